Source: an optimization exercise on an open RTL-to-GDS flow (aim: small area). Production flows keep margins and buffers that such runs may drop.
Function was checked by simulation only, so behaviour that the tests miss may differ from the original.
Order is by start time. A run may have started before the one above it ended, and the first run may already hold edits.
Some runs may be left out. An edit can pass the tests and still lose a function that they never use.
Power and IR drop assume default switching activity. The clock port is modelled as an ideal driver; clocking choices that lean on that would not hold on a real chip.

## flow/config.mk

```make
export PLATFORM = sky130hd
export DESIGN_NAME = peak_result_streamer
export DESIGN_NICKNAME = peak_result_streamer
export VERILOG_FILES = /design/flow/design.v
export SDC_FILE = /design/flow/constraint.sdc
export NUM_CORES = 4
export LEC_CHECK = 0
export CAP_MARGIN = 20
export CORE_MARGIN = 2
export CORE_UTILIZATION = 40
export SLEW_MARGIN = 20
```

## flow/constraint.sdc

```tcl
create_clock -name core_clock -period 12.0 [get_ports {clk_i}]
set_input_delay 2.4000 -clock core_clock [delete_from_list [all_inputs] [get_ports {clk_i}]]
set_output_delay 2.4000 -clock core_clock [all_outputs]
set_load 0.01 [all_outputs]
```

## flow/design.v

```verilog
package peak_result_streamer_pkg;
  localparam int          NOF_RANGE_BINS = 16;
  localparam logic [15:0] HEADER_TAG     = 16'hA55A;
  localparam int BIN_W   = 4;
  localparam int VALUE_W = 32;
  localparam int ADDR_W  = 10;
  localparam int ENTRY_W = VALUE_W + ADDR_W;
  localparam int NOF_SLOTS = NOF_RANGE_BINS + 1;
  localparam int BEAT_COUNT = NOF_RANGE_BINS + 2;
  localparam logic [1:0] ST_IDLE    = 2'd0;
  localparam logic [1:0] ST_HEADER  = 2'd1;
  localparam logic [1:0] ST_RECORD  = 2'd2;
  localparam logic [1:0] ST_TRAILER = 2'd3;
  typedef struct packed {
    logic [VALUE_W-1:0] value;
    logic [ADDR_W-1:0]  addr;
  } peak_entry_t;
endpackage
import peak_result_streamer_pkg::*;
module peak_result_bank
#(
  parameter int Slots = NOF_SLOTS
) (
  input  logic               clk_i,
  input  logic               rst_i,
  input  logic               clr_w_i,
  input  logic               wr_en_i,
  input  logic [BIN_W-1:0]   wr_bin_i,
  input  logic [ENTRY_W-1:0] wr_entry_i,
  input  logic               swap_i,
  input  logic               rd_en_i,
  input  logic [BIN_W-1:0]   rd_bin_i,
  output logic [ENTRY_W-1:0] rd_entry_o
);
  logic [ENTRY_W-1:0] entries [Slots];
  logic [BIN_W-1:0]   tags    [Slots];
  logic [Slots-1:0]   live_w;
  logic [Slots-1:0]   live_r;
  logic [Slots-1:0]   w_hit;
  logic [Slots-1:0]   r_hit;
  logic [Slots-1:0]   free;
  logic [Slots-1:0]   first_free;
  logic [Slots-1:0]   slot_we;
  logic [Slots-1:0]   live_w_nxt;
  logic               any_w_hit;
  always_comb begin
    for (int s = 0; s < Slots; s++) begin
      w_hit[s] = live_w[s] & (tags[s] == wr_bin_i);
      r_hit[s] = live_r[s] & (tags[s] == rd_bin_i);
      free[s]  = ~live_w[s] & (~live_r[s] | (rd_en_i & r_hit[s]));
    end
  end
  assign any_w_hit = |w_hit;
  always_comb begin
    logic seen;
    seen = 1'b0;
    for (int s = 0; s < Slots; s++) begin
      first_free[s] = free[s] & ~seen;
      seen          = seen | free[s];
    end
  end
  assign slot_we    = {Slots{wr_en_i}} & (any_w_hit ? w_hit : first_free);
  assign live_w_nxt = (clr_w_i ? '0 : live_w) | slot_we;
  always_ff @(posedge clk_i) begin
    for (int s = 0; s < Slots; s++) begin
      if (slot_we[s]) begin
        entries[s] <= wr_entry_i;
        tags[s]    <= wr_bin_i;
      end
    end
  end
  always_ff @(posedge clk_i or posedge rst_i) begin
    if (rst_i) begin
      live_w <= '0;
      live_r <= '0;
    end else if (swap_i) begin
      live_w <= '0;
      live_r <= live_w_nxt;
    end else begin
      live_w <= live_w_nxt;
      if (rd_en_i) begin
        live_r <= live_r & ~r_hit;
      end
    end
  end
  always_comb begin
    rd_entry_o = '0;
    for (int s = 0; s < Slots; s++) begin
      rd_entry_o = rd_entry_o | (r_hit[s] ? entries[s] : '0);
    end
  end
endmodule
import peak_result_streamer_pkg::*;
module peak_result_streamer
#(
  parameter int          NofRangeBins = NOF_RANGE_BINS,
  parameter logic [15:0] HeaderTag    = HEADER_TAG
) (
  input  logic               clk_i,
  input  logic               rst_i,
  input  logic               group_start_i,
  input  logic               pk_valid_i,
  input  logic [BIN_W-1:0]   pk_bin_i,
  input  logic [VALUE_W-1:0] pk_value_i,
  input  logic [ADDR_W-1:0]  pk_addr_i,
  input  logic               group_done_i,
  output logic [15:0]        y0_o,
  output logic [15:0]        y0z_o,
  output logic [15:0]        y1_o,
  output logic [15:0]        y1z_o,
  output logic               data_valid_o,
  output logic               busy_o,
  output logic               overrun_o,
  output logic [15:0]        frame_cnt_o
);
  localparam logic [BIN_W-1:0] LastBin = BIN_W'(NofRangeBins - 1);
  logic                    wr_sel;
  logic                    accept;
  logic                    drop;
  logic                    bin_ok;
  logic                    wr_en;
  logic                    clr0;
  logic                    clr1;
  logic                    wr0;
  logic                    wr1;
  logic [ENTRY_W-1:0]      wr_entry;
  logic [NofRangeBins-1:0] mask0;
  logic [NofRangeBins-1:0] mask1;
  logic [NofRangeBins-1:0] rd_mask;
  peak_result_streamer_pkg::peak_entry_t rd_entry;
  logic [1:0]              state;
  logic [BIN_W-1:0]        rec_bin;
  logic [15:0]             checksum;
  logic [15:0]             beat_y0;
  logic [15:0]             beat_y0z;
  logic [15:0]             beat_y1;
  logic [15:0]             beat_y1z;
  logic [15:0]             beat_sum;
  function automatic logic [4:0] popcount16(input logic [15:0] v);
    logic [4:0] n;
    n = '0;
    for (int i = 0; i < 16; i++) begin
      n = n + {4'd0, v[i]};
    end
    popcount16 = n;
  endfunction
  assign busy_o = (state != ST_IDLE) | data_valid_o;
  assign accept = group_done_i & ~busy_o;
  assign drop   = group_done_i & busy_o;
  assign bin_ok   = ({1'b0, pk_bin_i} < 5'(NofRangeBins));
  assign wr_en    = pk_valid_i & bin_ok & ~drop;
  assign wr_entry = {pk_value_i, pk_addr_i};
  assign wr0  = wr_en & ~wr_sel;
  assign wr1  = wr_en & wr_sel;
  assign clr0 = wr_sel ? accept : (group_start_i | drop);
  assign clr1 = wr_sel ? (group_start_i | drop) : accept;
  always_ff @(posedge clk_i or posedge rst_i) begin
    if (rst_i) begin
      mask0 <= '0;
      mask1 <= '0;
    end else begin
      if (clr0) begin
        mask0 <= '0;
      end
      if (wr0) begin
        mask0[pk_bin_i] <= 1'b1;
      end
      if (clr1) begin
        mask1 <= '0;
      end
      if (wr1) begin
        mask1[pk_bin_i] <= 1'b1;
      end
    end
  end
  peak_result_bank #(.Slots(NOF_SLOTS)) u_pool (
    .clk_i      (clk_i),
    .rst_i      (rst_i),
    .clr_w_i    (group_start_i | drop),
    .wr_en_i    (wr_en),
    .wr_bin_i   (pk_bin_i),
    .wr_entry_i (wr_entry),
    .swap_i     (accept),
    .rd_en_i    (state == ST_RECORD),
    .rd_bin_i   (rec_bin),
    .rd_entry_o (rd_entry)
  );
  assign rd_mask  = wr_sel ? mask0 : mask1;
  always_comb begin
    beat_y0  = '0;
    beat_y0z = '0;
    beat_y1  = '0;
    beat_y1z = '0;
    case (state)
      ST_HEADER: begin
        beat_y0  = HeaderTag;
        beat_y0z = frame_cnt_o;
        beat_y1  = 16'(rd_mask);
        beat_y1z = 16'(NofRangeBins);
      end
      ST_RECORD: begin
        beat_y0  = rd_entry.value[15:0];
        beat_y0z = rd_entry.value[31:16];
        beat_y1  = 16'(rd_entry.addr);
        beat_y1z = 16'(rec_bin);
      end
      ST_TRAILER: begin
        beat_y0  = checksum;
        beat_y0z = ~HeaderTag;
        beat_y1  = 16'(NofRangeBins) - 16'(popcount16(16'(rd_mask)));
        beat_y1z = '0;
      end
      default: begin
      end
    endcase
  end
  assign beat_sum = beat_y0 + beat_y0z + beat_y1 + beat_y1z;
  always_ff @(posedge clk_i or posedge rst_i) begin
    if (rst_i) begin
      state        <= ST_IDLE;
      wr_sel       <= 1'b0;
      rec_bin      <= '0;
      checksum     <= '0;
      y0_o         <= '0;
      y0z_o        <= '0;
      y1_o         <= '0;
      y1z_o        <= '0;
      data_valid_o <= 1'b0;
      overrun_o    <= 1'b0;
      frame_cnt_o  <= '0;
    end else begin
      y0_o         <= beat_y0;
      y0z_o        <= beat_y0z;
      y1_o         <= beat_y1;
      y1z_o        <= beat_y1z;
      data_valid_o <= (state != ST_IDLE);
      if (accept) begin
        wr_sel <= ~wr_sel;
      end
      if (drop) begin
        overrun_o <= 1'b1;
      end
      case (state)
        ST_IDLE: begin
          if (accept) begin
            state <= ST_HEADER;
          end
        end
        ST_HEADER: begin
          checksum <= beat_sum;
          rec_bin  <= '0;
          state    <= ST_RECORD;
        end
        ST_RECORD: begin
          checksum <= checksum + beat_sum;
          rec_bin  <= rec_bin + 4'd1;
          if (rec_bin == LastBin) begin
            state <= ST_TRAILER;
          end
        end
        default: begin
          frame_cnt_o <= frame_cnt_o + 16'd1;
          state       <= ST_IDLE;
        end
      endcase
    end
  end
endmodule
```

## flow/run.sh

```bash
#!/bin/bash
# synth_recipe.tcl (not shown) runs the flow's synth.tcl, then flattens the netlist and writes it again
# the make line also repeats each setting of config.mk as NAME=value (left out here)
make -C /OpenROAD-flow-scripts/flow DESIGN_CONFIG=/design/flow/config.mk WORK_HOME=/design/flow/orfs CLKGATE_MAP_FILE= SYNTH_SCRIPT=/design/flow/synth_recipe.tcl finish
```

==> results of run 1 <==
[cells in the mapped netlist, types with 5 or more instances]
cell type | number | area, um2
edfxtp_1 | 782 | 23500
a22oi_1 | 236 | 1770
dfrtp_1 | 160 | 4000
xor2_1 | 131 | 1150
nand2_1 | 129 | 484
clkbuf_1 | 102 | 383
nor2_1 | 98 | 368
a21oi_1 | 90 | 450
inv_1 | 73 | 274
nand3_1 | 70 | 350
ha_1 | 67 | 838
o21ai_0 | 59 | 295
xnor2_1 | 48 | 420
nand4_1 | 45 | 282
a222oi_1 | 44 | 440
a221oi_1 | 37 | 324
a22o_1 | 33 | 289
fa_1 | 32 | 641
nor4_1 | 32 | 200
and2_1 | 28 | 175
a32o_1 | 26 | 260
a31oi_1 | 25 | 156
buf_1 | 22 | 82.6
buf_4 | 20 | 150
nor3_1 | 19 | 95.1
mux2_2 | 18 | 203
mux2i_1 | 14 | 140
a21o_1 | 12 | 90.1
and3_1 | 12 | 75.1
buf_2 | 12 | 60.1
a21boi_0 | 10 | 75.1
o21bai_1 | 9 | 67.6
nand2b_1 | 8 | 50.1
or2_2 | 8 | 50.1
buf_6 | 5 | 56.3
[worst paths after layout]
path | startpoint | to | slack, ps | cells after the start
max in group asynchronous | rst_i | u_pool.live_w[9] | 8180 | 3
worst max register to register | wr_sel | checksum[15] | 2450 | 33
worst min register to register | overrun_o | overrun_o | 470 | 1
min in group asynchronous | rst_i | checksum[10] | 2270 | 2
worst min-delay path | overrun_o | overrun_o | 470 | 1
worst max-delay path | wr_sel | checksum[15] | 2450 | 33
[sequential cells by signal, indices dropped and copies added (netlist names)]
| register | flops |
|---|---|
| y0z_o | 16 |
| u_pool.entries | 714 |
| u_pool.live_w | 17 |
| y1z_o | 5 |
| y1_o | 16 |
| u_pool.live_r | 17 |
| checksum | 16 |
| data_valid_o | 1 |
| overrun_o | 1 |
| state | 2 |
| wr_sel | 1 |
| mask1 | 16 |
| mask0 | 16 |
| frame_cnt_o | 16 |
| rec_bin | 4 |
| u_pool.tags | 68 |
| y0_o | 16 |
[power breakdown]
group | internal (mW) | switching [mW] | leakage, nW
combinational | 1.01 | 1.54 | 5.06
sequential | 3.75 | 0.139 | 9.18
clock | 1.59 | 1.28 | 1.47
total | 6.35 | 2.97 | 15.7
[metal layers]
layer / track usage / vias to the layer above / wire [um]
met3: 0.0373 / 182 / 9590
met2: 0.383 / 1186 / 55900
met1: 0.312 / 12400 / 47200
met5: 0 / - / 103
li1: - / 10200 / -
met4: 0.0626 / 16 / 2550
[kinds of logic after synthesis]
group / Yosys count
other: 1
flip-flops: 942
multiplexers: 32
AND/OR/NAND/NOR: 468
buffers and inverters: 236
XOR/XNOR: 181
adder cells (fa/ha/maj): 99
AO/OA/AOI/OAI: 615
[cell type report]
cell class	count	area, um2
Fill cell	8342	51900
Sequential cell	942	27500
Multi-Input combinational cell	1406	10500
Clock buffer	111	2460
Timing Repair Buffer	182	1650
Tap cell	1276	1600
Clock inverter	67	559
Inverter	73	279
Antenna cell	2	5.00
[cells in the final DEF (no fill, tap or decap), drive strengths merged, types with 12 or more instances in the layout]
| master | n |
|---|---|
| a32o | 26 |
| fa | 32 |
| nor4 | 36 |
| xor2 | 132 |
| and2 | 30 |
| a22oi | 236 |
| and3 | 12 |
| nand4 | 45 |
| clkinv | 50 |
| a21oi | 90 |
| clkbuf | 111 |
| nor3 | 19 |
| mux2i | 14 |
| nand2 | 129 |
| o21ai | 60 |
| edfxtp | 782 |
| xnor2 | 48 |
| nand3 | 71 |
| clkdlybuf4s50 | 118 |
| ha | 67 |
| a31oi | 25 |
| a21boi | 12 |
| inv | 80 |
| a222oi | 44 |
| dfrtp | 160 |
| a21o | 12 |
| mux2 | 18 |
| a22o | 33 |
| buf | 64 |
| a221oi | 37 |
| nor2 | 98 |
==> flow_metrics.tcl, run 1 <==
set metrics [dict create \
    grt_pass1_vias 23800 \
    via_per_inst 5.92 \
    worstSetupEndpointType "register" \
    ioPinCount 134 \
    syn-cell-area_um2 38800 \
    startpoint_type "register" \
    arrival_ps 10140 \
    setup.worst_path.class "register to register" \
    cts_tree "done" \
    final.setup.tns_ps 0 \
    antenna_found_initial 12 \
    critPathMaxFanout 22 \
    synth-edff-count 782 \
    finalHoldViolations 0 \
    holdWs_ps 475 \
    dp_cells 3878 \
    relSlewSlack 0.192 \
    place_hpwl_mm 64.6 \
    post-route-util 0.461 \
    finalPower_mw 9.31 \
    synth.distinct_cells 69 \
    min_period_over_period 0.796 \
    holdBufCountCts 0 \
    hp-class "register to register" \
    clk_path_buf_depth 3 \
    grt-ovfl-total 0 \
    drive_above_1_share 0.101 \
    async_reset_ff_frac 0.170 \
    io_buffers 122 \
    root_buffer "clkbuf_16" \
    ys_seq_area_frac 0.708 \
    post_cts_buffers 0 \
    synth_seq_cells 942 \
    place_congestion 0.886 \
    syn_to_final_growth_pct 14.7 \
    avgSynthCellArea_um2 15.1 \
    clk-insertion-delay-late_ps 680 \
    final-setup-viol-count 0 \
    cp_slowest_stage_delay_ps 900 \
    start_util 0.402 \
    cp_top_family "adder cells" \
    first_pass_iters 6 \
    die_area_um2 99500 \
    final-max-slew-violation-count 0 \
    synth_comb_area_leader "compound AO/OA/AOI/OAI gates" \
    clock-sinks 942 \
    grt_max_degree 89 \
    placed_cell_area_um2 41500 \
    drc 0 \
    muxShareOfSynthArea 0.00883 \
    die_h_um 315 \
    cts_resized 0 \
    drt_wl_total_mm 115 \
    fmax_ghz 0.105 \
    vias 24000 \
    power-per-cell-area_nw_per_um2 209 \
    crit_buf_inv 5 \
    synth_xor_area_frac 0.0415 \
    maxCapViolCount 0 \
    die_w_um 315 \
    crit_path_frequent_cell "fa_1" \
    synth_compound_area_frac 0.117 \
    ant_nets 0 \
    cts_buffers 95 \
    clk_pin_slew_ps 60 \
    fin_cells 4059 \
    period_minus_slack_ps 9550 \
    synth_fa_ha_area_frac 0.0381 \
    yosys.area_share.simple 0.0593 \
    synthFlopType "edfxtp_1" \
    worstPathRequired_ps 12580 \
    ir_drop_mv 0.165 \
    layout.nets 2850 \
    grt_util_all_layers 0.229 \
    timing.final.ws_setup_ps 2450 \
    slowest_stage "dfrtp_1" \
    netlist_instances 2574 \
    fin_skew_ps 40.3 \
    rsz0062_at_grt "no" \
    cts_max_level 3 \
    status "no timing/DRC/antenna violations" \
    rows 114 \
    dp_slack_ps 2450 \
    ys_warn_count 4 \
    final_cell_area_um2 44500 \
    p_leak_nw 15.7 \
    grt_pass1_wl_mm 166 \
    drtIter0Drc 3039 \
    worst_pin_slew_ps 1200 \
    wl_per_cell_um 28.4 \
    core_area_um2 96400 \
]
==> inputs of run 2 (changes only) <==
--- a/flow/config.mk
+++ b/flow/config.mk
@@ -8,4 +8,4 @@
 export CAP_MARGIN = 20
 export CORE_MARGIN = 2
-export CORE_UTILIZATION = 40
+export CORE_UTILIZATION = 65
 export SLEW_MARGIN = 20
==> run 2 against run 1 <==
First-iteration DRC count up 4.7%; still clean; core utilization up 28 points; critical path type unchanged; register-to-register slack worse by 180 ps; highest routed layer unchanged; maximum frequency down 1.8%; global-route usage up 13 points; sequential share of layout area up 0.85 points; die area down 38%; worst setup slack worse by 180 ps.
==> flow_metrics.tcl, run 2 <==
set metrics [dict create \
    mostFrequentLayoutCell "edfxtp_1" \
    antenna_found_initial 9 \
    grtUsageMet1 0.494 \
    ioPinCount 134 \
    r2r_cells 33 \
    synth_top_area_share 0.605 \
    layout.nets 2842 \
    clk_path_buf_depth 3 \
    slowest_stage "dfrtp_1" \
    via_per_inst 6.82 \
    finalHoldViolations 0 \
    worst_pin_slew_ps 1100 \
    grt_pass1_vias 23500 \
    arrival_ps 10290 \
    final_cell_mix "edfxtp_1 (782), a22oi_1 (236), dfrtp_1 (160)" \
    drtIter0Drc 3182 \
    grt-ovfl-total 0 \
    yosysMostFrequentCell "edfxtp_1" \
    busiest_layer "met2" \
    synthFlopType "edfxtp_1" \
    drc 0 \
    die_w_um 248 \
    io_buffers 122 \
    synthTopCellsByCount "edfxtp_1 (782), a22oi_1 (236), dfrtp_1 (160), xor2_1 (131), nand2_1 (129)" \
    drt_wl_total_mm 108 \
    fin_cells 3546 \
    holdBufCountCts 0 \
    ir_drop_mv 0.249 \
    worstSetupStartpoint "wr_sel" \
    cts_buffers 93 \
    startpoint_type "register" \
    root_buffer "clkbuf_16" \
    netlist_instances 2574 \
    avgSynthCellArea_um2 15.1 \
    dp_slack_ps 2370 \
    start_util 0.658 \
    synth_area_leaders "edfxtp_1 (61%), dfrtp_1 (10%), a22oi_1 (4.6%)" \
    dp_cells 3370 \
    holdWs_ps 468 \
    final-setup-viol-count 0 \
    critPathMaxFanout 22 \
    clock-sinks 942 \
    final-max-slew-violation-count 0 \
    ys_seq_area_frac 0.708 \
    timing.final.ws_setup_ps 2270 \
    cts_tree "done" \
    worstPathRequired_ps 12550 \
    finalPower_mw 9.34 \
    rsz0062_at_grt "no" \
    grt_pass1_wl_mm 156 \
    syn-cell-area_um2 38800 \
    regMostFlops "u_pool.entries" \
    grt_util_all_layers 0.355 \
    clk_pin_slew_ps 60 \
    crit_end "checksum[15]" \
    power-per-cell-area_nw_per_um2 213 \
    clk-insertion-delay-late_ps 670 \
    cts_resized 0 \
    ff2ff_setup_slack_ps 2270 \
    largest_reg_flops 714 \
    post_cts_buffers 0 \
    grt_max_degree 90 \
    status "no timing/DRC/antenna violations" \
    period_minus_slack_ps 9730 \
    die_h_um 248 \
    place_hpwl_mm 60.2 \
    final.setup.tns_ps 0 \
    synth_seq_cells 942 \
    use_met2 0.555 \
    setup.worst_path.class "register to register" \
    p_leak_nw 15.7 \
    crit_path_frequent_cell "fa_1" \
    top_regs "u_pool.entries (714), u_pool.tags (68)" \
    final_cell_area_um2 43900 \
    ys_warn_count 4 \
    maxCapViolCount 0 \
    drive_above_1_share 0.101 \
    post-route-util 0.744 \
    cts_max_level 3 \
    rows 89 \
    die_area_um2 61700 \
    wl_per_cell_um 30.5 \
    r2r_end "checksum[15]" \
    min_period_over_period 0.811 \
    synth_top_area_cell "edfxtp_1" \
    fin_skew_ps 33.7 \
    synth-edff-count 782 \
    r2r_start "wr_sel" \
    core_area_um2 59000 \
    synth.distinct_cells 69 \
    async_reset_ff_frac 0.170 \
    grtUsageMet3 0.0755 \
    hp-class "register to register" \
    place_congestion 0.899 \
    first_pass_iters 9 \
    ant_nets 0 \
    worstSetupEndpointType "register" \
    cp_slowest_stage_delay_ps 940 \
    relSlewSlack 0.257 \
    vias 24200 \
    placed_cell_area_um2 40800 \
    fmax_ghz 0.103 \
    syn_to_final_growth_pct 13.1 \
]
[run 2: cell families (layout without fill, tap and decap cells)]
family	count (synthesis)	after routing	share of synthesized area
adder cells (fa/ha/maj)	99	99	0.0381
other	1	15	0.0000966
AND/OR/NAND/NOR	468	468	0.0593
buffers and inverters	236	421	0.0270
flip-flops	942	942	0.708
multiplexers	32	32	0.00883
AO/OA/AOI/OAI	615	615	0.117
XOR/XNOR	181	181	0.0415
[run 2: worst min-delay path by stage]
stage	from	to	slack [ps]	cells past startpoint
after floorplan	mask0[5]	mask0[5]	440	2
after CTS	overrun_o	overrun_o	470	1
after global routing	overrun_o	overrun_o	510	1
final	overrun_o	overrun_o	470	1
after global placement	overrun_o	overrun_o	450	1
after detailed placement	overrun_o	overrun_o	460	1
[run 2: metal layers]
metal  wire [um]  up-vias
met5          56        -
met4        3860       10
met3       11900      249
met2       51300     1488
met1       40900    12200
li1            -    10200
[run 2: worst max-delay path, delay by kind of cell (launching register included)]
family,cells,cell delay [ps]
DFF,1,940
adders and majority gates,12,4820
xor gates and xnor gates,1,190
AOI/OAI and AO/OA,9,2200
muxes,2,570
buffers and inverters,5,230
and+or+nand+nor,4,710
[run 2: final cells by class]
cell class              instances  area (um2)
diodes                          4        10.0
flip-flops and latches        942       27500
well taps                     773         967
clock buffers                 116        2470
clock inverters                56         583
inverters                      73         279
multi-input cells            1406       10500
fillers                      3659       15100
repair buffers                176        1630
[run 2: power by group]
group | switching, mW | total (mW) | internal [mW]
clock network | 1.24 | 2.88 | 1.63
logic | 1.56 | 2.56 | 1.01
registers | 0.143 | 3.90 | 3.75
==> inputs of run 3 (changes only) <==
==> flow/design.v (replaced) <==
package peak_result_streamer_pkg;
  localparam int          NOF_RANGE_BINS = 16;
  localparam logic [15:0] HEADER_TAG     = 16'hA55A;
  localparam int BIN_W   = 4;
  localparam int VALUE_W = 32;
  localparam int ADDR_W  = 10;
  localparam int ENTRY_W = VALUE_W + ADDR_W;
  localparam int NOF_SLOTS = NOF_RANGE_BINS + 1;
  localparam int BEAT_COUNT = NOF_RANGE_BINS + 2;
  localparam logic [1:0] ST_IDLE    = 2'd0;
  localparam logic [1:0] ST_HEADER  = 2'd1;
  localparam logic [1:0] ST_RECORD  = 2'd2;
  localparam logic [1:0] ST_TRAILER = 2'd3;
  typedef struct packed {
    logic [VALUE_W-1:0] value;
    logic [ADDR_W-1:0]  addr;
  } peak_entry_t;
endpackage
import peak_result_streamer_pkg::*;
module peak_result_bank
#(
  parameter int Slots = NOF_SLOTS
) (
  input  logic               clk_i,
  input  logic               rst_i,
  input  logic               clr_w_i,
  input  logic               wr_en_i,
  input  logic [BIN_W-1:0]   wr_bin_i,
  input  logic [ENTRY_W-1:0] wr_entry_i,
  input  logic               swap_i,
  input  logic               rd_en_i,
  input  logic [BIN_W-1:0]   rd_bin_i,
  output logic [ENTRY_W-1:0] rd_entry_o
);
  logic [ENTRY_W-1:0] entries [Slots];
  logic [BIN_W-1:0]   tags    [Slots];
  logic [Slots-1:0]   live_w;
  logic [Slots-1:0]   live_r;
  logic [Slots-1:0]   w_hit;
  logic [Slots-1:0]   r_hit;
  logic [Slots-1:0]   free;
  logic [Slots-1:0]   first_free;
  logic [Slots-1:0]   slot_we;
  logic [Slots-1:0]   live_w_nxt;
  logic               any_w_hit;
  always_comb begin
    for (int s = 0; s < Slots; s++) begin
      w_hit[s] = live_w[s] & (tags[s] == wr_bin_i);
      r_hit[s] = rd_en_i & live_r[s] & (tags[s] == rd_bin_i);
      free[s]  = ~live_w[s] & (~live_r[s] | r_hit[s]);
    end
  end
  assign any_w_hit = |w_hit;
  always_comb begin
    logic seen;
    seen = 1'b0;
    for (int s = 0; s < Slots; s++) begin
      first_free[s] = free[s] & ~seen;
      seen          = seen | free[s];
    end
  end
  assign slot_we    = {Slots{wr_en_i}} & (any_w_hit ? w_hit : first_free);
  assign live_w_nxt = (clr_w_i ? '0 : live_w) | slot_we;
  always_ff @(posedge clk_i) begin
    for (int s = 0; s < Slots; s++) begin
      if (slot_we[s]) begin
        entries[s] <= wr_entry_i;
        tags[s]    <= wr_bin_i;
      end
    end
  end
  always_ff @(posedge clk_i or posedge rst_i) begin
    if (rst_i) begin
      live_w <= '0;
      live_r <= '0;
    end else if (swap_i) begin
      live_w <= '0;
      live_r <= live_w_nxt;
    end else begin
      live_w <= live_w_nxt;
      live_r <= live_r & ~r_hit;
    end
  end
  always_comb begin
    rd_entry_o = '0;
    for (int s = 0; s < Slots; s++) begin
      rd_entry_o = rd_entry_o | (r_hit[s] ? entries[s] : '0);
    end
  end
endmodule
import peak_result_streamer_pkg::*;
module peak_result_streamer
#(
  parameter int          NofRangeBins = NOF_RANGE_BINS,
  parameter logic [15:0] HeaderTag    = HEADER_TAG
) (
  input  logic               clk_i,
  input  logic               rst_i,
  input  logic               group_start_i,
  input  logic               pk_valid_i,
  input  logic [BIN_W-1:0]   pk_bin_i,
  input  logic [VALUE_W-1:0] pk_value_i,
  input  logic [ADDR_W-1:0]  pk_addr_i,
  input  logic               group_done_i,
  output logic [15:0]        y0_o,
  output logic [15:0]        y0z_o,
  output logic [15:0]        y1_o,
  output logic [15:0]        y1z_o,
  output logic               data_valid_o,
  output logic               busy_o,
  output logic               overrun_o,
  output logic [15:0]        frame_cnt_o
);
  localparam logic [15:0] Y1zSum = 16'(NofRangeBins + NofRangeBins * (NofRangeBins - 1) / 2);
  logic                    run;
  logic [4:0]              cnt;
  logic                    accept;
  logic                    drop;
  logic                    wr_en;
  logic                    clr_w;
  logic                    hdr_nxt;
  logic                    rec_nxt;
  logic                    trl_nxt;
  logic [ENTRY_W-1:0]      wr_entry;
  logic [NofRangeBins-1:0] mask_w;
  logic [NofRangeBins-1:0] mask_w_nxt;
  logic [NofRangeBins-1:0] mask_r;
  peak_result_streamer_pkg::peak_entry_t rd_entry;
  logic [15:0]             checksum;
  logic [15:0]             chk_nxt;
  logic [15:0]             y0_nxt;
  logic [15:0]             y0z_nxt;
  logic [15:0]             y1_nxt;
  logic [15:0]             y1z_nxt;
  logic [4:0]              empty_bins;
  function automatic logic [4:0] popcount16(input logic [15:0] v);
    logic [4:0] n;
    n = '0;
    for (int i = 0; i < 16; i++) begin
      n = n + {4'd0, v[i]};
    end
    popcount16 = n;
  endfunction
  assign busy_o       = run;
  assign data_valid_o = run & (cnt != 5'd31);
  assign hdr_nxt      = run & (cnt == 5'd31);
  assign rec_nxt      = run & ~cnt[4];
  assign trl_nxt      = run & (cnt == 5'd16);
  assign accept = group_done_i & ~run;
  assign drop   = group_done_i & run;
  assign wr_en  = pk_valid_i & ~drop;
  assign clr_w  = group_start_i | drop;
  assign wr_entry = {pk_value_i, pk_addr_i};
  always_comb begin
    mask_w_nxt = clr_w ? '0 : mask_w;
    if (wr_en) begin
      mask_w_nxt[pk_bin_i] = 1'b1;
    end
  end
  always_ff @(posedge clk_i or posedge rst_i) begin
    if (rst_i) begin
      mask_w <= '0;
    end else begin
      mask_w <= accept ? '0 : mask_w_nxt;
    end
  end
  always_ff @(posedge clk_i) begin
    if (accept) begin
      mask_r <= mask_w_nxt;
    end
  end
  peak_result_bank #(.Slots(NOF_SLOTS)) u_pool (
    .clk_i      (clk_i),
    .rst_i      (rst_i),
    .clr_w_i    (clr_w),
    .wr_en_i    (wr_en),
    .wr_bin_i   (pk_bin_i),
    .wr_entry_i (wr_entry),
    .swap_i     (accept),
    .rd_en_i    (rec_nxt),
    .rd_bin_i   (cnt[3:0]),
    .rd_entry_o (rd_entry)
  );
  assign empty_bins = 5'(NofRangeBins) - popcount16(mask_r);
  assign y0_nxt  = rd_entry.value[15:0]
                 | (hdr_nxt ? HeaderTag : '0)
                 | (trl_nxt ? checksum : '0);
  assign y0z_nxt = rd_entry.value[31:16]
                 | (hdr_nxt ? frame_cnt_o : '0)
                 | (trl_nxt ? ~HeaderTag : '0);
  assign y1_nxt  = 16'(rd_entry.addr)
                 | (hdr_nxt ? 16'(mask_r) : '0)
                 | (trl_nxt ? 16'(empty_bins) : '0);
  assign y1z_nxt = rec_nxt ? 16'(cnt[3:0])
                 : (hdr_nxt ? 16'(NofRangeBins) : '0);
  assign chk_nxt = (hdr_nxt ? Y1zSum : checksum) + y0_nxt + y0z_nxt + y1_nxt;
  always_ff @(posedge clk_i) begin
    checksum <= chk_nxt;
    cnt      <= accept ? 5'd31 : cnt + 5'd1;
  end
  always_ff @(posedge clk_i or posedge rst_i) begin
    if (rst_i) begin
      run          <= 1'b0;
      y0_o         <= '0;
      y0z_o        <= '0;
      y1_o         <= '0;
      y1z_o        <= '0;
      overrun_o    <= 1'b0;
      frame_cnt_o  <= '0;
    end else begin
      if (accept) begin
        run <= 1'b1;
      end else if (cnt == 5'd17) begin
        run <= 1'b0;
      end
      if (drop) begin
        overrun_o <= 1'b1;
      end
      if (trl_nxt) begin
        frame_cnt_o <= frame_cnt_o + 16'd1;
      end
      y0_o  <= y0_nxt;
      y0z_o <= y0z_nxt;
      y1_o  <= y1_nxt;
      y1z_o <= y1z_nxt;
    end
  end
endmodule
--- a/flow/config.mk
+++ b/flow/config.mk
@@ -8,4 +8,7 @@
 export CAP_MARGIN = 20
 export CORE_MARGIN = 2
-export CORE_UTILIZATION = 65
+export CORE_UTILIZATION = 40
+export CTS_BUF_LIST = sky130_fd_sc_hd__clkbuf_8
+export CTS_CLUSTER_DIAMETER = 50
+export CTS_CLUSTER_SIZE = 18
 export SLEW_MARGIN = 20
==> run 3 against run 2 <==
Sequential share of layout area grew 1.9 points; area after synthesis shrank 3.8%; worst hold slack improved by 14 ps; critical path type unchanged; largest power group unchanged; highest routed layer unchanged.
==> flow_metrics.tcl, run 3 <==
set metrics [dict create \
    dp_cells 3641 \
    cts_max_level 3 \
    final_cell_mix "edfxtp_1 (798), dfrtp_1 (121), clkdlybuf4s50_1 (118)" \
    root_buffer "clkbuf_8" \
    io_buffers 122 \
    final-max-slew-violation-count 0 \
    ff2ff_setup_slack_ps 3850 \
    grt-ovfl-total 0 \
    regMostFlops "u_pool.entries" \
    wl_per_cell_um 30.3 \
    worstSetupEndpointType "register" \
    synthFlopType "edfxtp_1" \
    post_cts_buffers 0 \
    vias 22900 \
    rsz0062_at_grt "no" \
    crit_path_frequent_cell "fa_1" \
    r2r_start "mask_r[7]" \
    synth_area_leaders "edfxtp_1 (64%), dfrtp_1 (8.1%), a22oi_1 (2.3%)" \
    avgSynthCellArea_um2 16.1 \
    final-setup-viol-count 0 \
    crit_buf_inv 4 \
    fin_cells 3822 \
    start_util 0.402 \
    synth_seq_cells 940 \
    layout.nets 2609 \
    arrival_ps 8790 \
    syn_to_final_growth_pct 13.8 \
    place_congestion 0.895 \
    synth_top_area_cell "edfxtp_1" \
    rows 112 \
    die_h_um 310 \
    p_leak_nw 14.3 \
    largest_reg_flops 714 \
    clock-sinks 940 \
    crit_end "checksum[15]" \
    synth_top_area_share 0.642 \
    fin_skew_ps 60.3 \
    cts_tree "done" \
    worstPathRequired_ps 12630 \
    place_hpwl_mm 64.8 \
    clk_path_buf_depth 3 \
    grt_pass1_vias 22300 \
    drive_above_1_share 0.116 \
    synth.distinct_cells 69 \
    status "no timing/DRC/antenna violations" \
    synthTopCellsByCount "edfxtp_1 (798), dfrtp_1 (121), a22oi_1 (114), inv_1 (94)" \
    syn-cell-area_um2 37300 \
    worst_pin_slew_ps 1210 \
    worstSetupStartpoint "mask_r[7]" \
    drc 0 \
    cp_top_family "adder cells" \
    grt_max_degree 79 \
    min_period_over_period 0.679 \
    drt_wl_total_mm 116 \
    finalPower_mw 8.51 \
    drtIter0Drc 3281 \
    relSlewSlack 0.190 \
    holdWs_ps 482 \
    startpoint_type "register" \
    holdBufCountCts 0 \
    slowest_stage "fa_1" \
    hp-class "register to register" \
    die_w_um 310 \
    crit_cells 27 \
    setup.worst_path.class "register to register" \
    ys_seq_area_frac 0.734 \
    fmax_ghz 0.123 \
    critPathMaxFanout 4 \
    cp_slowest_stage_delay_ps 560 \
    fillers 8059 \
    mostFrequentLayoutCell "edfxtp_1" \
    top_regs "u_pool.entries (714), u_pool.tags (68)" \
    async_reset_ff_frac 0.129 \
    power-per-cell-area_nw_per_um2 200 \
    final.setup.tns_ps 0 \
    finalHoldViolations 0 \
    r2r_cells 27 \
    ant_nets 0 \
    grt_pass1_wl_mm 164 \
    cts_buffers 92 \
    clk_pin_slew_ps 90 \
    netlist_instances 2316 \
    period_minus_slack_ps 8150 \
    yosysMostFrequentCell "edfxtp_1" \
    clk-insertion-delay-late_ps 750 \
    ir_drop_mv 0.108 \
    core_area_um2 92900 \
    maxCapViolCount 0 \
    ioPinCount 134 \
    grt_util_all_layers 0.241 \
    post-route-util 0.457 \
    synth-edff-count 798 \
    ys_warn_count 4 \
    first_pass_iters 8 \
    antenna_found_initial 10 \
    via_per_inst 5.99 \
    cts_resized 0 \
    r2r_end "checksum[15]" \
    die_area_um2 95800 \
]
==> run 3: cell count changes in the layout (fill, tap and decap cells not counted), sizes merged, moves of 40 or more <==
cell / previous run / this run
inv: 76 / 135
nor2: 98 / 49
nand2: 129 / 85
a21oi: 90 / 50
a22o: 33 / 89
xor2: 132 / 87
o21ai: 60 / 20
a22oi: 236 / 114
==> run 3: power by group <==
part           total (mW)  switching, mW  internal [mW]
combinational        2.43           1.49          0.934
clock                2.19           1.28          0.917
sequential           3.89          0.117           3.77
total                8.51           2.89           5.63
==> run 3: cell families (layout without fill, tap and decap cells) <==
family,count (synthesis),in the layout,share of synthesized area
other,1,18,0.000100
adder cells (fa/ha/maj),76,76,0.0337
multiplexers,3,3,0.000838
AND/OR/NAND/NOR,412,412,0.0596
buffers and inverters,226,461,0.0251
XOR/XNOR,170,170,0.0404
flip-flops,940,940,0.734
AO/OA/AOI/OAI,488,488,0.106
==> run 3: stage by stage <==
stage                     area (um2)  setup WS, ps
after floorplan                37400          4600
after global placement         40400          3980
after detailed placement       40400          3850
after CTS                      42400          3840
after global routing           42500          3530
final                          42500          3850
==> run 3: area by class of cell <==
class                   count  area [um2]  area share
diodes                      7        17.5    0.000412
well taps                1254        1570      0.0369
clock buffers              96        1320      0.0311
flip-flops and latches    940       27400       0.645
clock inverters            77         756      0.0178
repair buffers            193        1750      0.0413
inverters                  95         362     0.00851
multi-input cells        1160        9300       0.219
==> run 3: worst min path at each step <==
stage	slack, ps	end	from	cells past startpoint
3_5_place_dp	460	overrun_o	overrun_o	1
3_3_place_gp	470	overrun_o	overrun_o	1
4_1_cts	490	overrun_o	overrun_o	1
6_report	480	overrun_o	overrun_o	1
5_1_grt	530	overrun_o	overrun_o	1
2_1_floorplan	460	y0z_o[0]	u_pool.entries[7][26]	2
==> run 3: worst reg2reg max path: cells and delay by family (launching register included) <==
kind	cells	cell delay (ps)
AOI/OAI and AO/OA	8	1840
buffers and inverters	4	220
DFF	1	440
xor gates and xnor gates	2	500
adders and majority gates	11	4620
and+or+nand+nor	2	430
==> run 3: routing by layer <==
metal	track usage	vias to the layer above	share of wire
li1	-	9467	-
met1	0.333	11900	0.40
met2	0.396	1281	0.48
met3	0.0376	190	0.093
met4	0.0691	4	0.025
met5	0	-	0.00027
==> inputs of run 4 (changes only) <==
==> flow/flow/run.sh (new file) <==
#!/bin/bash
# Own layout flow: the standard flow (standard.sh, standard synthesis
# unchanged) with two changes to how the layout is made:
#  - every port still gets a buffer, but of the smallest buffer cell (buf_1)
#  - the clock tree is built without dummy loads, from clkbuf_16 with
#    larger sink clusters
# The make output goes to flow.log here; ORFS's own per-step logs stay
# under orfs/logs/.
set -euo pipefail
export BUFFER_PORTS_ARGS="-buffer_cell sky130_fd_sc_hd__buf_1"
export CTS_ARGS="-sink_clustering_enable -repair_clock_nets -dont_use_dummy_load -buf_list sky130_fd_sc_hd__clkbuf_16 -sink_clustering_size 24 -sink_clustering_max_diameter 60"
bash standard.sh > flow.log 2>&1
==> flow/standard.sh (new file) <==
#!/bin/bash
# synth_recipe.tcl (not shown) runs the flow's synth.tcl, then flattens the netlist and writes it again
# the make line also repeats each setting of config.mk as NAME=value (left out here)
make -C /OpenROAD-flow-scripts/flow DESIGN_CONFIG=/design/flow/config.mk WORK_HOME=/design/flow/orfs CLKGATE_MAP_FILE= SYNTH_SCRIPT=/design/flow/synth_recipe.tcl "${@:-finish}"
--- a/flow/config.mk
+++ b/flow/config.mk
@@ -9,6 +9,3 @@
 export CORE_MARGIN = 2
 export CORE_UTILIZATION = 40
-export CTS_BUF_LIST = sky130_fd_sc_hd__clkbuf_8
-export CTS_CLUSTER_DIAMETER = 50
-export CTS_CLUSTER_SIZE = 18
 export SLEW_MARGIN = 20
removed: flow/run.sh
==> run 4 against run 3 <==
Sequential power about the same; worst hold slack better by 14 ps; clock power down 6%; critical path type unchanged; area after synthesis unchanged; non-clock buffer count down 5; sequential cell count unchanged; core utilization down 1.3 points; routed wire length down 0.35%; total power down 2.4%; combinational power down 3%; count of clock-buffer cells in the layout down 28; sequential share of layout area up 1.8 points.
==> flow_metrics.tcl, run 4 <==
set metrics [dict create \
    relSlewSlack 0.195 \
    final-max-slew-violation-count 0 \
    timing.final.ws_setup_ps 3780 \
    synth_area_leaders "edfxtp_1 (64%), dfrtp_1 (8.1%), a22oi_1 (2.3%)" \
    cts_buffers 68 \
    clk-insertion-delay-late_ps 650 \
    cts_resized 0 \
    ir_drop_mv 0.121 \
    start_util 0.402 \
    setup.worst_path.class "register to register" \
    synthTopCellsByCount "edfxtp_1 (798), dfrtp_1 (121), a22oi_1 (114), inv_1 (94)" \
    finalPower_mw 8.31 \
    drive_above_1_share 0.0800 \
    dp_slack_ps 3840 \
    die_area_um2 95800 \
    via_per_inst 6.12 \
    p_leak_nw 13.7 \
    synth.distinct_cells 69 \
    avgSynthCellArea_um2 16.1 \
    regMostFlops "u_pool.entries" \
    startpoint_type "register" \
    top_regs "u_pool.entries (714), u_pool.tags (68)" \
    grt_pass1_wl_mm 163 \
    status "no timing/DRC/antenna violations" \
    netlist_instances 2316 \
    slowest_stage "fa_1" \
    final.setup.tns_ps 0 \
    drt_wl_total_mm 116 \
    worstPathRequired_ps 12490 \
    clock-sinks 940 \
    post-route-util 0.445 \
    rsz0062_at_grt "no" \
    critPathMaxFanout 4 \
    io_buffers 122 \
    mostFrequentLayoutCell "edfxtp_1" \
    layout.nets 2580 \
    finalHoldViolations 0 \
    ys_seq_area_frac 0.734 \
    grt_util_all_layers 0.240 \
    async_reset_ff_frac 0.129 \
    final-setup-viol-count 0 \
    hp-class "register to register" \
    worstSetupEndpointType "register" \
    drtIter0Drc 3396 \
    yosysMostFrequentCell "edfxtp_1" \
    cts_max_level 3 \
    synth_top_area_share 0.642 \
    root_buffer "clkbuf_16" \
    ioPinCount 134 \
    place_hpwl_mm 64.1 \
    fillers 8088 \
    core_area_um2 92900 \
    holdBufCountCts 0 \
    cts_tree "done" \
    arrival_ps 8710 \
    rows 112 \
    fin_skew_ps 77.1 \
    dp_cells 3637 \
    vias 22700 \
    grt-ovfl-total 0 \
    power-per-cell-area_nw_per_um2 201 \
    drc 0 \
    worst_pin_slew_ps 1210 \
    synth_seq_cells 940 \
    cp_slowest_stage_delay_ps 560 \
    ant_nets 0 \
    place_congestion 0.897 \
    syn-cell-area_um2 37300 \
    grt_pass1_vias 22100 \
    synth-edff-count 798 \
    post_cts_buffers 0 \
    period_minus_slack_ps 8220 \
    clk_path_buf_depth 3 \
    maxCapViolCount 0 \
    synth_top_area_cell "edfxtp_1" \
    antenna_found_initial 10 \
    cp_top_family "adder cells" \
    largest_reg_flops 714 \
    fin_cells 3711 \
    synthFlopType "edfxtp_1" \
    ys_warn_count 4 \
    wl_per_cell_um 31.1 \
    grt_max_degree 75 \
    die_h_um 310 \
    min_period_over_period 0.685 \
    fmax_ghz 0.122 \
    final_cell_mix "edfxtp_1 (798), dfrtp_1 (121), buf_1 (118)" \
    crit_path_frequent_cell "fa_1" \
    crit_buf_inv 4 \
    die_w_um 310 \
    syn_to_final_growth_pct 10.7 \
    clk_pin_slew_ps 70 \
    first_pass_iters 7 \
]
==> run 4: worst reg2reg max path: stages, from the launching register on <==
cell and delay (ps):
edfxtp_1 440, fa_1 450, ha_1 330, fa_1 560, fa_1 440, fa_1 460
fa_1 500, inv_1 70, ha_1 130, inv_1 50, fa_1 430, xnor2_1 150
a222oi_1 420, and4_1 270, nand4_1 140, fa_1 530, inv_1 50, fa_1 470
inv_1 50, ha_1 330, o21ai_0 290, o21ai_0 120, o211a_1 170, a211o_1 300
a21o_1 190, a21oi_1 230, o21ai_0 170, xnor3_1 340
==> run 4: path summary, 6_finish.rpt <==
check / cells past startpoint / start / slack, ps / endpoint
worst max-delay path: 27 / mask_r[7] / 3780 / checksum[15]
worst min-delay path: 1 / overrun_o / 500 / overrun_o
worst max register to register: 27 / mask_r[7] / 3780 / checksum[15]
min in group asynchronous: 2 / rst_i / 1920 / y0z_o[12]
max in group asynchronous: 3 / rst_i / 8650 / y1_o[3]
worst min register to register: 1 / overrun_o / 500 / overrun_o
==> run 4: logic make-up (layout without fill, tap and decap cells) <==
family,Yosys count,count (layout),share of synthesized area
simple gates,412,412,0.0596
compound gates,488,488,0.106
xor+xnor,170,170,0.0404
mux,3,3,0.000838
buf+inv,226,351,0.0251
fa+ha+maj,76,76,0.0337
other cells,1,17,0.000100
flops,940,940,0.734
==> run 4: cell type report <==
class	count	area (um2)	share of cell area
inverter	95	362	0.00875
tap	1254	1570	0.0380
clock buffer	68	1700	0.0412
multi-input combinational	1160	9300	0.225
antenna	6	15.0	0.000363
sequential	940	27400	0.663
timing repair buffer	188	958	0.0232
==> run 4: metrics by stage <==
step,hold WS (ps),cell area [um2]
detailed placement,486,39600
CTS,501,41300
global route,516,41300
finish,495,41300
floorplan,464,37400
global placement,483,39600
==> run 4: report_power, final <==
| part | internal [mW] | switching (mW) |
|---|---|---|
| clock | 1.00 | 1.05 |
| combinational | 0.859 | 1.49 |
| sequential | 3.78 | 0.133 |
| total | 5.64 | 2.67 |
==> run 4: layer usage <==
layer / global-route usage / vias up / wire [um]
met5: 0 / - / 57
met4: 0.0716 / 8 / 3120
met3: 0.0437 / 208 / 11200
met2: 0.386 / 1315 / 54600
met1: 0.334 / 11800 / 46500
li1: - / 9341 / -
==> inputs of run 5 (changes only) <==
--- a/flow/design.v
+++ b/flow/design.v
@@ -31,5 +31,6 @@
   input  logic               rd_en_i,
   input  logic [BIN_W-1:0]   rd_bin_i,
-  output logic [ENTRY_W-1:0] rd_entry_o
+  output logic [ENTRY_W-1:0] rd_entry_o,
+  output logic               rd_hit_o
 );
   logic [ENTRY_W-1:0] entries [Slots];
@@ -52,4 +53,5 @@
   end
   assign any_w_hit = |w_hit;
+  assign rd_hit_o  = |r_hit;
   always_comb begin
     logic seen;
@@ -132,19 +134,14 @@
   logic [15:0]             y0z_nxt;
   logic [15:0]             y1_nxt;
-  logic [15:0]             y1z_nxt;
+  logic [ADDR_W-1:0]       y1_lo;
+  logic [4:0]              cnt_inc;
+  logic                    hdr_on;
+  logic                    rd_hit;
   logic [4:0]              empty_bins;
-  function automatic logic [4:0] popcount16(input logic [15:0] v);
-    logic [4:0] n;
-    n = '0;
-    for (int i = 0; i < 16; i++) begin
-      n = n + {4'd0, v[i]};
-    end
-    popcount16 = n;
-  endfunction
-  assign busy_o       = run;
-  assign data_valid_o = run & (cnt != 5'd31);
-  assign hdr_nxt      = run & (cnt == 5'd31);
-  assign rec_nxt      = run & ~cnt[4];
-  assign trl_nxt      = run & (cnt == 5'd16);
+  assign cnt_inc = cnt + 5'd1;
+  assign busy_o  = run;
+  assign hdr_nxt = run & (cnt == 5'd30);
+  assign rec_nxt = run & ~cnt_inc[4];
+  assign trl_nxt = run & (cnt == 5'd15);
   assign accept = group_done_i & ~run;
   assign drop   = group_done_i & run;
@@ -179,8 +176,8 @@
     .swap_i     (accept),
     .rd_en_i    (rec_nxt),
-    .rd_bin_i   (cnt[3:0]),
-    .rd_entry_o (rd_entry)
+    .rd_bin_i   (cnt_inc[3:0]),
+    .rd_entry_o (rd_entry),
+    .rd_hit_o   (rd_hit)
   );
-  assign empty_bins = 5'(NofRangeBins) - popcount16(mask_r);
   assign y0_nxt  = rd_entry.value[15:0]
                  | (hdr_nxt ? HeaderTag : '0)
@@ -192,10 +189,9 @@
                  | (hdr_nxt ? 16'(mask_r) : '0)
                  | (trl_nxt ? 16'(empty_bins) : '0);
-  assign y1z_nxt = rec_nxt ? 16'(cnt[3:0])
-                 : (hdr_nxt ? 16'(NofRangeBins) : '0);
   assign chk_nxt = (hdr_nxt ? Y1zSum : checksum) + y0_nxt + y0z_nxt + y1_nxt;
   always_ff @(posedge clk_i) begin
     checksum <= chk_nxt;
-    cnt      <= accept ? 5'd31 : cnt + 5'd1;
+    empty_bins <= hdr_nxt ? 5'd0 : empty_bins + 5'(rec_nxt & ~rd_hit);
+    cnt      <= accept ? 5'd30 : cnt_inc;
   end
   always_ff @(posedge clk_i or posedge rst_i) begin
@@ -204,6 +200,5 @@
       y0_o         <= '0;
       y0z_o        <= '0;
-      y1_o         <= '0;
-      y1z_o        <= '0;
+      y1_lo        <= '0;
       overrun_o    <= 1'b0;
       frame_cnt_o  <= '0;
@@ -211,5 +206,5 @@
       if (accept) begin
         run <= 1'b1;
-      end else if (cnt == 5'd17) begin
+      end else if (cnt == 5'd16) begin
         run <= 1'b0;
       end
@@ -222,7 +217,10 @@
       y0_o  <= y0_nxt;
       y0z_o <= y0z_nxt;
-      y1_o  <= y1_nxt;
-      y1z_o <= y1z_nxt;
-    end
-  end
+      y1_lo <= y1_nxt[ADDR_W-1:0];
+    end
+  end
+  assign hdr_on       = run & (cnt == 5'd31);
+  assign data_valid_o = run & (cnt != 5'd30);
+  assign y1_o         = {(hdr_on ? mask_r[NofRangeBins-1:ADDR_W] : '0), y1_lo};
+  assign y1z_o        = {11'd0, hdr_on, (run & ~cnt[4]) ? cnt[3:0] : 4'd0};
 endmodule
--- a/flow/flow/run.sh
+++ b/flow/flow/run.sh
@@ -8,5 +8,7 @@
 # under orfs/logs/.
 set -euo pipefail
+CTS_SIZE=32
+CTS_DIA=60
 export BUFFER_PORTS_ARGS="-buffer_cell sky130_fd_sc_hd__buf_1"
-export CTS_ARGS="-sink_clustering_enable -repair_clock_nets -dont_use_dummy_load -buf_list sky130_fd_sc_hd__clkbuf_16 -sink_clustering_size 24 -sink_clustering_max_diameter 60"
+export CTS_ARGS="-sink_clustering_enable -repair_clock_nets -dont_use_dummy_load -buf_list sky130_fd_sc_hd__clkbuf_16 -sink_clustering_size ${CTS_SIZE} -sink_clustering_max_diameter ${CTS_DIA}"
 bash standard.sh > flow.log 2>&1
--- a/flow/config.mk
+++ b/flow/config.mk
@@ -6,6 +6,6 @@
 export NUM_CORES = 4
 export LEC_CHECK = 0
-export CAP_MARGIN = 20
+export CAP_MARGIN = 10
 export CORE_MARGIN = 2
-export CORE_UTILIZATION = 40
-export SLEW_MARGIN = 20
+export CORE_UTILIZATION = 65
+export SLEW_MARGIN = 10
==> run 5 against run 4 <==
Clock skew increased by 9.3 ps; design area decreased by 4.6%; via count shrank 4.6%; sequential power hardly changed; global-route usage up 11 points; critical path type unchanged; critical endpoint is now checksum[14]; largest cell class unchanged; highest routed layer unchanged.
==> flow_metrics.tcl, run 5 <==
set metrics [dict create \
    status "no timing/DRC/antenna violations" \
    holdPathStages 1 \
    grt-ovfl-total 0 \
    place_hpwl_mm 56.0 \
    final-setup-viol-count 0 \
    mostFrequentLayoutCell "edfxtp_1" \
    r2r_start "cnt[1]" \
    synth_top_area_cell "edfxtp_1" \
    worstHoldStart "overrun_o" \
    ff2ff_setup_slack_ps 4590 \
    syn_to_final_growth_pct 7.43 \
    grt_pass1_vias 21000 \
    power-per-cell-area_nw_per_um2 203 \
    p_switching_mw 2.61 \
    synth_seq_cells 934 \
    finalPower_mw 8.02 \
    core_area_um2 56100 \
    start_util 0.654 \
    yosysMostFrequentCell "edfxtp_1" \
    die_h_um 242 \
    antenna_found_initial 6 \
    multi_input_area_um2 8790 \
    synth_area_leaders "edfxtp_1 (65%), dfrtp_1 (7.5%), a22oi_1 (3.2%)" \
    ant_nets 0 \
    top_regs "u_pool.entries (714), u_pool.tags (68)" \
    synth-edff-count 798 \
    rows 87 \
    final_cell_mix "edfxtp_1 (798), a22oi_1 (156), buf_1 (118)" \
    fmax_ghz 0.135 \
    worstPathRequired_ps 12520 \
    switching_share 0.326 \
    io_buffers 122 \
    final-max-slew-violation-count 0 \
    rsz0062_at_grt "no" \
    ioPinCount 134 \
    slowest_stage "nor4_4" \
    cp_top_family "simple AND/OR/NAND/NOR gates" \
    async_reset_ff_frac 0.118 \
    drc 0 \
    placed_cell_area_um2 38200 \
    cp_slowest_stage_delay_ps 750 \
    final_cell_area_um2 39400 \
    setup.worst_path.class "register to register" \
    period_minus_slack_ps 7410 \
    timing.final.ws_setup_ps 4590 \
    sequentialPowerShare 0.487 \
    grt_util_all_layers 0.350 \
    holdBufCountCts 0 \
    place_congestion 0.828 \
    crit_buf_inv 4 \
    ir_drop_mv 0.197 \
    hp-class "register to register" \
    clk_pin_slew_ps 70 \
    grt_max_degree 60 \
    wl_per_cell_um 32.3 \
    vias 21700 \
    worst_pin_slew_ps 1120 \
    grt_pass1_wl_mm 146 \
    layout.nets 2497 \
    dp_cells 3094 \
    r2r_end "checksum[14]" \
    worstSetupEndpointType "register" \
    arrival_ps 7930 \
    drtIter0Drc 3342 \
    post-route-util 0.703 \
    drt_wl_total_mm 102 \
    cts_buffers 49 \
    p_leak_nw 13.3 \
    synthFlopType "edfxtp_1" \
    fillers 3706 \
    largest_reg_flops 714 \
    p_int_mw 5.41 \
    die_area_um2 58400 \
    regMostFlops "u_pool.entries" \
    avgSynthCellArea_um2 16.2 \
    startpoint_type "register" \
    maxCapViolCount 0 \
    critPathMaxFanout 35 \
    fin_skew_ps 86.4 \
    synth_top_area_share 0.653 \
    cts_resized 0 \
    ys_warn_count 4 \
    cts_tree "done" \
    clk-insertion-delay-late_ps 650 \
    synthTopCellsByCount "edfxtp_1 (798), a22oi_1 (156), nand2_1 (115), dfrtp_1 (110), xnor2_1 (95)" \
    ys_seq_area_frac 0.742 \
    final.setup.tns_ps 0 \
    clock-sinks 934 \
    dp_slack_ps 4740 \
    holdWs_ps 480 \
    regArea_um2 27200 \
    cts_max_level 2 \
    fin_cells 3147 \
    relSlewSlack 0.254 \
    worstSetupStartpoint "cnt[1]" \
    via_per_inst 6.88 \
    synth.distinct_cells 75 \
    drive_above_1_share 0.0733 \
    syn-cell-area_um2 36700 \
    r2r_cells 27 \
    root_buffer "clkbuf_16" \
    finalHoldViolations 0 \
    hold_end "overrun_o" \
    clk_path_buf_depth 3 \
    post_cts_buffers 0 \
    min_period_over_period 0.617 \
    first_pass_iters 6 \
    die_w_um 242 \
    combPwrFrac 0.305 \
    power_frac_clock 0.208 \
    netlist_instances 2267 \
]
run 5: cells by family after synthesis:
group                    after synthesis  synth area share
AO/OA/AOI/OAI                        451            0.0981
XOR/XNOR                             174            0.0430
adder cells (fa/ha/maj)               57            0.0256
buffers and inverters                199            0.0232
flip-flops                           934             0.742
multiplexers                           3          0.000853
other                                  1          0.000102
AND/OR/NAND/NOR                      448            0.0669
run 5: power groups by stage:
stage	Sequential, mW	Clock, mW	Combinational [mW]
floorplan	3.93	0	1.65
CTS	3.90	1.68	2.43
detailed placement	3.97	0	2.41
finish	3.90	1.67	2.44
global route	3.92	1.78	2.67
global placement	3.97	0	2.36
run 5: cell type report:
class,instances,share of cell area
Timing Repair Buffer,182,0.0232
Tap cell,756,0.0240
Multi-Input combinational cell,1144,0.223
Sequential cell,934,0.691
Clock buffer,49,0.0311
Antenna cell,4,0.000254
Inverter,78,0.00755
run 5: per-layer routing:
layer | GRT usage | up-vias | wire (um)
met4 | 0.109 | 6 | 3080
met3 | 0.0799 | 187 | 12700
li1 | - | 9052 | -
met1 | 0.507 | 11000 | 39000
met2 | 0.539 | 1367 | 46900
met5 | 0 | - | 37
run 5: worst max path at each step:
stage	cells after the start	end	slack, ps
floorplan	9	u_pool.entries[5][0]	5260
global placement	27	checksum[14]	4920
detailed placement	27	checksum[14]	4740
CTS	27	checksum[14]	4710
global route	28	checksum[15]	4220
finish	27	checksum[14]	4590
==> inputs of run 6 (changes only) <==
--- a/flow/flow/run.sh
+++ b/flow/flow/run.sh
@@ -9,5 +9,5 @@
 set -euo pipefail
 CTS_SIZE=32
-CTS_DIA=60
+CTS_DIA=80
 export BUFFER_PORTS_ARGS="-buffer_cell sky130_fd_sc_hd__buf_1"
 export CTS_ARGS="-sink_clustering_enable -repair_clock_nets -dont_use_dummy_load -buf_list sky130_fd_sc_hd__clkbuf_16 -sink_clustering_size ${CTS_SIZE} -sink_clustering_max_diameter ${CTS_DIA}"
--- a/flow/config.mk
+++ b/flow/config.mk
@@ -8,4 +8,4 @@
 export CAP_MARGIN = 10
 export CORE_MARGIN = 2
-export CORE_UTILIZATION = 65
+export CORE_UTILIZATION = 40
 export SLEW_MARGIN = 10
==> run 6 against run 5 <==
Clock skew rose by 0.69 ps; still clean on timing, DRC and antenna; total power fell by 1.9%; critical endpoint is now checksum[15]; core utilization fell by 27 points; sequential share of layout area fell by 0.51 points; clock power fell by 8%; non-clock buffer count fell by 2; routed wire length rose by 7.4%; count of clock-buffer cells in the layout fell by 10; synthesized cell count did not move.
==> flow_metrics.tcl, run 6 <==
set metrics [dict create \
    worstSetupEndpointType "register" \
    avgSynthCellArea_um2 16.2 \
    rows 111 \
    place_hpwl_mm 60.6 \
    status "no timing/DRC/antenna violations" \
    clk_pin_slew_ps 120 \
    final-setup-viol-count 0 \
    p_int_mw 5.25 \
    arrival_ps 7870 \
    regArea_um2 27200 \
    holdBufCountCts 0 \
    top_regs "u_pool.entries (714), u_pool.tags (68)" \
    async_reset_ff_frac 0.118 \
    die_area_um2 94200 \
    drive_above_1_share 0.0686 \
    mostFrequentLayoutCell "edfxtp_1" \
    cts_tree "done" \
    largest_reg_flops 714 \
    die_h_um 307 \
    cts_buffers 39 \
    synthFlopType "edfxtp_1" \
    grt-ovfl-total 0 \
    switching_share 0.332 \
    regMostFlops "u_pool.entries" \
    hp-class "register to register" \
    vias 21400 \
    fillers 7949 \
    finalHoldViolations 0 \
    synth.distinct_cells 75 \
    placed_cell_area_um2 38700 \
    core_area_um2 91200 \
    cts_resized 0 \
    grt_max_degree 63 \
    multi_input_area_um2 8810 \
    grt_pass1_wl_mm 153 \
    cts_max_level 2 \
    layout.nets 2485 \
    setup.worst_path.class "register to register" \
    synth-edff-count 798 \
    syn_to_final_growth_pct 8.23 \
    synth_top_area_cell "edfxtp_1" \
    final.setup.tns_ps 0 \
    worst_pin_slew_ps 1240 \
    maxCapViolCount 0 \
    ioPinCount 134 \
    synth_top_area_share 0.653 \
    ant_nets 0 \
    yosysMostFrequentCell "edfxtp_1" \
    drtIter0Drc 3365 \
    clk-insertion-delay-late_ps 620 \
    period_minus_slack_ps 7380 \
    worstPathRequired_ps 12490 \
    slowest_stage "nor3_4" \
    start_util 0.402 \
    critPathMaxFanout 28 \
    netlist_instances 2267 \
    crit_buf_inv 5 \
    power_frac_clock 0.194 \
    die_w_um 307 \
    fmax_ghz 0.136 \
    synthTopCellsByCount "edfxtp_1 (798), a22oi_1 (156), nand2_1 (115), dfrtp_1 (110), xnor2_1 (95)" \
    drc 0 \
    ys_warn_count 4 \
    final_cell_area_um2 39700 \
    power-per-cell-area_nw_per_um2 198 \
    rsz0062_at_grt "no" \
    relSlewSlack 0.175 \
    post_cts_buffers 0 \
    clk_path_buf_depth 3 \
    ir_drop_mv 0.150 \
    wl_per_cell_um 30.7 \
    p_leak_nw 13.2 \
    syn-cell-area_um2 36700 \
    drt_wl_total_mm 109 \
    antenna_found_initial 7 \
    final-max-slew-violation-count 0 \
    place_congestion 0.817 \
    fin_skew_ps 87.1 \
    root_buffer "clkbuf_16" \
    synth_seq_cells 934 \
    startpoint_type "register" \
    cp_top_family "compound AO/OA/AOI/OAI gates" \
    final_cell_mix "edfxtp_1 (798), a22oi_1 (156), buf_1 (118)" \
    first_pass_iters 7 \
    clock-sinks 934 \
    sequentialPowerShare 0.495 \
    ys_seq_area_frac 0.742 \
    p_switching_mw 2.61 \
    min_period_over_period 0.615 \
    via_per_inst 6.00 \
    io_buffers 122 \
    synth_area_leaders "edfxtp_1 (65%), dfrtp_1 (7.5%), a22oi_1 (3.2%)" \
    combPwrFrac 0.310 \
    grt_util_all_layers 0.228 \
    cp_slowest_stage_delay_ps 940 \
    grt_pass1_vias 20900 \
]
## run 6: cell counts after synthesis
No cell type changed its count.
## run 6: worst paths after layout
kind,startpoint,slack (ps),endpoint,cells after the start
setup / recovery,cnt[0],4620,checksum[15],26
hold / removal,overrun_o,480,overrun_o,1
setup reg to reg,cnt[0],4620,checksum[15],26
hold reg to reg,overrun_o,480,overrun_o,1
max in group asynchronous,rst_i,8680,u_pool.live_r[4],3
min in group asynchronous,rst_i,1840,y0_o[0],2
## run 6: stage by stage
| step | std cells | utilization | hold WS, ps | total power, mW | worst slack, ps |
|---|---|---|---|---|---|
| finish | 3564 | 0.435 | 483 | 7.87 | 4620 |
| floorplan | 2277 | - | 470 | 5.58 | 5260 |
| detailed placement | 3522 | 0.424 | 461 | 6.40 | 4580 |
| global route | 3563 | 0.435 | 514 | 8.25 | 4220 |
| global placement | 3522 | 0.424 | 456 | 6.34 | 4720 |
| CTS | 3561 | 0.435 | 485 | 7.89 | 4610 |
## run 6: power groups by stage
stage	Sequential [mW]	Clock, mW	Combinational, mW
floorplan	3.93	0	1.65
global placement	3.96	0	2.38
detailed placement	3.97	0	2.43
CTS	3.90	1.55	2.44
global route	3.92	1.65	2.68
finish	3.90	1.53	2.44
## run 6: logic make-up (layout without fill, tap and decap cells)
logic type / after synthesis / count (layout) / synth area share
simple gates: 448 / 448 / 0.0669
other cells: 1 / 14 / 0.000102
mux: 3 / 3 / 0.000853
buf+inv: 199 / 297 / 0.0232
xor+xnor: 174 / 174 / 0.0430
fa+ha+maj: 57 / 57 / 0.0256
flops: 934 / 934 / 0.742
compound gates: 451 / 451 / 0.0981
## run 6: cell type report
type                    count  share of cell area
diodes                      3            0.000189
repair buffers            180              0.0226
well taps                1186              0.0374
flip-flops and latches    934               0.686
clock buffers              39              0.0246
inverters                  78             0.00750
multi-input cells        1144               0.222
## run 6: layer usage
layer | vias up | track usage | share of wire
li1 | 9010 | - | -
met5 | - | 0 | 0.00016
met2 | 1121 | 0.378 | 0.48
met3 | 171 | 0.0367 | 0.086
met1 | 11100 | 0.307 | 0.40
met4 | 4 | 0.0783 | 0.037
==> inputs of run 7 (changes only) <==
--- a/flow/flow/run.sh
+++ b/flow/flow/run.sh
@@ -8,7 +8,7 @@
 # under orfs/logs/.
 set -euo pipefail
-CTS_SIZE=32
-CTS_DIA=80
+CTS_SIZE=20
+CTS_DIA=60
 export BUFFER_PORTS_ARGS="-buffer_cell sky130_fd_sc_hd__buf_1"
-export CTS_ARGS="-sink_clustering_enable -repair_clock_nets -dont_use_dummy_load -buf_list sky130_fd_sc_hd__clkbuf_16 -sink_clustering_size ${CTS_SIZE} -sink_clustering_max_diameter ${CTS_DIA}"
+export CTS_ARGS="-sink_clustering_enable -repair_clock_nets -dont_use_dummy_load -buf_list {sky130_fd_sc_hd__clkbuf_8 sky130_fd_sc_hd__clkbuf_16} -sink_clustering_size ${CTS_SIZE} -sink_clustering_max_diameter ${CTS_DIA}"
 bash standard.sh > flow.log 2>&1
--- a/flow/config.mk
+++ b/flow/config.mk
@@ -6,6 +6,7 @@
 export NUM_CORES = 4
 export LEC_CHECK = 0
-export CAP_MARGIN = 10
+export CAP_MARGIN = 0
 export CORE_MARGIN = 2
 export CORE_UTILIZATION = 40
-export SLEW_MARGIN = 10
+export PLACE_DENSITY = 0.75
+export SLEW_MARGIN = 0
==> run 7 against run 6 <==
Combinational power about the same; first-iteration DRC count up 7.5%; routed wire length is 4.3% lower; register-to-register slack got worse by 140 ps; critical path type unchanged; largest cell class unchanged; largest power group unchanged.
==> flow_metrics.tcl, run 7 <==
set metrics [dict create \
    yosysMostFrequentCell "edfxtp_1" \
    grt_pass1_vias 21500 \
    ant_nets 0 \
    holdWs_ps 482 \
    clk_pin_slew_ps 80 \
    clock-sinks 934 \
    core_area_um2 91200 \
    layout.nets 2497 \
    io_buffers 122 \
    dp_slack_ps 4580 \
    period_minus_slack_ps 7510 \
    critPathMaxFanout 37 \
    cts_max_level 2 \
    setup.worst_path.class "register to register" \
    rsz0062_at_grt "no" \
    mostFrequentLayoutCell "edfxtp_1" \
    fin_skew_ps 105 \
    synthTopCellsByCount "edfxtp_1 (798), a22oi_1 (156), nand2_1 (115), dfrtp_1 (110), xnor2_1 (95)" \
    final-setup-viol-count 0 \
    die_w_um 307 \
    synth_top_area_cell "edfxtp_1" \
    grt_max_degree 62 \
    ioPinCount 134 \
    first_pass_iters 7 \
    fin_cells 3580 \
    grt_pass1_wl_mm 150 \
    final_cell_mix "edfxtp_1 (798), a22oi_1 (156), buf_1 (118)" \
    avgSynthCellArea_um2 16.2 \
    timing.final.ws_setup_ps 4490 \
    power-per-cell-area_nw_per_um2 203 \
    regMostFlops "u_pool.entries" \
    synthFlopType "edfxtp_1" \
    start_util 0.402 \
    antenna_found_initial 13 \
    min_period_over_period 0.626 \
    dp_cells 3517 \
    status "no timing/DRC/antenna violations" \
    grt_util_all_layers 0.220 \
    place_hpwl_mm 57.7 \
    post_cts_buffers 0 \
    post-route-util 0.439 \
    holdBufCountCts 0 \
    p_leak_nw 13.4 \
    synth-edff-count 798 \
    maxCapViolCount 0 \
    placed_cell_area_um2 38700 \
    clk-insertion-delay-late_ps 680 \
    fmax_ghz 0.133 \
    syn_to_final_growth_pct 9.26 \
    synth_area_leaders "edfxtp_1 (65%), dfrtp_1 (7.5%), a22oi_1 (3.2%)" \
    multi_input_area_um2 8790 \
    cts_buffers 56 \
    grt-ovfl-total 0 \
    cts_tree "done" \
    worst_pin_slew_ps 1340 \
    startpoint_type "register" \
    wl_per_cell_um 29.2 \
    drt_wl_total_mm 105 \
    worstSetupEndpointType "register" \
    place_congestion 0.810 \
    async_reset_ff_frac 0.118 \
    final_cell_area_um2 40100 \
    netlist_instances 2267 \
    drive_above_1_share 0.0733 \
    die_area_um2 94200 \
    ys_warn_count 4 \
    via_per_inst 6.13 \
    synth_top_area_share 0.653 \
    relSlewSlack 0.106 \
    fillers 7777 \
    ys_seq_area_frac 0.742 \
    syn-cell-area_um2 36700 \
    synth_seq_cells 934 \
    arrival_ps 8060 \
    worstPathRequired_ps 12550 \
    finalPower_mw 8.13 \
    final-max-slew-violation-count 0 \
    hp-class "register to register" \
    regArea_um2 27200 \
    rows 111 \
    finalHoldViolations 0 \
    die_h_um 307 \
    vias 22000 \
    top_regs "u_pool.entries (714), u_pool.tags (68)" \
    largest_reg_flops 714 \
    synth.distinct_cells 75 \
    cts_resized 0 \
    clk_path_buf_depth 3 \
    drtIter0Drc 3616 \
    root_buffer "clkbuf_16" \
    ir_drop_mv 0.149 \
    final.setup.tns_ps 0 \
    drc 0 \
]
[run 7: cell counts after synthesis]
Identical to the previous run, type by type.
[run 7: per-layer routing]
metal | GRT usage | vias to the layer above | wire length, um
li1 | - | 9061 | -
met1 | 0.283 | 11200 | 38400
met2 | 0.361 | 1469 | 50200
met3 | 0.0449 | 237 | 11400
met4 | 0.0960 | 14 | 4400
met5 | 0 | - | 87
[run 7: cell families (layout without fill, tap and decap cells)]
kind of cell,Yosys count,after routing,share of synthesized area
AOI/OAI and AO/OA,451,451,0.0981
DFF,934,934,0.742
adders and majority gates,57,57,0.0256
and+or+nand+nor,448,448,0.0669
muxes,3,3,0.000853
other,1,18,0.000102
buffers and inverters,199,309,0.0232
xor gates and xnor gates,174,174,0.0430
[run 7: final timing paths]
path	start	cells past startpoint	endpoint	slack, ps
setup / recovery	cnt[1]	24	checksum[15]	4490
hold / removal	overrun_o	1	overrun_o	480
setup reg to reg	cnt[1]	24	checksum[15]	4490
hold reg to reg	overrun_o	1	overrun_o	480
max in group asynchronous	rst_i	3	mask_w[0]	8740
min in group asynchronous	rst_i	2	y0_o[4]	1870
[run 7: cell type report]
class / count / area share
antenna: 7 / 0.000437
clock buffer: 56 / 0.0350
inverter: 78 / 0.00743
multi-input combinational: 1144 / 0.219
sequential: 934 / 0.679
tap: 1186 / 0.0370
timing repair buffer: 175 / 0.0215
[run 7: critical path: stages (launching register included)]
cell      delay [ps]
dfxtp_1          350
ha_1             260
and3_1           230
ha_1             300
and2_1           720
nand4_1          280
nor3_4           710
buf_4            700
a222oi_1         190
nand2_1          180
fa_1             440
fa_1             490
ha_1             180
inv_1             70
fa_1             460
nor2b_1          120
o21ai_0          110
a21boi_0         520
o211ai_1         140
a21boi_0         250
o21a_1           160
o21ai_0          100
a21oi_1          220
a31oi_1          140
xnor2_1          140
[run 7: power breakdown]
group          total [mW]  leakage [nW]  switching, mW  internal, mW
logic                2.42          3.78           1.53         0.887
registers            3.91          8.90          0.136          3.77
clock network        1.80         0.690          0.974         0.822
==> inputs of run 8 (changes only) <==
--- a/flow/flow/run.sh
+++ b/flow/flow/run.sh
@@ -8,7 +8,7 @@
 # under orfs/logs/.
 set -euo pipefail
-CTS_SIZE=20
-CTS_DIA=60
+CTS_SIZE=19
+CTS_DIA=50
 export BUFFER_PORTS_ARGS="-buffer_cell sky130_fd_sc_hd__buf_1"
-export CTS_ARGS="-sink_clustering_enable -repair_clock_nets -dont_use_dummy_load -buf_list {sky130_fd_sc_hd__clkbuf_8 sky130_fd_sc_hd__clkbuf_16} -sink_clustering_size ${CTS_SIZE} -sink_clustering_max_diameter ${CTS_DIA}"
+export CTS_ARGS="-sink_clustering_enable -repair_clock_nets -dont_use_dummy_load -buf_list sky130_fd_sc_hd__clkbuf_8 -sink_clustering_size ${CTS_SIZE} -sink_clustering_max_diameter ${CTS_DIA}"
 bash standard.sh > flow.log 2>&1
==> run 8 against run 7 <==
Still clean on timing, DRC and antenna; sequential power hardly changed; sequential share of layout area increased by 0.76 points; clock skew increased by 48 ps; synthesized cell count stayed put; global-route usage about the same; core utilization down 0.49 points; cell count is 0.34% higher; count of clock-buffer cells in the layout grew 14; die area is the same.
==> flow_metrics.tcl, run 8 <==
set metrics [dict create \
    synth-edff-count 798 \
    antenna_found_initial 15 \
    switching_share 0.335 \
    grt_max_degree 62 \
    final-setup-viol-count 0 \
    grt_pass1_wl_mm 150 \
    dp_slack_ps 4580 \
    drive_above_1_share 0.0787 \
    rows 111 \
    ys_seq_area_frac 0.742 \
    fin_skew_ps 153 \
    clk_path_buf_depth 3 \
    finalPower_mw 7.79 \
    drt_wl_total_mm 104 \
    grt_util_all_layers 0.220 \
    period_minus_slack_ps 7510 \
    post_cts_buffers 0 \
    startpoint_type "register" \
    worstSetupEndpointType "register" \
    setup.worst_path.class "register to register" \
    final_cell_area_um2 39600 \
    syn_to_final_growth_pct 8.05 \
    synthTopCellsByCount "edfxtp_1 (798), a22oi_1 (156), nand2_1 (115), dfrtp_1 (110), xnor2_1 (95)" \
    layout.nets 2511 \
    ant_nets 0 \
    clk_pin_slew_ps 100 \
    fmax_ghz 0.133 \
    ioPinCount 134 \
    p_int_mw 5.18 \
    grt-ovfl-total 0 \
    syn-cell-area_um2 36700 \
    avgSynthCellArea_um2 16.2 \
    grt_pass1_vias 21500 \
    ir_drop_mv 0.187 \
    critPathMaxFanout 37 \
    drc 0 \
    clk-insertion-delay-late_ps 750 \
    arrival_ps 8110 \
    io_buffers 122 \
    die_area_um2 94200 \
    first_pass_iters 9 \
    core_area_um2 91200 \
    sequentialPowerShare 0.501 \
    hp-class "register to register" \
    vias 22000 \
    p_switching_mw 2.61 \
    dp_cells 3517 \
    ys_warn_count 4 \
    cts_buffers 70 \
    synth_seq_cells 934 \
    finalHoldViolations 0 \
    die_w_um 307 \
    relSlewSlack 0.116 \
    place_congestion 0.810 \
    largest_reg_flops 714 \
    synth_top_area_share 0.653 \
    worstPathRequired_ps 12600 \
    yosysMostFrequentCell "edfxtp_1" \
    final-max-slew-violation-count 0 \
    maxCapViolCount 0 \
    holdBufCountCts 0 \
    cts_tree "done" \
    synth_area_leaders "edfxtp_1 (65%), dfrtp_1 (7.5%), a22oi_1 (3.2%)" \
    synthFlopType "edfxtp_1" \
    placed_cell_area_um2 38700 \
    clock-sinks 934 \
    place_hpwl_mm 57.7 \
    final.setup.tns_ps 0 \
    power_frac_clock 0.189 \
    min_period_over_period 0.626 \
    start_util 0.402 \
    die_h_um 307 \
    netlist_instances 2267 \
    mostFrequentLayoutCell "edfxtp_1" \
    async_reset_ff_frac 0.118 \
    fin_cells 3592 \
    status "no timing/DRC/antenna violations" \
    final_cell_mix "edfxtp_1 (798), a22oi_1 (156), buf_1 (118)" \
    synth.distinct_cells 75 \
    wl_per_cell_um 29.0 \
    worst_pin_slew_ps 1330 \
    top_regs "u_pool.entries (714), u_pool.tags (68)" \
    p_leak_nw 13.2 \
    timing.final.ws_setup_ps 4490 \
    synth_top_area_cell "edfxtp_1" \
    drtIter0Drc 3476 \
    rsz0062_at_grt "no" \
    power-per-cell-area_nw_per_um2 197 \
    via_per_inst 6.12 \
    combPwrFrac 0.309 \
    cts_max_level 3 \
    regMostFlops "u_pool.entries" \
    root_buffer "clkbuf_8" \
    cts_resized 0 \
]
## run 8: path summary, 6_finish.rpt
path                            from         endpoint  slack (ps)  cells past startpoint
max in group asynchronous      rst_i         y0_o[12]        8780                      3
setup reg to reg              cnt[1]     checksum[15]        4490                     24
hold reg to reg            overrun_o        overrun_o         490                      1
hold / removal             overrun_o        overrun_o         490                      1
setup / recovery              cnt[1]     checksum[15]        4490                     24
min in group asynchronous      rst_i  frame_cnt_o[13]        1810                      2
## run 8: routing by layer
metal | track usage | up-vias | wire [um]
met2 | 0.360 | 1580 | 49800
li1 | - | 9063 | -
met3 | 0.0431 | 263 | 12100
met1 | 0.282 | 11100 | 37800
met4 | 0.105 | 18 | 4530
met5 | 0 | - | 105
## run 8: area by class of cell
cell class	instances	area, um2
fillers	7805	51600
multi-input cells	1144	8790
clock buffers	70	963
inverters	78	298
flip-flops and latches	934	27200
well taps	1186	1480
repair buffers	175	861
diodes	5	12.5
## run 8: cells by family (layout without fill, tap and decap cells)
family	Yosys count	after routing	synth area share
xor gates and xnor gates	174	174	0.0430
other	1	16	0.000102
AOI/OAI and AO/OA	451	451	0.0981
DFF	934	934	0.742
muxes	3	3	0.000853
and+or+nand+nor	448	448	0.0669
adders and majority gates	57	57	0.0256
buffers and inverters	199	323	0.0232
## run 8: critical path, cell delays in order (launching register included)
cell and delay (ps):
dfxtp_1 360, ha_1 260, and3_1 230, ha_1 300, and2_1 730, nand4_1 280
nor3_4 690, buf_4 700, a222oi_1 190, nand2_1 190, fa_1 450, fa_1 490
ha_1 180, inv_1 70, fa_1 460, nor2b_1 120, o21ai_0 110, a21boi_0 520
o211ai_1 130, a21boi_0 250, o21a_1 170, o21ai_0 100, a21oi_1 220, a31oi_1 140
xnor2_1 140
## run 8: metrics by stage
stage          hold slack (ps)  utilization
3_3_place_gp               470        0.424
3_5_place_dp               468        0.424
4_1_cts                    495        0.434
6_report                   489        0.434
5_1_grt                    505        0.434
2_1_floorplan              470            -
## run 8: power by group through the flow
stage                     clock network, mW  logic (mW)  registers (mW)
final                                  1.48        2.41            3.91
after global routing                   1.59        2.65            3.93
after CTS                              1.49        2.42            3.90
after detailed placement                  0        2.41            3.98
after global placement                    0        2.34            3.97
after floorplan                           0        1.65            3.93
==> inputs of run 9 (changes only) <==
--- a/flow/flow/run.sh
+++ b/flow/flow/run.sh
@@ -8,7 +8,7 @@
 # under orfs/logs/.
 set -euo pipefail
-CTS_SIZE=19
-CTS_DIA=50
+CTS_SIZE=32
+CTS_DIA=80
 export BUFFER_PORTS_ARGS="-buffer_cell sky130_fd_sc_hd__buf_1"
-export CTS_ARGS="-sink_clustering_enable -repair_clock_nets -dont_use_dummy_load -buf_list sky130_fd_sc_hd__clkbuf_8 -sink_clustering_size ${CTS_SIZE} -sink_clustering_max_diameter ${CTS_DIA}"
+export CTS_ARGS="-sink_clustering_enable -repair_clock_nets -dont_use_dummy_load -buf_list sky130_fd_sc_hd__clkbuf_16 -sink_clustering_size ${CTS_SIZE} -sink_clustering_max_diameter ${CTS_DIA}"
 bash standard.sh > flow.log 2>&1
==> run 9 against run 8 <==
Still clean on timing, DRC and antenna; design area is essentially flat; clock power is essentially flat; via count shrank 0.72%; core utilization is essentially flat; register-to-register slack lost 130 ps; critical endpoint unchanged.
==> flow_metrics.tcl, run 9 <==
set metrics [dict create \
    grt-ovfl-total 0 \
    combPwrFrac 0.310 \
    crit_buf_inv 2 \
    worstSetupEndpointType "register" \
    power_frac_clock 0.190 \
    status "no timing/DRC/antenna violations" \
    drc 0 \
    sequentialPowerShare 0.501 \
    core_area_um2 91200 \
    hold_end "overrun_o" \
    critPathMaxFanout 37 \
    cp_slowest_stage_delay_ps 740 \
    maxCapViolCount 0 \
    synthTopCellsByCount "edfxtp_1 (798), a22oi_1 (156), nand2_1 (115), dfrtp_1 (110), xnor2_1 (95)" \
    use_met2 0.359 \
    worstPathRequired_ps 12500 \
    synth_top_area_share 0.653 \
    grt_pass1_wl_mm 149 \
    fin_skew_ps 75.1 \
    p_leak_nw 13.1 \
    final_cell_mix "edfxtp_1 (798), a22oi_1 (156), buf_1 (118)" \
    antenna_found_initial 14 \
    die_area_um2 94200 \
    place_hpwl_mm 57.7 \
    synth_seq_cells 934 \
    worst_pin_slew_ps 1340 \
    hp-class "register to register" \
    ant_nets 0 \
    relSlewSlack 0.108 \
    regMostFlops "u_pool.entries" \
    ff2ff_setup_slack_ps 4350 \
    finalHoldViolations 0 \
    ys_warn_count 4 \
    path_cells "ha_1, and3_1, ha_1, and2_1, nand4_1, nor3_4, buf_4, a222oi_1, nand2_1, fa_1, fa_1, ha_1, inv_1, fa_1, nor2b_1, o21ai_0, a21boi_0, o211ai_1, a21boi_0, o21a_1, o21ai_0, a21oi_1, a31oi_1, xnor2_1" \
    grtUsageMet1 0.281 \
    min_period_over_period 0.637 \
    p_switching_mw 2.59 \
    timing.final.ws_setup_ps 4350 \
    r2r_start "cnt[1]" \
    layout.nets 2478 \
    holdPathStages 1 \
    wl_per_cell_um 29.2 \
    r2r_cells 24 \
    holdBufCountCts 0 \
    grt_pass1_vias 21200 \
    synth_area_leaders "edfxtp_1 (65%), dfrtp_1 (7.5%), a22oi_1 (3.2%)" \
    r2r_end "checksum[15]" \
    grt_util_all_layers 0.218 \
    top_regs "u_pool.entries (714), u_pool.tags (68)" \
    drt_wl_total_mm 104 \
    arrival_ps 8150 \
    synth-edff-count 798 \
    rsz0062_at_grt "no" \
    ioPinCount 134 \
    start_util 0.402 \
    period_minus_slack_ps 7650 \
    switching_share 0.331 \
    first_pass_iters 9 \
    clk-insertion-delay-late_ps 620 \
    cts_resized 0 \
    drive_above_1_share 0.0659 \
    startpoint_type "register" \
    root_buffer "clkbuf_16" \
    netlist_instances 2267 \
    cts_max_level 2 \
    fmax_ghz 0.131 \
    final-setup-viol-count 0 \
    yosysMostFrequentCell "edfxtp_1" \
    ys_seq_area_frac 0.742 \
    dp_slack_ps 4580 \
    die_w_um 307 \
    place_congestion 0.810 \
    drtIter0Drc 3564 \
    vias 21800 \
    grt_max_degree 62 \
    avgSynthCellArea_um2 16.2 \
    grtUsageMet3 0.0426 \
    busiest_layer "met2" \
    clk_path_buf_depth 3 \
    power-per-cell-area_nw_per_um2 197 \
    cts_tree "done" \
    ir_drop_mv 0.161 \
    die_h_um 307 \
    io_buffers 122 \
    clock-sinks 934 \
    rows 111 \
    synth.distinct_cells 75 \
    syn-cell-area_um2 36700 \
    slowest_stage "and2_1" \
    cts_buffers 37 \
    worstHoldStart "overrun_o" \
    p_int_mw 5.22 \
    post_cts_buffers 0 \
    final-max-slew-violation-count 0 \
    largest_reg_flops 714 \
    synth_top_area_cell "edfxtp_1" \
    syn_to_final_growth_pct 7.96 \
    cp_top_family "simple AND/OR/NAND/NOR gates" \
    via_per_inst 6.13 \
    async_reset_ff_frac 0.118 \
    mostFrequentLayoutCell "edfxtp_1" \
    clk_pin_slew_ps 110 \
    setup.worst_path.class "register to register" \
    synthFlopType "edfxtp_1" \
    final.setup.tns_ps 0 \
]
==> run 9: cell counts after synthesis <==
Identical to the previous run, type by type.
==> run 9: stage by stage <==
| step | instance area [um2] | util | std cells | hold WS, ps | total power, mW |
|---|---|---|---|---|---|
| 2_1_floorplan | 36700 | - | 2277 | 470 | 5.58 |
| 3_3_place_gp | 38700 | 0.424 | 3517 | 470 | 6.31 |
| 6_report | 39600 | 0.434 | 3561 | 490 | 7.80 |
| 3_5_place_dp | 38700 | 0.424 | 3517 | 468 | 6.38 |
| 5_1_grt | 39600 | 0.434 | 3557 | 504 | 8.16 |
| 4_1_cts | 39600 | 0.434 | 3554 | 494 | 7.81 |
==> run 9: how the worst max path moves through the flow <==
| stage | start | depth (start not counted) | endpoint | slack (ps) |
|---|---|---|---|---|
| floorplan | pk_bin_i[1] | 9 | u_pool.entries[5][0] | 5260 |
| global placement | cnt[1] | 24 | checksum[15] | 4680 |
| detailed placement | cnt[1] | 24 | checksum[15] | 4580 |
| CTS | cnt[1] | 24 | checksum[15] | 4540 |
| global route | cnt[1] | 24 | checksum[15] | 3930 |
| finish | cnt[1] | 24 | checksum[15] | 4350 |
==> run 9: final cells by class <==
type / instances / area [um2]
Antenna cell: 7 / 17.5
Clock buffer: 37 / 926
Fill cell: 7811 / 51600
Inverter: 78 / 298
Multi-Input combinational cell: 1144 / 8790
Sequential cell: 934 / 27200
Tap cell: 1186 / 1480
Timing Repair Buffer: 175 / 861
==> run 9: routing by layer <==
metal | up-vias | routed length, um
met5 | - | 93
met4 | 16 | 4700
met3 | 254 | 12000
met2 | 1558 | 49700
met1 | 11000 | 37600
li1 | 9001 | -
==> run 9: cell families after synthesis <==
logic type	count (synthesis)	synth area share
other	1	0.000102
AOI/OAI and AO/OA	451	0.0981
and+or+nand+nor	448	0.0669
DFF	934	0.742
xor gates and xnor gates	174	0.0430
adders and majority gates	57	0.0256
muxes	3	0.000853
buffers and inverters	199	0.0232
==> run 9: power groups by stage <==
stage,combinational [mW],sequential (mW),clock (mW)
after detailed placement,2.41,3.98,0
after CTS,2.42,3.90,1.49
after global routing,2.65,3.92,1.58
final,2.42,3.91,1.48
after global placement,2.34,3.97,0
after floorplan,1.65,3.93,0
==> inputs of run 10 (changes only) <==
--- a/flow/design.v
+++ b/flow/design.v
@@ -6,5 +6,5 @@
   localparam int ADDR_W  = 10;
   localparam int ENTRY_W = VALUE_W + ADDR_W;
-  localparam int NOF_SLOTS = NOF_RANGE_BINS + 1;
+  localparam int NOF_SLOTS = NOF_RANGE_BINS;
   localparam int BEAT_COUNT = NOF_RANGE_BINS + 2;
   localparam logic [1:0] ST_IDLE    = 2'd0;
@@ -129,4 +129,7 @@
   logic [NofRangeBins-1:0] mask_r;
   peak_result_streamer_pkg::peak_entry_t rd_entry;
+  peak_result_streamer_pkg::peak_entry_t rd_q;
+  logic                    rd_en;
+  logic [3:0]              rec_bin;
   logic [15:0]             checksum;
   logic [15:0]             chk_nxt;
@@ -135,13 +138,12 @@
   logic [15:0]             y1_nxt;
   logic [ADDR_W-1:0]       y1_lo;
-  logic [4:0]              cnt_inc;
   logic                    hdr_on;
   logic                    rd_hit;
   logic [4:0]              empty_bins;
-  assign cnt_inc = cnt + 5'd1;
   assign busy_o  = run;
-  assign hdr_nxt = run & (cnt == 5'd30);
-  assign rec_nxt = run & ~cnt_inc[4];
-  assign trl_nxt = run & (cnt == 5'd15);
+  assign rd_en   = run & ~cnt[4];
+  assign hdr_nxt = run & (cnt == 5'd0);
+  assign rec_nxt = run & (cnt != 5'd0) & (cnt <= 5'd16);
+  assign trl_nxt = run & (cnt == 5'd17);
   assign accept = group_done_i & ~run;
   assign drop   = group_done_i & run;
@@ -175,16 +177,16 @@
     .wr_entry_i (wr_entry),
     .swap_i     (accept),
-    .rd_en_i    (rec_nxt),
-    .rd_bin_i   (cnt_inc[3:0]),
+    .rd_en_i    (rd_en),
+    .rd_bin_i   (cnt[3:0]),
     .rd_entry_o (rd_entry),
     .rd_hit_o   (rd_hit)
   );
-  assign y0_nxt  = rd_entry.value[15:0]
+  assign y0_nxt  = rd_q.value[15:0]
                  | (hdr_nxt ? HeaderTag : '0)
                  | (trl_nxt ? checksum : '0);
-  assign y0z_nxt = rd_entry.value[31:16]
+  assign y0z_nxt = rd_q.value[31:16]
                  | (hdr_nxt ? frame_cnt_o : '0)
                  | (trl_nxt ? ~HeaderTag : '0);
-  assign y1_nxt  = 16'(rd_entry.addr)
+  assign y1_nxt  = 16'(rd_q.addr)
                  | (hdr_nxt ? 16'(mask_r) : '0)
                  | (trl_nxt ? 16'(empty_bins) : '0);
@@ -192,10 +194,11 @@
   always_ff @(posedge clk_i) begin
     checksum <= chk_nxt;
-    empty_bins <= hdr_nxt ? 5'd0 : empty_bins + 5'(rec_nxt & ~rd_hit);
-    cnt      <= accept ? 5'd30 : cnt_inc;
+    cnt      <= accept ? 5'd0 : cnt + 5'd1;
+    empty_bins <= hdr_nxt ? 5'(rd_en & ~rd_hit) : empty_bins + 5'(rd_en & ~rd_hit);
   end
   always_ff @(posedge clk_i or posedge rst_i) begin
     if (rst_i) begin
       run          <= 1'b0;
+      rd_q         <= '0;
       y0_o         <= '0;
       y0z_o        <= '0;
@@ -206,5 +209,5 @@
       if (accept) begin
         run <= 1'b1;
-      end else if (cnt == 5'd16) begin
+      end else if (cnt == 5'd18) begin
         run <= 1'b0;
       end
@@ -215,4 +218,5 @@
         frame_cnt_o <= frame_cnt_o + 16'd1;
       end
+      rd_q  <= rd_entry;
       y0_o  <= y0_nxt;
       y0z_o <= y0z_nxt;
@@ -220,7 +224,8 @@
     end
   end
-  assign hdr_on       = run & (cnt == 5'd31);
-  assign data_valid_o = run & (cnt != 5'd30);
+  assign hdr_on       = run & (cnt == 5'd1);
+  assign rec_bin      = cnt[3:0] - 4'd2;
+  assign data_valid_o = run & (cnt != 5'd0);
   assign y1_o         = {(hdr_on ? mask_r[NofRangeBins-1:ADDR_W] : '0), y1_lo};
-  assign y1z_o        = {11'd0, hdr_on, (run & ~cnt[4]) ? cnt[3:0] : 4'd0};
+  assign y1z_o        = {11'd0, hdr_on, (run & (cnt >= 5'd2) & (cnt <= 5'd17)) ? rec_bin : 4'd0};
 endmodule
==> run 10 against run 9 <==
Still clean; critical path depth down 15; register-to-register slack better by 1400 ps; sequential cell count down 6; first-iteration DRC count down 18%; design area down 2.1%; critical path type is now primary input to register; cell count down 2.9%; sequential share of layout area up 0.50 points.
==> flow_metrics.tcl, run 10 <==
set metrics [dict create \
    combPwrFrac 0.281 \
    grt_max_degree 87 \
    hp-class "register to register" \
    maxCapViolCount 0 \
    syn-cell-area_um2 36000 \
    multi_input_area_um2 8450 \
    start_util 0.405 \
    die_area_um2 92300 \
    ff2ff_setup_slack_ps 5750 \
    io_buffers 122 \
    synth_area_leaders "edfxtp_1 (63%), dfrtp_1 (10%), a22oi_1 (4.0%)" \
    rsz0062_at_grt "no" \
    sequentialPowerShare 0.521 \
    largest_reg_flops 672 \
    slowest_stage "clkbuf_2" \
    clk_pin_slew_ps 120 \
    r2r_start "cnt[0]" \
    via_per_inst 6.01 \
    synth_top_area_share 0.628 \
    antenna_found_initial 15 \
    p_int_mw 5.06 \
    synth_top_area_cell "edfxtp_1" \
    die_h_um 304 \
    cp_slowest_stage_delay_ps 790 \
    grt_pass1_vias 21000 \
    power-per-cell-area_nw_per_um2 191 \
    fillers 7538 \
    drc 0 \
    worstHoldStart "rd_q[19]" \
    cts_max_level 2 \
    core_area_um2 88800 \
    synthFlopType "edfxtp_1" \
    synthTopCellsByCount "edfxtp_1 (752), a22oi_1 (191), dfrtp_1 (150), xor2_1 (94), clkbuf_1 (90)" \
    clk_path_buf_depth 3 \
    post_cts_buffers 0 \
    crit_buf_inv 2 \
    cp_top_family "simple AND/OR/NAND/NOR gates" \
    grt_util_all_layers 0.199 \
    drt_wl_total_mm 93.8 \
    drtIter0Drc 2931 \
    synth_seq_cells 928 \
    grt-ovfl-total 0 \
    min_period_over_period 0.532 \
    startpoint_type "primary input" \
    async_reset_ff_frac 0.162 \
    switching_share 0.315 \
    setup.worst_path.class "primary input to register" \
    synth-edff-count 752 \
    p_leak_nw 13.1 \
    cts_tree "done" \
    place_congestion 0.880 \
    holdBufCountCts 0 \
    p_switching_mw 2.32 \
    final_cell_mix "edfxtp_1 (752), a22oi_1 (191), dfrtp_1 (150)" \
    yosysMostFrequentCell "edfxtp_1" \
    clk-insertion-delay-late_ps 620 \
    hold_end "y0_o[9]" \
    final-setup-viol-count 0 \
    holdPathStages 1 \
    period_minus_slack_ps 6380 \
    die_w_um 304 \
    status "no timing/DRC/antenna violations" \
    synth.distinct_cells 65 \
    r2r_cells 21 \
    ant_nets 0 \
    layout.nets 2399 \
    regArea_um2 26900 \
    grt_pass1_wl_mm 138 \
    timing.final.ws_setup_ps 5620 \
    ys_seq_area_frac 0.747 \
    place_hpwl_mm 51.8 \
    regMostFlops "u_pool.entries" \
    rows 109 \
    root_buffer "clkbuf_16" \
    ir_drop_mv 0.120 \
    ys_warn_count 4 \
    arrival_ps 6570 \
    worst_pin_slew_ps 1270 \
    drive_above_1_share 0.0608 \
    final-max-slew-violation-count 0 \
    fmax_ghz 0.157 \
    vias 20800 \
    power_frac_clock 0.198 \
    worstSetupEndpointType "register" \
    r2r_end "checksum[15]" \
    cts_buffers 38 \
    first_pass_iters 6 \
    ioPinCount 134 \
    avgSynthCellArea_um2 16.4 \
    dp_slack_ps 5020 \
    mostFrequentLayoutCell "edfxtp_1" \
    final.setup.tns_ps 0 \
    path_cells "clkbuf_2, xnor2_1, and4_4, or4_4, nor4_2, nand3_1, o41ai_1, and2_2, buf_4" \
    critPathMaxFanout 46 \
    syn_to_final_growth_pct 7.79 \
    cts_resized 0 \
    clock-sinks 928 \
    worstPathRequired_ps 12190 \
    finalHoldViolations 0 \
    wl_per_cell_um 27.2 \
    top_regs "u_pool.entries (672), u_pool.tags (64), rd_q (42)" \
    netlist_instances 2200 \
    relSlewSlack 0.151 \
    fin_skew_ps 99.2 \
]
==> run 10: cell types whose count changed after synthesis, sizes merged, moves of 20 or more <==
cell    change
a22oi      +35
buf        -20
nand2      -66
xnor2      -25
nand3      -36
edfxtp     -46
a221oi     -42
a22o       -23
clkbuf     +27
nand4b     +24
dfrtp      +40
==> run 10: worst reg2reg max path: stages, from the launching register on <==
cell and delay (ps):
dfxtp_1 310, buf_4 390, inv_1 170, ha_1 230
nand2_1 240, nor2_4 40, buf_4 330, a221oi_1 1050
fa_1 350, inv_1 70, fa_1 460, ha_1 240
fa_1 470, a21oi_1 230, o21ai_0 210, o41ai_1 360
o21ai_0 210, o21ai_0 200, nand2b_1 80, a21oi_1 250
o21ai_0 170, xnor2_1 140
==> run 10: kinds of logic after synthesis <==
group / share of synthesized area
xor+xnor: 0.0407
buf+inv: 0.0230
simple gates: 0.0610
flops: 0.747
compound gates: 0.100
mux: 0.00146
other cells: 0.000104
fa+ha+maj: 0.0268
==> run 10: final cells by class <==
class,count,share of cell area
sequential,928,0.693
multi-input combinational,1088,0.218
timing repair buffer,167,0.0207
clock buffer,38,0.0245
inverter,66,0.00652
tap,1165,0.0376
antenna,4,0.000258
==> run 10: power groups by stage <==
| stage | Clock [mW] | Sequential [mW] | Combinational [mW] |
|---|---|---|---|
| floorplan | 0 | 3.92 | 1.35 |
| global placement | 0 | 3.91 | 1.99 |
| detailed placement | 0 | 3.92 | 2.04 |
| CTS | 1.48 | 3.85 | 2.06 |
| global route | 1.57 | 3.87 | 2.27 |
| finish | 1.46 | 3.85 | 2.08 |
==> run 10: worst max path at each step <==
stage                           start                      to  slack, ps  depth (start not counted)
final                     pk_bin_i[0]   u_pool.entries[7][33]       5620                          9
after global routing      pk_bin_i[0]   u_pool.entries[7][33]       5450                          9
after CTS                 pk_bin_i[0]  u_pool.entries[10][33]       5650                         10
after detailed placement  pk_bin_i[0]  u_pool.entries[10][34]       5020                         10
after global placement    pk_bin_i[0]  u_pool.entries[13][27]       5090                         10
after floorplan           pk_bin_i[3]   u_pool.entries[10][0]       4980                         10
==> run 10: stage by stage <==
| step | std cells | util | instance area, um2 | hold slack (ps) | total power, mW |
|---|---|---|---|---|---|
| floorplan | 2210 | - | 36000 | 423 | 5.27 |
| global placement | 3414 | 0.426 | 37800 | 450 | 5.90 |
| detailed placement | 3414 | 0.426 | 37800 | 456 | 5.96 |
| CTS | 3452 | 0.437 | 38800 | 460 | 7.39 |
| global route | 3454 | 0.437 | 38800 | 486 | 7.72 |
| finish | 3456 | 0.437 | 38800 | 477 | 7.39 |
==> run 10: metal layers <==
metal / global-route usage / wire [um]
met3: 0.0415 / 10300
met4: 0.0703 / 3010
met1: 0.255 / 34700
met2: 0.336 / 45800
met5: 0 / 110
==> inputs of run 11 (changes only) <==
--- a/flow/design.v
+++ b/flow/design.v
@@ -125,7 +125,6 @@
   logic                    trl_nxt;
   logic [ENTRY_W-1:0]      wr_entry;
-  logic [NofRangeBins-1:0] mask_w;
-  logic [NofRangeBins-1:0] mask_w_nxt;
-  logic [NofRangeBins-1:0] mask_r;
+  logic [NofRangeBins-1:0] mask;
+  logic [NofRangeBins-1:0] mask_nxt;
   peak_result_streamer_pkg::peak_entry_t rd_entry;
   peak_result_streamer_pkg::peak_entry_t rd_q;
@@ -137,5 +136,5 @@
   logic [15:0]             y0z_nxt;
   logic [15:0]             y1_nxt;
-  logic [ADDR_W-1:0]       y1_lo;
+  logic [15:0]             y1_q;
   logic                    hdr_on;
   logic                    rd_hit;
@@ -152,19 +151,14 @@
   assign wr_entry = {pk_value_i, pk_addr_i};
   always_comb begin
-    mask_w_nxt = clr_w ? '0 : mask_w;
+    mask_nxt = (clr_w | hdr_nxt) ? '0 : mask;
     if (wr_en) begin
-      mask_w_nxt[pk_bin_i] = 1'b1;
+      mask_nxt[pk_bin_i] = 1'b1;
     end
   end
   always_ff @(posedge clk_i or posedge rst_i) begin
     if (rst_i) begin
-      mask_w <= '0;
+      mask <= '0;
     end else begin
-      mask_w <= accept ? '0 : mask_w_nxt;
-    end
-  end
-  always_ff @(posedge clk_i) begin
-    if (accept) begin
-      mask_r <= mask_w_nxt;
+      mask <= mask_nxt;
     end
   end
@@ -189,5 +183,5 @@
                  | (trl_nxt ? ~HeaderTag : '0);
   assign y1_nxt  = 16'(rd_q.addr)
-                 | (hdr_nxt ? 16'(mask_r) : '0)
+                 | (hdr_nxt ? 16'(mask) : '0)
                  | (trl_nxt ? 16'(empty_bins) : '0);
   assign chk_nxt = (hdr_nxt ? Y1zSum : checksum) + y0_nxt + y0z_nxt + y1_nxt;
@@ -203,5 +197,5 @@
       y0_o         <= '0;
       y0z_o        <= '0;
-      y1_lo        <= '0;
+      y1_q         <= '0;
       overrun_o    <= 1'b0;
       frame_cnt_o  <= '0;
@@ -221,5 +215,5 @@
       y0_o  <= y0_nxt;
       y0z_o <= y0z_nxt;
-      y1_lo <= y1_nxt[ADDR_W-1:0];
+      y1_q  <= y1_nxt;
     end
   end
@@ -227,5 +221,5 @@
   assign rec_bin      = cnt[3:0] - 4'd2;
   assign data_valid_o = run & (cnt != 5'd0);
-  assign y1_o         = {(hdr_on ? mask_r[NofRangeBins-1:ADDR_W] : '0), y1_lo};
+  assign y1_o         = y1_q;
   assign y1z_o        = {11'd0, hdr_on, (run & (cnt >= 5'd2) & (cnt <= 5'd17)) ? rec_bin : 4'd0};
 endmodule
==> run 11 against run 10 <==
Count of clock-buffer cells in the layout is 2 lower; area after synthesis is 0.55% lower; sequential cell count is 10 lower; routed wire length is 2.6% lower; clock skew is 15 ps lower; first-iteration DRC count is 0.65% higher; clock power hardly changed; combinational power is 11% lower; design area is 0.50% lower; via count is 1.1% lower; critical path type unchanged.
==> flow_metrics.tcl, run 11 <==
set metrics [dict create \
    fillers 7563 \
    p_leak_nw 13.0 \
    die_h_um 303 \
    antenna_found_initial 22 \
    grt_util_all_layers 0.196 \
    drt_wl_total_mm 91.4 \
    synth.distinct_cells 72 \
    dp_slack_ps 4870 \
    worstHoldStart "overrun_o" \
    die_area_um2 91800 \
    avgSynthCellArea_um2 16.3 \
    status "no timing/DRC/antenna violations" \
    fin_cells 3449 \
    arrival_ps 6750 \
    clock-sinks 918 \
    final.setup.tns_ps 0 \
    dp_cells 3410 \
    synthFlopType "edfxtp_1" \
    placed_cell_area_um2 37700 \
    cts_tree "done" \
    fin_skew_ps 84.6 \
    syn-cell-area_um2 35800 \
    io_buffers 122 \
    r2r_start "cnt[1]" \
    rsz0062_at_grt "no" \
    async_reset_ff_frac 0.170 \
    mostFrequentLayoutCell "edfxtp_1" \
    rows 109 \
    yosysMostFrequentCell "edfxtp_1" \
    ys_warn_count 4 \
    synth_top_area_cell "edfxtp_1" \
    synth-edff-count 736 \
    min_period_over_period 0.547 \
    worstSetupEndpointType "register" \
    clk_path_buf_depth 3 \
    synthTopCellsByCount "edfxtp_1 (736), dfrtp_1 (156), a22oi_1 (141), xnor2_1 (99), a222oi_1 (84)" \
    synth_area_leaders "edfxtp_1 (62%), dfrtp_1 (11%), a22oi_1 (3.0%)" \
    power_frac_clock 0.202 \
    netlist_instances 2192 \
    drc 0 \
    post-route-util 0.436 \
    via_per_inst 5.96 \
    die_w_um 303 \
    vias 20500 \
    grt-ovfl-total 0 \
    power-per-cell-area_nw_per_um2 183 \
    clk_pin_slew_ps 70 \
    holdWs_ps 468 \
    clk-insertion-delay-late_ps 630 \
    p_int_mw 4.89 \
    place_congestion 0.883 \
    synth_top_area_share 0.618 \
    drive_above_1_share 0.0609 \
    cts_resized 0 \
    relSlewSlack 0.244 \
    wl_per_cell_um 26.5 \
    first_pass_iters 6 \
    top_regs "u_pool.entries (672), u_pool.tags (64), rd_q (42)" \
    ant_nets 0 \
    hp-class "register to register" \
    period_minus_slack_ps 6570 \
    final-setup-viol-count 0 \
    final-max-slew-violation-count 0 \
    setup.worst_path.class "primary input to register" \
    grt_pass1_wl_mm 133 \
    combPwrFrac 0.263 \
    core_area_um2 88500 \
    final_cell_mix "edfxtp_1 (736), dfrtp_1 (156), a22oi_1 (141)" \
    cts_buffers 36 \
    cts_max_level 2 \
    ys_seq_area_frac 0.741 \
    drtIter0Drc 2950 \
    critPathMaxFanout 46 \
    p_switching_mw 2.18 \
    place_hpwl_mm 50.8 \
    startpoint_type "primary input" \
    worstPathRequired_ps 12190 \
    ioPinCount 134 \
    layout.nets 2393 \
    start_util 0.404 \
    worstSetupStartpoint "pk_bin_i[2]" \
    regMostFlops "u_pool.entries" \
    timing.final.ws_setup_ps 5430 \
    root_buffer "clkbuf_16" \
    grt_pass1_vias 20300 \
    post_cts_buffers 0 \
    switching_share 0.308 \
    fmax_ghz 0.152 \
    maxCapViolCount 0 \
    syn_to_final_growth_pct 7.84 \
    grt_max_degree 86 \
    ir_drop_mv 0.106 \
    largest_reg_flops 672 \
    synth_seq_cells 918 \
    final_cell_area_um2 38600 \
    worst_pin_slew_ps 1130 \
    finalHoldViolations 0 \
    holdBufCountCts 0 \
    finalPower_mw 7.07 \
    sequentialPowerShare 0.535 \
]
run 11: cell count changes after synthesis, moves of 15 or more:
| cell | change |
|---|---|
| a22oi_1 | -50 |
| a22o_1 | +32 |
| clkbuf_1 | -28 |
| xnor2_1 | +26 |
| buf_2 | +25 |
| xor2_1 | -25 |
| and3_1 | +23 |
| a221oi_1 | +22 |
| nand4b_1 | -22 |
| edfxtp_1 | -16 |
| nand3_1 | +15 |
run 11: kinds of logic after synthesis:
logic type               synth area share
buffers and inverters              0.0265
XOR/XNOR                           0.0411
AND/OR/NAND/NOR                    0.0598
multiplexers                     0.000909
other                            0.000105
adder cells (fa/ha/maj)            0.0269
flip-flops                          0.741
AO/OA/AOI/OAI                       0.103
run 11: area by class of cell:
cell class	count	area, um2	area share
Antenna cell	3	7.51	0.000195
Timing Repair Buffer	170	823	0.0213
Tap cell	1165	1460	0.0378
Clock buffer	36	901	0.0234
Inverter	79	302	0.00782
Sequential cell	918	26500	0.688
Multi-Input combinational cell	1078	8560	0.222
run 11: final timing paths:
kind,endpoint,slack [ps],cells past startpoint
max in group asynchronous,rd_q[20],8540,3
worst max register to register,checksum[15],6160,20
worst min-delay path,overrun_o,470,1
worst min register to register,overrun_o,470,1
worst max-delay path,u_pool.tags[10][2],5430,10
min in group asynchronous,u_pool.live_r[5],1950,2
run 11: critical path: stages:
cell      delay, ps
clkbuf_2        820
xor2_1          200
nor3_1           80
nand3_1         210
nor4b_1         450
nand4_2         300
nor4b_4         940
nand4_1         360
a21oi_4         230
buf_4           710
run 11: power groups by stage:
stage | clock network, mW | logic [mW] | registers, mW
detailed placement | 0 | 1.84 | 3.85
CTS | 1.44 | 1.86 | 3.78
floorplan | 0 | 1.23 | 3.84
finish | 1.43 | 1.86 | 3.78
global placement | 0 | 1.78 | 3.84
global route | 1.53 | 2.04 | 3.80
run 11: metal layers:
layer,share of wire,GRT usage
met1,0.38,0.257
met2,0.50,0.336
met3,0.097,0.0306
met4,0.026,0.0590
met5,0.0017,0
==> inputs of run 12 (changes only) <==
--- a/flow/flow/run.sh
+++ b/flow/flow/run.sh
@@ -8,6 +8,6 @@
 # under orfs/logs/.
 set -euo pipefail
-CTS_SIZE=32
-CTS_DIA=80
+CTS_SIZE=28
+CTS_DIA=100
 export BUFFER_PORTS_ARGS="-buffer_cell sky130_fd_sc_hd__buf_1"
 export CTS_ARGS="-sink_clustering_enable -repair_clock_nets -dont_use_dummy_load -buf_list sky130_fd_sc_hd__clkbuf_16 -sink_clustering_size ${CTS_SIZE} -sink_clustering_max_diameter ${CTS_DIA}"
==> run 12 against run 11 <==
Maximum frequency decreased by 0.79%; critical endpoint is now u_pool.entries[12][6]; cell count about the same; still clean on timing, DRC and antenna; worst setup slack got worse by 52 ps; sequential power about the same; critical path type unchanged; total power increased by 0.78%; die area unchanged.
==> flow_metrics.tcl, run 12 <==
set metrics [dict create \
    slowest_stage "nor4b_4" \
    drive_above_1_share 0.0622 \
    holdBufCountCts 0 \
    grt_pass1_vias 20300 \
    via_per_inst 5.99 \
    period_minus_slack_ps 6620 \
    rows 109 \
    ys_warn_count 4 \
    first_pass_iters 8 \
    fmax_ghz 0.151 \
    synth_area_leaders "edfxtp_1 (62%), dfrtp_1 (11%), a22oi_1 (3.0%)" \
    relSlewSlack 0.237 \
    yosysMostFrequentCell "edfxtp_1" \
    use_met2 0.336 \
    fillers 7558 \
    final.setup.tns_ps 0 \
    min_period_over_period 0.552 \
    p_leak_nw 13.1 \
    syn-cell-area_um2 35800 \
    multi_input_area_um2 8560 \
    ant_nets 0 \
    hp-class "register to register" \
    die_area_um2 91800 \
    fin_skew_ps 98.5 \
    async_reset_ff_frac 0.170 \
    vias 20700 \
    cts_buffers 39 \
    cts_resized 0 \
    regMostFlops "u_pool.entries" \
    top_regs "u_pool.entries (672), u_pool.tags (64), rd_q (42)" \
    grtUsageMet3 0.0347 \
    start_util 0.404 \
    final-setup-viol-count 0 \
    avgSynthCellArea_um2 16.3 \
    die_h_um 303 \
    status "no timing/DRC/antenna violations" \
    drc 0 \
    synth_top_area_share 0.618 \
    finalHoldViolations 0 \
    synth_top_area_cell "edfxtp_1" \
    path_cells "clkbuf_2, xor2_1, nor3_1, nand3_1, nor4b_1, nand4_2, nor4b_4, a31oi_1, nor2_4, buf_4" \
    placed_cell_area_um2 37700 \
    core_area_um2 88500 \
    post_cts_buffers 0 \
    cp_slowest_stage_delay_ps 970 \
    layout.nets 2396 \
    clk_pin_slew_ps 100 \
    arrival_ps 6830 \
    synth-edff-count 736 \
    io_buffers 122 \
    worstSetupEndpointType "register" \
    ioPinCount 134 \
    busiest_layer "met2" \
    worst_pin_slew_ps 1140 \
    synth_seq_cells 918 \
    cts_max_level 2 \
    worstPathRequired_ps 12210 \
    ir_drop_mv 0.0964 \
    mostFrequentLayoutCell "edfxtp_1" \
    synth.distinct_cells 72 \
    syn_to_final_growth_pct 8.05 \
    drtIter0Drc 2999 \
    maxCapViolCount 0 \
    clk-insertion-delay-late_ps 630 \
    place_hpwl_mm 50.8 \
    regArea_um2 26500 \
    die_w_um 303 \
    grtUsageMet1 0.257 \
    grt_max_degree 86 \
    clock-sinks 918 \
    cts_tree "done" \
    power-per-cell-area_nw_per_um2 184 \
    place_congestion 0.883 \
    drt_wl_total_mm 91.9 \
    final-max-slew-violation-count 0 \
    startpoint_type "primary input" \
    clk_path_buf_depth 3 \
    wl_per_cell_um 26.6 \
    netlist_instances 2192 \
    final_cell_area_um2 38700 \
    final_cell_mix "edfxtp_1 (736), dfrtp_1 (156), a22oi_1 (141)" \
    rsz0062_at_grt "no" \
    setup.worst_path.class "primary input to register" \
    synthTopCellsByCount "edfxtp_1 (736), dfrtp_1 (156), a22oi_1 (141), xnor2_1 (99), a222oi_1 (84)" \
    critPathMaxFanout 46 \
    synthFlopType "edfxtp_1" \
    grt-ovfl-total 0 \
    antenna_found_initial 23 \
    ys_seq_area_frac 0.741 \
    root_buffer "clkbuf_16" \
    grt_pass1_wl_mm 134 \
    grt_util_all_layers 0.197 \
    largest_reg_flops 672 \
]
## run 12: cell counts after synthesis
Identical to the previous run, type by type.
## run 12: power breakdown
group	internal, mW	leakage [nW]	switching [mW]
Clock	0.587	0.481	0.892
Sequential	3.69	8.97	0.0943
Combinational	0.658	3.61	1.20
## run 12: final timing paths
| path | from | end | slack (ps) | cells after the start |
|---|---|---|---|---|
| max | pk_bin_i[2] | u_pool.entries[12][6] | 5380 | 10 |
| min | rd_q[41] | y0z_o[15] | 470 | 2 |
| max reg2reg | cnt[1] | checksum[15] | 6080 | 20 |
| min reg2reg | rd_q[41] | y0z_o[15] | 470 | 2 |
| max in group asynchronous | rst_i | rd_q[1] | 8550 | 3 |
| min in group asynchronous | rst_i | u_pool.live_r[1] | 1950 | 2 |
## run 12: final cells by class
class,instances,share of cell area
Antenna cell,2,0.000129
Tap cell,1165,0.0377
Sequential cell,918,0.686
Clock buffer,39,0.0252
Inverter,79,0.00780
Timing Repair Buffer,170,0.0213
Multi-Input combinational cell,1078,0.222
## run 12: critical path: cells and delay by family
family	cells	cell delay, ps
and+or+nand+nor	6	2190
AOI/OAI and AO/OA	1	380
xor gates and xnor gates	1	200
buffers and inverters	2	1570
## run 12: kinds of logic (layout without fill, tap and decap cells)
logic type,after synthesis,in the layout,synth area share
flip-flops,918,918,0.741
adder cells (fa/ha/maj),59,59,0.0269
buffers and inverters,206,288,0.0265
multiplexers,3,3,0.000909
AND/OR/NAND/NOR,376,376,0.0598
AO/OA/AOI/OAI,461,461,0.103
other,1,13,0.000105
XOR/XNOR,168,168,0.0411
## run 12: metal layers
metal  vias up  part of all wire
met5         -            0.0015
met4        24             0.026
met3       183              0.10
met2      1193              0.50
met1     10500              0.38
li1       8736                 -
## run 12: metrics by stage
| stage | hold WS [ps] | total power, mW | cells | util | worst slack (ps) |
|---|---|---|---|---|---|
| after global placement | 445 | 5.62 | 3410 | 0.426 | 4880 |
| after CTS | 477 | 7.13 | 3449 | 0.437 | 5490 |
| after global routing | 485 | 7.43 | 3450 | 0.437 | 5160 |
| after floorplan | 423 | 5.07 | 2202 | - | 5020 |
| final | 474 | 7.12 | 3451 | 0.437 | 5380 |
| after detailed placement | 453 | 5.69 | 3410 | 0.426 | 4870 |
==> inputs of run 13 (changes only) <==
--- a/flow/flow/run.sh
+++ b/flow/flow/run.sh
@@ -8,6 +8,6 @@
 # under orfs/logs/.
 set -euo pipefail
-CTS_SIZE=28
-CTS_DIA=100
+CTS_SIZE=32
+CTS_DIA=80
 export BUFFER_PORTS_ARGS="-buffer_cell sky130_fd_sc_hd__buf_1"
 export CTS_ARGS="-sink_clustering_enable -repair_clock_nets -dont_use_dummy_load -buf_list sky130_fd_sc_hd__clkbuf_16 -sink_clustering_size ${CTS_SIZE} -sink_clustering_max_diameter ${CTS_DIA}"
--- a/flow/config.mk
+++ b/flow/config.mk
@@ -8,5 +8,5 @@
 export CAP_MARGIN = 0
 export CORE_MARGIN = 2
-export CORE_UTILIZATION = 40
+export CORE_UTILIZATION = 55
 export PLACE_DENSITY = 0.75
 export SLEW_MARGIN = 0
==> run 13 against run 12 <==
Via count decreased by 0.35%; critical path type unchanged; combinational power barely moved; sequential power about the same; sequential cell count did not move; non-clock buffer count grew 2; cell count decreased by 8.9%; still clean; register-to-register slack gained 240 ps; maximum frequency is 12% higher.
==> flow_metrics.tcl, run 13 <==
set metrics [dict create \
    ant_nets 0 \
    drtIter0Drc 3022 \
    via_per_inst 6.55 \
    clk_path_buf_depth 3 \
    final-max-slew-violation-count 0 \
    startpoint_type "primary input" \
    largest_reg_flops 672 \
    period_minus_slack_ps 5930 \
    start_util 0.556 \
    grt-ovfl-total 0 \
    synthTopCellsByCount "edfxtp_1 (736), dfrtp_1 (156), a22oi_1 (141), xnor2_1 (99), a222oi_1 (84)" \
    grt_util_all_layers 0.264 \
    first_pass_iters 9 \
    arrival_ps 6140 \
    async_reset_ff_frac 0.170 \
    clk_pin_slew_ps 120 \
    post-route-util 0.594 \
    r2r_start "cnt[1]" \
    top_regs "u_pool.entries (672), u_pool.tags (64), rd_q (42)" \
    maxCapViolCount 0 \
    place_congestion 0.850 \
    final-setup-viol-count 0 \
    cts_buffers 37 \
    root_buffer "clkbuf_16" \
    antenna_found_initial 11 \
    p_leak_nw 13.0 \
    core_area_um2 64300 \
    synth.distinct_cells 72 \
    place_hpwl_mm 49.4 \
    regMostFlops "u_pool.entries" \
    worstSetupStartpoint "pk_bin_i[2]" \
    holdBufCountCts 0 \
    clk-insertion-delay-late_ps 610 \
    die_area_um2 67100 \
    ys_seq_area_frac 0.741 \
    cts_max_level 2 \
    relSlewSlack 0.344 \
    synth_top_area_share 0.618 \
    post_cts_buffers 0 \
    vias 20600 \
    syn-cell-area_um2 35800 \
    drive_above_1_share 0.0622 \
    synth_top_area_cell "edfxtp_1" \
    ys_warn_count 4 \
    drt_wl_total_mm 88.5 \
    finalHoldViolations 0 \
    min_period_over_period 0.494 \
    status "no timing/DRC/antenna violations" \
    wl_per_cell_um 28.1 \
    grt_pass1_vias 20800 \
    io_buffers 122 \
    final_cell_mix "edfxtp_1 (736), dfrtp_1 (156), a22oi_1 (141)" \
    clock-sinks 918 \
    cts_resized 0 \
    synth_seq_cells 918 \
    die_h_um 259 \
    die_w_um 259 \
    syn_to_final_growth_pct 6.89 \
    cts_tree "done" \
    worstSetupEndpointType "register" \
    ioPinCount 134 \
    grt_max_degree 89 \
    drc 0 \
    avgSynthCellArea_um2 16.3 \
    power-per-cell-area_nw_per_um2 185 \
    synth-edff-count 736 \
    critPathMaxFanout 37 \
    hp-class "register to register" \
    ir_drop_mv 0.0949 \
    final.setup.tns_ps 0 \
    fin_skew_ps 52.5 \
    fmax_ghz 0.169 \
    rows 93 \
    synth_area_leaders "edfxtp_1 (62%), dfrtp_1 (11%), a22oi_1 (3.0%)" \
    layout.nets 2396 \
    mostFrequentLayoutCell "edfxtp_1" \
    netlist_instances 2192 \
    worst_pin_slew_ps 983 \
    worstPathRequired_ps 12210 \
    yosysMostFrequentCell "edfxtp_1" \
    synthFlopType "edfxtp_1" \
    rsz0062_at_grt "no" \
    worstHoldStart "rd_q[32]" \
    setup.worst_path.class "primary input to register" \
    grt_pass1_wl_mm 131 \
]
## run 13: cell counts after synthesis
Identical to the previous run, type by type.
## run 13: cell type report
type / count / area [um2]
sequential: 918 / 26500
fill: 4625 / 26100
multi-input combinational: 1078 / 8560
tap: 855 / 1070
clock buffer: 37 / 926
timing repair buffer: 172 / 838
inverter: 79 / 302
antenna: 6 / 15.0
## run 13: critical path, stage by stage
cell,delay (ps)
clkbuf_2,80
buf_4,450
xor2_1,200
nor3_1,80
nand3_1,190
nor4b_1,500
nand4_2,310
nor4b_4,340
buf_4,270
a31oi_1,160
nor2_4,410
buf_4,680
## run 13: cell families after synthesis
kind of cell,share of synthesized area
flops,0.741
compound gates,0.103
simple gates,0.0598
buf+inv,0.0265
xor+xnor,0.0411
fa+ha+maj,0.0269
mux,0.000909
other cells,0.000105
## run 13: final timing paths
check                      cells after the start  slack, ps                    to
min in group asynchronous                      2       1940                   run
hold reg to reg                                1        470              y0z_o[6]
setup / recovery                              12       6070  u_pool.entries[9][1]
setup reg to reg                              20       6320          checksum[15]
hold / removal                                 1        470              y0z_o[6]
max in group asynchronous                      3       8670             y0z_o[11]
## run 13: routing by layer
metal | share of wire | global-route usage | up-vias
li1 | - | - | 8737
met2 | 0.47 | 0.426 | 1270
met5 | 0.00036 | 0 | -
met3 | 0.12 | 0.0624 | 177
met4 | 0.032 | 0.0915 | 4
met1 | 0.38 | 0.355 | 10400
## run 13: stage by stage
stage	hold slack [ps]	instance area, um2	setup WS [ps]	instances	total power [mW]
after detailed placement	454	37300	5520	3102	5.68
after global routing	496	38200	5970	3142	7.39
after CTS	471	38200	6140	3139	7.08
after floorplan	423	35800	5020	2202	5.07
after global placement	453	37300	5640	3102	5.60
final	470	38200	6070	3145	7.08
## run 13: power breakdown
group / internal (mW) / switching (mW)
combinational: 0.659 / 1.20
clock: 0.559 / 0.884
sequential: 3.68 / 0.0955
==> inputs of run 14 (changes only) <==
--- a/flow/design.v
+++ b/flow/design.v
@@ -133,4 +133,9 @@
   logic [15:0]             checksum;
   logic [15:0]             chk_nxt;
+  logic [15:0]             chk_acc;
+  logic [15:0]             csa_s0;
+  logic [15:0]             csa_c0;
+  logic [15:0]             csa_s1;
+  logic [15:0]             csa_c1;
   logic [15:0]             y0_nxt;
   logic [15:0]             y0z_nxt;
@@ -185,5 +190,10 @@
                  | (hdr_nxt ? 16'(mask) : '0)
                  | (trl_nxt ? 16'(empty_bins) : '0);
-  assign chk_nxt = (hdr_nxt ? Y1zSum : checksum) + y0_nxt + y0z_nxt + y1_nxt;
+  assign chk_acc = hdr_nxt ? Y1zSum : checksum;
+  assign csa_s0 = chk_acc ^ y0_nxt ^ y0z_nxt;
+  assign csa_c0 = ((chk_acc & y0_nxt) | (chk_acc & y0z_nxt) | (y0_nxt & y0z_nxt)) << 1;
+  assign csa_s1 = csa_s0 ^ csa_c0 ^ y1_nxt;
+  assign csa_c1 = ((csa_s0 & csa_c0) | (csa_s0 & y1_nxt) | (csa_c0 & y1_nxt)) << 1;
+  assign chk_nxt = csa_s1 + csa_c1;
   always_ff @(posedge clk_i) begin
     checksum <= chk_nxt;
--- a/flow/config.mk
+++ b/flow/config.mk
@@ -8,5 +8,5 @@
 export CAP_MARGIN = 0
 export CORE_MARGIN = 2
-export CORE_UTILIZATION = 55
+export CORE_UTILIZATION = 40
 export PLACE_DENSITY = 0.75
 export SLEW_MARGIN = 0
==> run 14 against run 13 <==
Maximum frequency down 11%; via count increased by 0.61%; register-to-register slack improved by 100 ps; cell count is 10% higher; total power grew 1.8%; routed wire length up 5.8%; design area increased by 0.26%; critical path depth down 1; sequential power hardly changed; critical path type unchanged; critical endpoint is now u_pool.entries[10][8]; largest cell class unchanged.
==> flow_metrics.tcl, run 14 <==
set metrics [dict create \
    relSlewSlack 0.240 \
    first_pass_iters 9 \
    async_reset_ff_frac 0.170 \
    ir_drop_mv 0.115 \
    drtIter0Drc 3159 \
    final.setup.tns_ps 0 \
    synth_top_area_share 0.621 \
    dp_slack_ps 4810 \
    final_cell_mix "edfxtp_1 (736), dfrtp_1 (156), a22oi_1 (132)" \
    drc 0 \
    antenna_found_initial 19 \
    final_cell_area_um2 38300 \
    grt_pass1_vias 20400 \
    cts_max_level 2 \
    ioPinCount 134 \
    clk-insertion-delay-late_ps 620 \
    syn_to_final_growth_pct 7.80 \
    synthTopCellsByCount "edfxtp_1 (736), dfrtp_1 (156), a22oi_1 (132), a222oi_1 (107), inv_1 (93)" \
    timing.final.ws_setup_ps 5350 \
    clock-sinks 918 \
    synth-edff-count 736 \
    rows 109 \
    grt_max_degree 96 \
    drive_above_1_share 0.0592 \
    yosysMostFrequentCell "edfxtp_1" \
    ys_warn_count 4 \
    holdBufCountCts 0 \
    fmax_ghz 0.150 \
    top_regs "u_pool.entries (672), u_pool.tags (64), rd_q (42)" \
    arrival_ps 6900 \
    status "no timing/DRC/antenna violations" \
    p_leak_nw 13.1 \
    worstSetupEndpointType "register" \
    die_h_um 302 \
    critPathMaxFanout 33 \
    clk_pin_slew_ps 110 \
    cts_buffers 37 \
    ys_seq_area_frac 0.746 \
    min_period_over_period 0.554 \
    synth_top_area_cell "edfxtp_1" \
    maxCapViolCount 0 \
    cts_tree "done" \
    crit_path_frequent_cell "buf_4" \
    finalPower_mw 7.21 \
    synth_area_leaders "edfxtp_1 (62%), dfrtp_1 (11%), a222oi_1 (3.0%)" \
    via_per_inst 5.99 \
    cp_slowest_stage_delay_ps 730 \
    worstPathRequired_ps 12250 \
    start_util 0.403 \
    avgSynthCellArea_um2 16.1 \
    final-setup-viol-count 0 \
    mostFrequentLayoutCell "edfxtp_1" \
    grt_util_all_layers 0.202 \
    finalHoldViolations 0 \
    largest_reg_flops 672 \
    io_buffers 122 \
    clk_path_buf_depth 3 \
    post-route-util 0.434 \
    grt_pass1_wl_mm 136 \
    fin_cells 3462 \
    core_area_um2 88200 \
    rsz0062_at_grt "no" \
    syn-cell-area_um2 35600 \
    ant_nets 0 \
    place_hpwl_mm 52.4 \
    vias 20700 \
    slowest_stage "and2_2" \
    placed_cell_area_um2 37400 \
    holdWs_ps 466 \
    final-max-slew-violation-count 0 \
    synthFlopType "edfxtp_1" \
    synth.distinct_cells 71 \
    period_minus_slack_ps 6650 \
    netlist_instances 2208 \
    regMostFlops "u_pool.entries" \
    dp_cells 3424 \
    cts_resized 0 \
    startpoint_type "primary input" \
    wl_per_cell_um 27.0 \
    setup.worst_path.class "primary input to register" \
    layout.nets 2408 \
    drt_wl_total_mm 93.6 \
    synth_seq_cells 918 \
    grt-ovfl-total 0 \
    root_buffer "clkbuf_16" \
    place_congestion 0.856 \
    worst_pin_slew_ps 1130 \
    path_cells "buf_1, buf_4, inv_1, o21ai_0, or4_1, nor4b_1, nand4bb_1, or4_4, o41ai_1, and2_2, buf_4" \
    hp-class "register to register" \
    power-per-cell-area_nw_per_um2 188 \
    fin_skew_ps 94.3 \
    die_area_um2 91300 \
    post_cts_buffers 0 \
    die_w_um 302 \
]
## run 14: cell types whose count changed after synthesis, sizes merged, moves of 16 or more
cell / change
and3: -19
o21ai: +17
a221oi: -17
a22o: -16
clkbuf: +28
nand2: +33
a222oi: +23
xnor2: -25
buf: -29
## run 14: per-layer routing
| layer | vias up | wire length [um] | GRT usage |
|---|---|---|---|
| met5 | - | 152 | 0 |
| li1 | 8772 | - | - |
| met4 | 24 | 2580 | 0.0599 |
| met2 | 1262 | 45400 | 0.337 |
| met3 | 185 | 10200 | 0.0428 |
| met1 | 10500 | 35200 | 0.266 |
## run 14: path summary, 6_finish.rpt
kind / to / from / slack (ps) / cells after the start
max: u_pool.entries[10][8] / pk_bin_i[0] / 5350 / 11
min: overrun_o / overrun_o / 470 / 1
max reg2reg: checksum[15] / cnt[1] / 6420 / 22
min reg2reg: overrun_o / overrun_o / 470 / 1
max in group asynchronous: mask[8] / rst_i / 8630 / 3
min in group asynchronous: u_pool.live_r[14] / rst_i / 2020 / 2
## run 14: layout make-up
| class | count | area [um2] |
|---|---|---|
| fillers | 7541 | 49900 |
| well taps | 1165 | 1460 |
| inverters | 95 | 368 |
| diodes | 1 | 2.50 |
| repair buffers | 167 | 798 |
| multi-input cells | 1079 | 8260 |
| clock buffers | 37 | 926 |
| flip-flops and latches | 918 | 26500 |
## run 14: kinds of logic after synthesis
group                      Yosys count  share of synthesized area
AOI/OAI and AO/OA                  466                      0.105
xor gates and xnor gates           138                     0.0340
adders and majority gates           59                     0.0271
buffers and inverters              221                     0.0269
DFF                                918                      0.746
muxes                                2                   0.000598
other                                1                   0.000105
and+or+nand+nor                    403                     0.0607
## run 14: worst max-delay path: cells and delay by family
family          cells  cell delay (ps)
compound gates      2              720
buf+inv             4             1460
simple gates        5             2260
## run 14: where the power goes
part | total [mW] | leakage [nW] | switching (mW) | internal, mW
clock | 1.44 | 0.456 | 0.883 | 0.559
combinational | 1.96 | 3.69 | 1.27 | 0.696
sequential | 3.80 | 8.96 | 0.108 | 3.70

[afterwards: timing with drivers on the ports]
Ports are ideal in the flow. The routed layouts listed here were re-timed in OpenROAD.
Step 1, drivers: a clkbuf_16 drives clk_i and a buf_2 each remaining input, both assumed.
Step 2, shift: input delay + t, output delay - t, t = (earliest + latest rising clock arrival at the registers) / 2. This alone moves slack from input paths to output paths.
Slacks: ideal ports / drivers / drivers and shift; pairs: ideal ports / drivers.
| run | shift t [ns] | setup slack, ns | clock arrival spread, ns | worst register clock-pin slew, ns | worst slew at a driven data input, ns |
|---|---|---|---|---|---|
| run 1 | 0.721 | 2.445 / 2.445 / 2.445 | 0.041 / 0.040 | 0.07 / 0.07 | 0.12 |
| run 2 | 0.715 | 2.267 / 2.267 / 2.267 | 0.034 / 0.034 | 0.07 / 0.07 | 0.10 |
| run 3 | 0.782 | 3.848 / 3.848 / 3.848 | 0.061 / 0.061 | 0.11 / 0.11 | 0.14 |
| run 4 | 0.675 | 3.783 / 3.783 / 3.783 | 0.078 / 0.079 | 0.09 / 0.09 | 0.16 |
| run 5 | 0.673 | 4.592 / 4.592 / 4.592 | 0.086 / 0.087 | 0.11 / 0.11 | 0.14 |
| run 6 | 0.643 | 4.620 / 4.620 / 4.620 | 0.088 / 0.087 | 0.12 / 0.12 | 0.14 |
| run 7 | 0.677 | 4.485 / 4.485 / 4.485 | 0.119 / 0.119 | 0.09 / 0.09 | 0.17 |
| run 8 | 0.729 | 4.487 / 4.487 / 4.487 | 0.155 / 0.154 | 0.12 / 0.12 | 0.16 |
| run 9 | 0.651 | 4.353 / 4.353 / 4.353 | 0.075 / 0.075 | 0.12 / 0.12 | 0.17 |
| run 10 | 0.633 | 5.616 / 5.652 / 5.019 | 0.101 / 0.100 | 0.12 / 0.12 | 0.17 |
| run 11 | 0.650 | 5.434 / 5.463 / 4.813 | 0.085 / 0.085 | 0.12 / 0.12 | 0.15 |
| run 12 | 0.646 | 5.381 / 5.412 / 4.766 | 0.100 / 0.100 | 0.11 / 0.11 | 0.14 |
| run 13 | 0.645 | 6.072 / 6.116 / 5.471 | 0.058 / 0.057 | 0.12 / 0.12 | 0.13 |
| run 14 | 0.637 | 5.352 / 5.388 / 4.751 | 0.094 / 0.094 | 0.12 / 0.12 | 0.13 |
After both steps setup and hold are still met in every run listed. The setup slack of run 11, which loses most, moves by +0.029 ns with the drivers and by -0.621 ns with both steps.
